Context: an optimization exercise on an open-source flow, tuned for small area and a short achievable clock period. The choices shown serve that exercise and are no tape-out recipe. Function was checked by simulation only, so behaviour that the tests miss may differ from the original. The runs stand in the order in which they began. Some may have run side by side, so a run need not build on the results above it, and the first need not be the original design. The series may have gaps, and a smaller design here may also do less where the tests do not look. The flow treats the clock pin as an ideal source, which a real chip does not have. No activity file was given, so power comes from the tool's default toggle rates.

===== flow/run.sh =====
#!/bin/bash
# synth_recipe.tcl (not shown) runs the flow's synth.tcl, then flattens the netlist and writes it again
# the make line also repeats each setting of config.mk as NAME=value (left out here)
make -C /OpenROAD-flow-scripts/flow DESIGN_CONFIG=/design/flow/config.mk WORK_HOME=/design/flow/orfs CLKGATE_MAP_FILE= SYNTH_SCRIPT=/design/flow/synth_recipe.tcl finish

===== flow/config.mk =====
export PLATFORM = sky130hd
export DESIGN_NAME = bmd_latency_tracker
export DESIGN_NICKNAME = bmd_latency_tracker
export VERILOG_FILES = /design/flow/design.v
export SDC_FILE = /design/flow/constraint.sdc
export NUM_CORES = 4
export LEC_CHECK = 0
export CAP_MARGIN = 20
export CORE_MARGIN = 2
export CORE_UTILIZATION = 40
export SLEW_MARGIN = 20

===== flow/constraint.sdc =====
create_clock -name core_clock -period 5.0 [get_ports {clk}]
set_input_delay 1.0000 -clock core_clock [delete_from_list [all_inputs] [get_ports {clk}]]
set_output_delay 1.0000 -clock core_clock [all_outputs]
set_load 0.01 [all_outputs]

===== flow/design.v =====
package bmd_latency_pkg;
    localparam int CNT_W_DEF = 38;
    localparam int TAG_W_DEF = 6;
    localparam int SUM_W_DEF = 56;
    localparam int NUM_W_DEF = 32;
    localparam int SAT_W = 64;
    function automatic logic [SAT_W-1:0] sat_add(
        input logic [SAT_W-1:0] a,
        input logic [SAT_W-1:0] b,
        input int               w
    );
        logic [SAT_W:0] one;
        logic [SAT_W:0] lim;
        logic [SAT_W:0] s;
        one    = '0;
        one[0] = 1'b1;
        lim    = (one << w) - one;
        s      = {1'b0, a} + {1'b0, b};
        if (s > lim) begin
            s = lim;
        end
        sat_add = s[SAT_W-1:0];
    endfunction
endpackage
module bmd_latency_sdp_ram #(
    parameter int ADDR_W = 6,
    parameter int DATA_W = 38
) (
    input  logic              clk,
    input  logic              we,
    input  logic [ADDR_W-1:0] waddr,
    input  logic [DATA_W-1:0] wdata,
    input  logic              re,
    input  logic [ADDR_W-1:0] raddr,
    output logic [DATA_W-1:0] rdata
);
    localparam int DEPTH = 1 << ADDR_W;
    logic [DATA_W-1:0] mem [DEPTH];
    logic [DATA_W-1:0] rd_stage_q;
    logic [DATA_W-1:0] rd_stage_d;
    logic [DATA_W-1:0] rdata_q;
    logic [DATA_W-1:0] rdata_d;
    always_comb begin
        rd_stage_d = rd_stage_q;
        if (re) begin
            rd_stage_d = mem[raddr];
        end
        rdata_d = rd_stage_q;
    end
    always_ff @(posedge clk) begin
        if (we) begin
            mem[waddr] <= wdata;
        end
        rd_stage_q <= rd_stage_d;
        rdata_q    <= rdata_d;
    end
    assign rdata = rdata_q;
endmodule
module bmd_latency_tracker
#(
    parameter int CNT_W         = bmd_latency_pkg::CNT_W_DEF,
    parameter int TAG_W         = bmd_latency_pkg::TAG_W_DEF,
    parameter int SUM_W         = bmd_latency_pkg::SUM_W_DEF,
    parameter int NUM_W         = bmd_latency_pkg::NUM_W_DEF,
    parameter int SAMPLE_TARGET = 300000
) (
    input  logic             clk,
    input  logic             rst,
    input  logic [CNT_W-1:0] lat_cnt,
    input  logic             stats_clr,
    input  logic             stamp_vld,
    input  logic [TAG_W-1:0] stamp_tag,
    input  logic             cpl_vld,
    input  logic [TAG_W-1:0] cpl_tag,
    output logic             lat_vld,
    output logic [CNT_W-1:0] lat_data,
    output logic [CNT_W-1:0] lat_min,
    output logic [CNT_W-1:0] lat_max,
    output logic [SUM_W-1:0] lat_sum,
    output logic [NUM_W-1:0] lat_num,
    output logic             done,
    output logic             err_dup,
    output logic             err_orphan,
    output logic [TAG_W:0]   outstanding
);
    localparam int DEPTH = 1 << TAG_W;
    logic [DEPTH-1:0] valid_q, valid_d;
    logic [TAG_W:0]   outstanding_q, outstanding_d;
    logic             err_dup_q, err_dup_d;
    logic             err_orphan_q, err_orphan_d;
    logic             p1_vld_q, p1_vld_d;
    logic [CNT_W-1:0] p1_cnt_q, p1_cnt_d;
    logic             p2_vld_q, p2_vld_d;
    logic [CNT_W-1:0] p2_cnt_q, p2_cnt_d;
    logic             lat_vld_q, lat_vld_d;
    logic [CNT_W-1:0] lat_data_q, lat_data_d;
    logic [CNT_W-1:0] lat_min_q, lat_min_d;
    logic [CNT_W-1:0] lat_max_q, lat_max_d;
    logic [SUM_W-1:0] lat_sum_q, lat_sum_d;
    logic [NUM_W-1:0] lat_num_q, lat_num_d;
    logic             done_q, done_d;
    logic             clr_now;
    logic             cpl_hit;
    logic             same_tag;
    logic             stamp_inc;
    logic             ram_we;
    logic [CNT_W-1:0] ram_rdata;
    assign clr_now = rst | stats_clr;
    bmd_latency_sdp_ram #(
        .ADDR_W (TAG_W),
        .DATA_W (CNT_W)
    ) u_ram (
        .clk   (clk),
        .we    (ram_we),
        .waddr (stamp_tag),
        .wdata (lat_cnt),
        .re    (cpl_hit),
        .raddr (cpl_tag),
        .rdata (ram_rdata)
    );
    always_comb begin
        cpl_hit   = cpl_vld & valid_q[cpl_tag] & ~clr_now;
        same_tag  = stamp_vld & cpl_hit & (stamp_tag == cpl_tag);
        stamp_inc = stamp_vld & (~valid_q[stamp_tag] | same_tag);
        ram_we    = stamp_vld & ~clr_now;
        valid_d       = valid_q;
        outstanding_d = outstanding_q;
        err_dup_d     = err_dup_q;
        err_orphan_d  = err_orphan_q;
        p1_vld_d      = cpl_hit;
        p1_cnt_d      = lat_cnt;
        p2_vld_d      = p1_vld_q;
        p2_cnt_d      = p1_cnt_q;
        lat_vld_d     = p2_vld_q;
        lat_data_d    = lat_data_q;
        lat_min_d     = lat_min_q;
        lat_max_d     = lat_max_q;
        lat_sum_d     = lat_sum_q;
        lat_num_d     = lat_num_q;
        done_d        = done_q;
        if (cpl_hit) begin
            valid_d[cpl_tag] = 1'b0;
        end
        if (cpl_vld && !valid_q[cpl_tag]) begin
            err_orphan_d = 1'b1;
        end
        if (stamp_vld) begin
            valid_d[stamp_tag] = 1'b1;
            if (valid_q[stamp_tag] && !same_tag) begin
                err_dup_d = 1'b1;
            end
        end
        outstanding_d = outstanding_q + {{TAG_W{1'b0}}, stamp_inc}
                                      - {{TAG_W{1'b0}}, cpl_hit};
        if (p2_vld_q) begin
            lat_data_d = p2_cnt_q - ram_rdata;
        end
        if (lat_vld_q && !done_q) begin
            lat_num_d = NUM_W'(bmd_latency_pkg::sat_add(bmd_latency_pkg::SAT_W'(lat_num_q), bmd_latency_pkg::SAT_W'(1), NUM_W));
            lat_sum_d = SUM_W'(bmd_latency_pkg::sat_add(bmd_latency_pkg::SAT_W'(lat_sum_q), bmd_latency_pkg::SAT_W'(lat_data_q), SUM_W));
            if (lat_data_q < lat_min_q) begin
                lat_min_d = lat_data_q;
            end
            if (lat_data_q > lat_max_q) begin
                lat_max_d = lat_data_q;
            end
            done_d = (SAMPLE_TARGET != 0) && (lat_num_d == NUM_W'(SAMPLE_TARGET));
        end
        if (stats_clr) begin
            valid_d       = '0;
            outstanding_d = '0;
            err_dup_d     = 1'b0;
            err_orphan_d  = 1'b0;
            p1_vld_d      = 1'b0;
            p2_vld_d      = 1'b0;
            lat_vld_d     = 1'b0;
            lat_data_d    = '0;
            lat_min_d     = '1;
            lat_max_d     = '0;
            lat_sum_d     = '0;
            lat_num_d     = '0;
            done_d        = 1'b0;
        end
    end
    always_ff @(posedge clk) begin
        if (rst) begin
            valid_q       <= '0;
            outstanding_q <= '0;
            err_dup_q     <= 1'b0;
            err_orphan_q  <= 1'b0;
            p1_vld_q      <= 1'b0;
            p1_cnt_q      <= '0;
            p2_vld_q      <= 1'b0;
            p2_cnt_q      <= '0;
            lat_vld_q     <= 1'b0;
            lat_data_q    <= '0;
            lat_min_q     <= '1;
            lat_max_q     <= '0;
            lat_sum_q     <= '0;
            lat_num_q     <= '0;
            done_q        <= 1'b0;
        end else begin
            valid_q       <= valid_d;
            outstanding_q <= outstanding_d;
            err_dup_q     <= err_dup_d;
            err_orphan_q  <= err_orphan_d;
            p1_vld_q      <= p1_vld_d;
            p1_cnt_q      <= p1_cnt_d;
            p2_vld_q      <= p2_vld_d;
            p2_cnt_q      <= p2_cnt_d;
            lat_vld_q     <= lat_vld_d;
            lat_data_q    <= lat_data_d;
            lat_min_q     <= lat_min_d;
            lat_max_q     <= lat_max_d;
            lat_sum_q     <= lat_sum_d;
            lat_num_q     <= lat_num_d;
            done_q        <= done_d;
        end
    end
    assign lat_vld     = lat_vld_q;
    assign lat_data    = lat_data_q;
    assign lat_min     = lat_min_q;
    assign lat_max     = lat_max_q;
    assign lat_sum     = lat_sum_q;
    assign lat_num     = lat_num_q;
    assign done        = done_q;
    assign err_dup     = err_dup_q;
    assign err_orphan  = err_orphan_q;
    assign outstanding = outstanding_q;
endmodule

==> results of run 1 <==
==> power by group <==
group / leakage, nW / total, mW / switching (mW) / internal (mW)
Clock: 4.82 / 22.4 / 9.40 / 13.0
Sequential: 25.4 / 26.0 / 0.0389 / 26.0
Combinational: 14.2 / 2.42 / 1.55 / 0.863
Total: 44.4 / 50.8 / 11.0 / 39.8
==> path summary, 6_finish.rpt <==
kind	startpoint	end	cells past startpoint
worst max-delay path	valid_q[0]	outstanding_q[6]	20
worst max register to register	valid_q[0]	outstanding_q[6]	20
worst min-delay path	u_ram.rd_stage_q[34]	u_ram.rdata_q[34]	0
worst min register to register	u_ram.rd_stage_q[34]	u_ram.rdata_q[34]	0
==> kinds of logic after synthesis <==
logic type	count (synthesis)	share of synthesized area, %
AO/OA/AOI/OAI	1317	7.30
XOR/XNOR	109	0.826
adder cells (fa/ha/maj)	170	1.86
buffers and inverters	550	1.98
flip-flops	2863	71.0
multiplexers	922	12.9
AND/OR/NAND/NOR	993	4.11
==> registers in the layout, summed over array words and instances, names as in the netlist <==
register / cells
p2_cnt_q: 38
err_dup_q: 1
valid_q: 64
lat_data_q: 38
outstanding_q: 7
lat_vld_q: 1
done_q: 1
p1_cnt_q: 38
u_ram.mem: 2432
lat_sum_q: 56
p1_vld_q: 1
u_ram.rdata_q: 38
lat_num_q: 32
p2_vld_q: 1
lat_max_q: 38
u_ram.rd_stage_q: 38
err_orphan_q: 1
lat_min_q: 38
==> cells in the final DEF, fill, tap and decap left out, types with 101 or more instances in the layout <==
| cell | instances |
|---|---|
| clkdlybuf4s50_1 | 222 |
| edfxtp_1 | 2470 |
| o21ai_0 | 273 |
| ha_1 | 167 |
| mux4_2 | 458 |
| o221ai_1 | 213 |
| buf_4 | 246 |
| o22ai_1 | 150 |
| nor2b_1 | 101 |
| mux2i_1 | 462 |
| nor2_1 | 209 |
| dfxtp_1 | 392 |
| a21oi_1 | 352 |
| clkbuf_16 | 308 |
| inv_1 | 154 |
| nand2_1 | 281 |
==> metal layers <==
layer	routed length (um)	GRT usage (%)
met2	160000	36.5
met1	143000	32.4
met5	205	0
met4	8350	5.56
met3	30300	3.99
==> stage by stage <==
step	total power, mW	hold WS [ns]	instances	setup slack, ns	TNS, ns
after floorplan	27.9	0.323	6924	-0.386	-29.34
after global placement	28.9	0.331	10800	-0.271	-0.271
after detailed placement	29.0	0.327	10800	-0.187	-0.187
after CTS	51.2	0.346	11400	0.539	0
after global routing	52.3	0.348	11400	0.238	0
final	50.8	0.350	11400	0.571	0
==> critical path, cell delays in order, from the launching register on <==
cell and delay (ns):
dfxtp_1 0.45, mux2i_1 0.12, o221ai_1 0.27, buf_4 0.16, a21oi_1 0.05, o31ai_1 0.41
buf_4 0.21, o211ai_2 0.08, or4_1 0.55, nand2_1 0.10, nand2_1 0.06, ha_1 0.28
inv_1 0.04, ha_1 0.20, fa_1 0.42, a21o_1 0.20, a21oi_1 0.22, o21bai_1 0.09
a21oi_1 0.19, xnor2_1 0.14, nor2_1 0.05
==> final cells by class <==
class | instances | area, um^2
clock buffers | 373 | 8100
repair buffers | 540 | 5230
diodes | 13 | 32.5
clock inverters | 176 | 1770
flip-flops and latches | 2863 | 82000
inverters | 158 | 601
fillers | 24200 | 153000
multi-input cells | 3511 | 31800
well taps | 3781 | 4730
==> results_dict.tcl, run 1 <==
set metrics [dict create \
    cts_root_buffer "clkbuf_16" \
    start_util_pct 40.2 \
    initialDrtViolationCount 8264 \
    hpwl_mm 195 \
    period_share_pct 88.6 \
    grt_remaining_overflow 0 \
    syn_area_per_cell_um2 16.7 \
    endpoint_kind "register" \
    ctsHtreeMaxLevel 5 \
    layout_min_cycle_time_ns 4.43 \
    worstHoldPathType "register to register" \
    synth.cell_area_mm2 0.116 \
    clk_latency_ns 0.88 \
    grt_pass1_vias 65600 \
    max_freq_mhz 226 \
    ys_top_cells_by_area "edfxtp_1, mux4_2, dfxtp_1, mux2i_1, ha_1" \
    fp-row-count 197 \
    fin_worst_skew_ns 0.0546 \
    core_area_mm2 0.288 \
    synthCells 6924 \
    num_vias 67800 \
    synth_seq_cells 2863 \
    ys_warn_count 2 \
    ys_types 83 \
    cts_buffers 306 \
    wl_per_cell_um 29.9 \
    drv_slew 0 \
    cts_tree "done" \
    wl_mm 342 \
    drtPass1Iterations 6 \
    p_leak_nw 44.4 \
    viasPerCell 5.94 \
    setup_viol 0 \
    cts_resized 0 \
    path_clk_slew_ns 0.06 \
    clock_path_buffers 4 \
    place_congestion 0.922 \
    vdd_drop_max_v 0.000281 \
    cp.required_ns 5.72 \
    place_area_mm2 0.124 \
    finalInstanceArea_mm2 0.134 \
    rsz0062_at_grt "false" \
    die_height_um 542 \
    dieArea_mm2 0.293 \
    cts_setup_buffers 0 \
    max_slew_margin_pct 22.6 \
    path_max_fanout 3 \
    grt_usage_pct 22.8 \
    drt_drc_violations_left 0 \
    grt_pass1_wl_mm 485 \
    pwr_density_cell_mw_per_mm2 378 \
    synth_edf_count 2470 \
    synth_ff_type "edfxtp_1" \
    die_x_um 542 \
    layout-drive-gt1-share_pct 17.3 \
    synthArstFlopShare_pct 0 \
    yosysMostFrequentCell "edfxtp_1" \
    layout-area-overhead-vs-synth_pct 16.2 \
    r2r_slack_ns 0.57 \
    grt_antenna_before_repair 32 \
    cap_violations 0 \
    tightest_slew_ns 1.16 \
    hold_viol 0 \
    grt_max_degree 178 \
    synth.largest_area_cell "edfxtp_1" \
    worst-setup-path-type "register to register" \
    yosysSeqAreaShare_pct 71.0 \
    status "complete, no violations" \
    io-pin-count 268 \
    arrival_ns 5.15 \
    io_buffers 267 \
    synth_top_area_share_pct 64.2 \
    critPathLaunchType "register" \
    final_util_pct 46.7 \
    antenna_left 0 \
    nets 7605 \
    postCtsHoldBufs 0 \
    yosys-top-cells-count "edfxtp_1, mux2i_1, mux4_2" \
    clock-sinks 2863 \
]
==> run 2, diff against run 1 <==
==> flow/design.v (replaced) <==
package bmd_latency_pkg;
    localparam int CNT_W_DEF = 38;
    localparam int TAG_W_DEF = 6;
    localparam int SUM_W_DEF = 56;
    localparam int NUM_W_DEF = 32;
    localparam int SAT_W = 64;
    function automatic logic [SAT_W-1:0] sat_add(
        input logic [SAT_W-1:0] a,
        input logic [SAT_W-1:0] b,
        input int               w
    );
        logic [SAT_W:0] one;
        logic [SAT_W:0] lim;
        logic [SAT_W:0] s;
        one    = '0;
        one[0] = 1'b1;
        lim    = (one << w) - one;
        s      = {1'b0, a} + {1'b0, b};
        if (s > lim) begin
            s = lim;
        end
        sat_add = s[SAT_W-1:0];
    endfunction
    function automatic int bits_for(input int v);
        int n;
        n = 0;
        for (int i = 0; i < 31; i++) begin
            if ((1 << i) <= v) begin
                n = i + 1;
            end
        end
        bits_for = n;
    endfunction
endpackage
module bmd_latency_sdp_ram #(
    parameter int ADDR_W = 6,
    parameter int DATA_W = 38
) (
    input  logic              clk,
    input  logic              we,
    input  logic [ADDR_W-1:0] waddr,
    input  logic [DATA_W-1:0] wdata,
    input  logic [ADDR_W-1:0] raddr,
    output logic [DATA_W-1:0] rdata
);
    localparam int DEPTH = 1 << ADDR_W;
    logic [DATA_W-1:0] mem_q [DEPTH];
    logic [DEPTH-1:0]  wsel;
    logic [DEPTH-1:0]  rsel;
    always_comb begin
        for (int i = 0; i < DEPTH; i++) begin
            wsel[i] = we & (waddr == ADDR_W'(i));
            rsel[i] = (raddr == ADDR_W'(i));
        end
    end
    always_ff @(posedge clk) begin
        for (int i = 0; i < DEPTH; i++) begin
            mem_q[i] <= (wdata & {DATA_W{wsel[i]}}) | (mem_q[i] & {DATA_W{~wsel[i]}});
        end
    end
    always_comb begin
        rdata = '0;
        for (int i = 0; i < DEPTH; i++) begin
            rdata = rdata | (mem_q[i] & {DATA_W{rsel[i]}});
        end
    end
endmodule
module bmd_latency_tracker
#(
    parameter int CNT_W         = bmd_latency_pkg::CNT_W_DEF,
    parameter int TAG_W         = bmd_latency_pkg::TAG_W_DEF,
    parameter int SUM_W         = bmd_latency_pkg::SUM_W_DEF,
    parameter int NUM_W         = bmd_latency_pkg::NUM_W_DEF,
    parameter int SAMPLE_TARGET = 300000
) (
    input  logic             clk,
    input  logic             rst,
    input  logic [CNT_W-1:0] lat_cnt,
    input  logic             stats_clr,
    input  logic             stamp_vld,
    input  logic [TAG_W-1:0] stamp_tag,
    input  logic             cpl_vld,
    input  logic [TAG_W-1:0] cpl_tag,
    output logic             lat_vld,
    output logic [CNT_W-1:0] lat_data,
    output logic [CNT_W-1:0] lat_min,
    output logic [CNT_W-1:0] lat_max,
    output logic [SUM_W-1:0] lat_sum,
    output logic [NUM_W-1:0] lat_num,
    output logic             done,
    output logic             err_dup,
    output logic             err_orphan,
    output logic [TAG_W:0]   outstanding
);
    localparam int DEPTH = 1 << TAG_W;
    localparam int NUM_E = (SAMPLE_TARGET > 0 &&
                            bmd_latency_pkg::bits_for(SAMPLE_TARGET) < NUM_W)
                           ? bmd_latency_pkg::bits_for(SAMPLE_TARGET) : NUM_W;
    logic             clr_now;
    logic [DEPTH-1:0] valid_q;
    logic [TAG_W:0]   outstanding_q;
    logic             err_dup_q, err_orphan_q;
    logic             w_en_r;
    logic [TAG_W-1:0] w_tag_r;
    logic [CNT_W-1:0] cnt_r;
    logic [TAG_W-1:0] c_tag_r;
    logic             p1_vld_q;
    logic [CNT_W-1:0] rd_q;
    logic [CNT_W-1:0] p2_cnt_q;
    logic             p2_vld_q;
    logic [CNT_W-1:0] ram_rdata;
    logic             lat_vld_q;
    logic [CNT_W-1:0] lat_data_q;
    logic [CNT_W-1:0] lat_min_q;
    logic [CNT_W-1:0] lat_max_q;
    logic [SUM_W-1:0] lat_sum_q;
    logic [NUM_E-1:0] lat_num_q;
    logic             done_q;
    assign clr_now = rst | stats_clr;
    bmd_latency_sdp_ram #(
        .ADDR_W (TAG_W),
        .DATA_W (CNT_W)
    ) u_ram (
        .clk   (clk),
        .we    (w_en_r),
        .waddr (w_tag_r),
        .wdata (cnt_r),
        .raddr (c_tag_r),
        .rdata (ram_rdata)
    );
    logic             vc, vs, tag_eq;
    logic [DEPTH-1:0] cdec, sdec;
    logic             cpl_hit, stamp_inc;
    logic [TAG_W:0]   out_inc, out_dec;
    always_comb begin
        logic carry, borrow;
        carry  = 1'b1;
        borrow = 1'b1;
        for (int i = 0; i <= TAG_W; i++) begin
            out_inc[i] = outstanding_q[i] ^ carry;
            out_dec[i] = outstanding_q[i] ^ borrow;
            carry      = carry & outstanding_q[i];
            borrow     = borrow & ~outstanding_q[i];
        end
    end
    always_comb begin
        for (int i = 0; i < DEPTH; i++) begin
            cdec[i] = (cpl_tag == TAG_W'(i));
            sdec[i] = (stamp_tag == TAG_W'(i));
        end
        vc        = |(valid_q & cdec);
        vs        = |(valid_q & sdec);
        tag_eq    = (stamp_tag == cpl_tag);
        cpl_hit   = cpl_vld & vc & ~clr_now;
        stamp_inc = stamp_vld & (~vs | (cpl_vld & tag_eq));
    end
    always_ff @(posedge clk) begin
        if (clr_now) begin
            valid_q       <= '0;
            outstanding_q <= '0;
            err_dup_q     <= 1'b0;
            err_orphan_q  <= 1'b0;
        end else begin
            for (int i = 0; i < DEPTH; i++) begin
                if (stamp_vld && sdec[i]) begin
                    valid_q[i] <= 1'b1;
                end else if (cpl_vld && cdec[i]) begin
                    valid_q[i] <= 1'b0;
                end
            end
            if (stamp_inc && !cpl_hit) begin
                outstanding_q <= out_inc;
            end else if (!stamp_inc && cpl_hit) begin
                outstanding_q <= out_dec;
            end
            if (cpl_vld && !vc) begin
                err_orphan_q <= 1'b1;
            end
            if (stamp_vld && vs && !(cpl_vld && tag_eq)) begin
                err_dup_q <= 1'b1;
            end
        end
    end
    always_ff @(posedge clk) begin
        w_en_r  <= stamp_vld & ~clr_now;
        w_tag_r <= stamp_tag;
        cnt_r   <= lat_cnt;
        c_tag_r <= cpl_tag;
        rd_q    <= ram_rdata;
        p2_cnt_q <= cnt_r;
    end
    always_ff @(posedge clk) begin
        if (clr_now) begin
            p1_vld_q   <= 1'b0;
            p2_vld_q   <= 1'b0;
            lat_vld_q  <= 1'b0;
            lat_data_q <= '0;
        end else begin
            p1_vld_q  <= cpl_hit;
            p2_vld_q  <= p1_vld_q;
            lat_vld_q <= p2_vld_q;
            if (p2_vld_q) begin
                lat_data_q <= p2_cnt_q - rd_q;
            end
        end
    end
    logic [SUM_W:0] sum_ext;
    assign sum_ext = {1'b0, lat_sum_q} + {{(SUM_W+1-CNT_W){1'b0}}, lat_data_q};
    always_ff @(posedge clk) begin
        if (clr_now) begin
            lat_min_q <= '1;
            lat_max_q <= '0;
            lat_sum_q <= '0;
            lat_num_q <= '0;
            done_q    <= 1'b0;
        end else if (lat_vld_q && !done_q) begin
            if (NUM_E == NUM_W) begin
                if (lat_num_q != '1) lat_num_q <= lat_num_q + 1'b1;
            end else begin
                lat_num_q <= lat_num_q + 1'b1;
            end
            lat_sum_q <= sum_ext[SUM_W] ? {SUM_W{1'b1}} : sum_ext[SUM_W-1:0];
            if (lat_data_q < lat_min_q) begin
                lat_min_q <= lat_data_q;
            end
            if (lat_data_q > lat_max_q) begin
                lat_max_q <= lat_data_q;
            end
            done_q <= (SAMPLE_TARGET != 0) && (lat_num_q == NUM_E'(SAMPLE_TARGET - 1));
        end
    end
    assign lat_vld     = lat_vld_q;
    assign lat_data    = lat_data_q;
    assign lat_min     = lat_min_q;
    assign lat_max     = lat_max_q;
    assign lat_sum     = lat_sum_q;
    assign lat_num     = NUM_W'(lat_num_q);
    assign done        = done_q;
    assign err_dup     = err_dup_q;
    assign err_orphan  = err_orphan_q;
    assign outstanding = outstanding_q;
endmodule
==> run 2 against run 1 <==
- still clean
- synthesized cell count fell by 6.0%
- maximum frequency increased by 5.6%
- clock-buffer cell count grew 48
- worst setup slack improved by 0.23 ns
- clock power down 2%
- synthesized area is 8.3% lower
- non-clock buffer count up 81
- die area shrank 8.2%
- combinational power shrank 23%
- critical endpoint is now outstanding_q[6]
==> results_dict.tcl, run 2 <==
set metrics [dict create \
    layout-drive-gt1-share_pct 13.6 \
    post-route-worst-setup-slack_ns 0.804 \
    wl_per_cell_um 42.2 \
    yosys-top-cells-count "edfxtp_1, a221oi_1, a22o_1" \
    ys_types 84 \
    nets 7276 \
    drv_slew 0 \
    clock-sinks 2825 \
    grt_antenna_before_repair 34 \
    num_vias 74300 \
    endpoint_kind "register" \
    hold_viol 0 \
    stdcell_count 10800 \
    max_slew_margin_pct 14.5 \
    die_height_um 519 \
    clock_path_buffers 4 \
    cap_violations 0 \
    final_common_cell "edfxtp_1" \
    syn_area_per_cell_um2 16.3 \
    r2r_slack_ns 0.94 \
    layout.cells.most_common_list "edfxtp_1, a221oi_1, a22o_1" \
    cp.required_ns 5.85 \
    dp_slack_ns -0.100 \
    tightest_slew_ns 1.28 \
    drtPass1Iterations 9 \
    synth_top_area_share_pct 68.9 \
    whs_ns 0.476 \
    core_area_mm2 0.263 \
    clk_latency_ns 0.97 \
    worst-setup-path-type "input port to register" \
    vdd_drop_max_v 0.000380 \
    p_total_mw 49.9 \
    crit_start "stamp_tag[0]" \
    wl_mm 456 \
    critPathMaxStageDelay_ns 0.48 \
    pwr_density_cell_mw_per_mm2 396 \
    post-place-cells 10300 \
    grt_remaining_overflow 0 \
    start_util_pct 40.3 \
    synthArstFlopShare_pct 0 \
    die_x_um 519 \
    setup_viol 0 \
    cts_resized 0 \
    use_met3_pct 10.8 \
    synth_seq_cells 2825 \
    hpwl_mm 263 \
    synthCells 6508 \
    layout-area-overhead-vs-synth_pct 18.9 \
    yosysSeqAreaShare_pct 76.3 \
    critPathLaunchType "input port" \
    tns_ns 0 \
    ctsHtreeMaxLevel 5 \
    grt_pass1_wl_mm 602 \
    antenna_left 0 \
    synth.cell_area_mm2 0.106 \
    rsz0062_at_grt "false" \
    ys_warn_count 3 \
    finalInstanceArea_mm2 0.126 \
    yosysMostFrequentCell "edfxtp_1" \
    busiest_layer "met2" \
    fillers 22300 \
    io_buffers 254 \
    crit_path_cell_trace "clkdlybuf4s50_1, buf_4, buf_4, nor4_1, buf_4, a22o_1, a221oi_1, a31oi_1, a31oi_1, a22o_1, a21oi_1, nor2b_1, ha_1, or4_1, nand2b_1, nor3_1, a31oi_1, or3_1, a21oi_1" \
    initialDrtViolationCount 15000 \
    grt_max_degree 159 \
    layout_min_cycle_time_ns 4.20 \
    path_max_fanout 7 \
    drt_drc_violations_left 0 \
    cts_tree "done" \
    seqCellArea_mm2 0.0810 \
    dieArea_mm2 0.269 \
    arrival_ns 5.04 \
    multiInputGateArea_mm2 0.0241 \
    synth_edf_count 2432 \
    cts_buffers 305 \
    r2r-start "lat_data_q[0]" \
    max_freq_mhz 238 \
    fp-row-count 188 \
    viasPerCell 6.87 \
    grt_usage_pct 32.8 \
    place_area_mm2 0.116 \
    rr_endpoint "lat_sum_q[10]" \
    period_share_pct 83.9 \
    final_util_pct 47.9 \
    use_met1_pct 43.4 \
    postCtsHoldBufs 0 \
    use_met2_pct 48.7 \
    cts_setup_buffers 0 \
    ys_top_cells_by_area "edfxtp_1, dfxtp_1, a221oi_1, a22o_1, ha_1" \
    cts_root_buffer "clkbuf_16" \
    fin_worst_skew_ns 0.0644 \
    critPathSlowestCell "clkdlybuf4s50_1" \
    worstHoldPathType "register to register" \
    r2r_cells 13 \
    io-pin-count 268 \
    place_congestion 0.918 \
    status "complete, no violations" \
    setup.worst_path.end "outstanding_q[6]" \
    p_leak_nw 41.3 \
    path_clk_slew_ns 0.06 \
    synth_ff_type "edfxtp_1" \
    synth.largest_area_cell "edfxtp_1" \
    grt_pass1_vias 67100 \
]
[run 2: how the worst min path moves through the flow]
stage                      startpoint   endpoint  slack [ns]  cells after the start
after floorplan              p1_vld_q   p2_vld_q        0.41                      1
after global placement       p1_vld_q   p2_vld_q        0.45                      1
after detailed placement     p1_vld_q   p2_vld_q        0.44                      1
after CTS                 lat_cnt[18]  cnt_r[18]        0.45                      1
after global routing      lat_cnt[17]  cnt_r[17]        0.47                      1
final                        p1_vld_q   p2_vld_q        0.48                      1
[run 2: cell type report]
class,count,share of cell area [%]
clock buffers,421,6.80
well taps,3515,3.49
repair buffers,621,5.12
clock inverters,111,0.735
multi-input cells,3175,19.2
diodes,13,0.0258
flip-flops and latches,2825,64.3
inverters,139,0.414
[run 2: where the power goes]
part | total, mW | switching (mW) | leakage, nW | internal (mW)
Clock | 22.0 | 9.28 | 4.68 | 12.7
Combinational | 1.87 | 1.28 | 11.6 | 0.591
Sequential | 26.0 | 0.332 | 25.1 | 25.7
[run 2: routing by layer]
layer  wire (um)  share of wire [%]
met3       72200                 16
met2      196000                 43
met4       27400                6.0
met1      161000                 35
met5         229              0.050
[run 2: logic make-up (layout without fill, tap and decap cells)]
family | count (synthesis) | count (layout) | share of synthesized area [%]
other | 1 | 26 | 0.00354
flip-flops | 2825 | 2825 | 76.3
XOR/XNOR | 88 | 88 | 0.727
buffers and inverters | 520 | 1292 | 1.91
multiplexers | 27 | 27 | 0.256
adder cells (fa/ha/maj) | 154 | 154 | 1.83
AO/OA/AOI/OAI | 1869 | 1869 | 14.2
AND/OR/NAND/NOR | 1024 | 1024 | 4.75
[run 2: worst max-delay path: cells and delay by family]
family	cells	cell delay, ns
AOI/OAI and AO/OA	8	1.21
adders and majority gates	1	0.21
buffers and inverters	4	1.02
and+or+nand+nor	6	1.58
==> run 3, diff against run 2 <==
--- a/flow/design.v
+++ b/flow/design.v
@@ -32,2 +32,35 @@
         bits_for = n;
+    endfunction
+    localparam int PFX_W = 38;
+    function automatic logic [PFX_W:0] pfx_add(
+        input logic [PFX_W-1:0] a,
+        input logic [PFX_W-1:0] b,
+        input logic             cin
+    );
+        logic [PFX_W-1:0] p;
+        logic [PFX_W-1:0] g;
+        logic [PFX_W-1:0] gg;
+        logic [PFX_W-1:0] pp;
+        logic [PFX_W-1:0] gn;
+        logic [PFX_W-1:0] pn;
+        p  = a ^ b;
+        g  = a & b;
+        g[0] = g[0] | (p[0] & cin);
+        gg = g;
+        pp = p;
+        for (int d = 1; d < PFX_W; d = d * 2) begin
+            gn = gg;
+            pn = pp;
+            for (int i = d; i < PFX_W; i++) begin
+                gn[i] = gg[i] | (pp[i] & gg[i-d]);
+                pn[i] = pp[i] & pp[i-d];
+            end
+            gg = gn;
+            pp = pn;
+        end
+        pfx_add[0] = p[0] ^ cin;
+        for (int i = 1; i < PFX_W; i++) begin
+            pfx_add[i] = p[i] ^ gg[i-1];
+        end
+        pfx_add[PFX_W] = gg[PFX_W-1];
     endfunction
@@ -102,11 +135,8 @@
     logic             err_dup_q, err_orphan_q;
-    logic             w_en_r;
-    logic [TAG_W-1:0] w_tag_r;
     logic [CNT_W-1:0] cnt_r;
-    logic [TAG_W-1:0] c_tag_r;
+    logic [CNT_W-1:0] rd_q;
+    logic [CNT_W-1:0] ram_rdata;
     logic             p1_vld_q;
-    logic [CNT_W-1:0] rd_q;
-    logic [CNT_W-1:0] p2_cnt_q;
+    logic [CNT_W-1:0] diff_q;
     logic             p2_vld_q;
-    logic [CNT_W-1:0] ram_rdata;
     logic             lat_vld_q;
@@ -124,6 +154,6 @@
         .clk   (clk),
-        .we    (w_en_r),
-        .waddr (w_tag_r),
-        .wdata (cnt_r),
-        .raddr (c_tag_r),
+        .we    (stamp_vld & ~clr_now),
+        .waddr (stamp_tag),
+        .wdata (lat_cnt),
+        .raddr (cpl_tag),
         .rdata (ram_rdata)
@@ -132,4 +162,5 @@
     logic [DEPTH-1:0] cdec, sdec;
-    logic             cpl_hit, stamp_inc;
+    logic             cpl_hit;
     logic [TAG_W:0]   out_inc, out_dec;
+    logic [TAG_W:0]   out_c00, out_c01, out_c10, out_c11, out_sel;
     always_comb begin
@@ -146,11 +177,39 @@
     always_comb begin
+        logic [7:0] clo, chi, slo, shi, cg, sg;
+        for (int k = 0; k < 8; k++) begin
+            clo[k] = (cpl_tag[2:0] == 3'(k));
+            chi[k] = (cpl_tag[5:3] == 3'(k));
+            slo[k] = (stamp_tag[2:0] == 3'(k));
+            shi[k] = (stamp_tag[5:3] == 3'(k));
+        end
         for (int i = 0; i < DEPTH; i++) begin
-            cdec[i] = (cpl_tag == TAG_W'(i));
-            sdec[i] = (stamp_tag == TAG_W'(i));
-        end
-        vc        = |(valid_q & cdec);
-        vs        = |(valid_q & sdec);
-        tag_eq    = (stamp_tag == cpl_tag);
-        cpl_hit   = cpl_vld & vc & ~clr_now;
-        stamp_inc = stamp_vld & (~vs | (cpl_vld & tag_eq));
+            cdec[i] = clo[i % 8] & chi[i / 8];
+            sdec[i] = slo[i % 8] & shi[i / 8];
+        end
+        for (int j = 0; j < 8; j++) begin
+            cg[j] = |(valid_q[8*j +: 8] & clo);
+            sg[j] = |(valid_q[8*j +: 8] & slo);
+        end
+        vc      = |(cg & chi);
+        vs      = |(sg & shi);
+        tag_eq  = (stamp_tag == cpl_tag);
+        cpl_hit = cpl_vld & vc & ~clr_now;
+    end
+    always_comb begin
+        out_c00 = stamp_vld ? out_inc : outstanding_q;
+        out_c01 = outstanding_q;
+        if (stamp_vld && !cpl_vld) begin
+            out_c10 = out_inc;
+        end else if (!stamp_vld && cpl_vld) begin
+            out_c10 = out_dec;
+        end else begin
+            out_c10 = outstanding_q;
+        end
+        out_c11 = (cpl_vld && !(stamp_vld && tag_eq)) ? out_dec : outstanding_q;
+        case ({vc, vs})
+            2'b00:   out_sel = out_c00;
+            2'b01:   out_sel = out_c01;
+            2'b10:   out_sel = out_c10;
+            default: out_sel = out_c11;
+        endcase
     end
@@ -170,7 +229,3 @@
             end
-            if (stamp_inc && !cpl_hit) begin
-                outstanding_q <= out_inc;
-            end else if (!stamp_inc && cpl_hit) begin
-                outstanding_q <= out_dec;
-            end
+            outstanding_q <= out_sel;
             if (cpl_vld && !vc) begin
@@ -184,9 +239,8 @@
     always_ff @(posedge clk) begin
-        w_en_r  <= stamp_vld & ~clr_now;
-        w_tag_r <= stamp_tag;
         cnt_r   <= lat_cnt;
-        c_tag_r <= cpl_tag;
         rd_q    <= ram_rdata;
-        p2_cnt_q <= cnt_r;
-    end
+        diff_q  <= lat_diff[CNT_W-1:0];
+    end
+    logic [CNT_W:0] lat_diff;
+    assign lat_diff = bmd_latency_pkg::pfx_add(cnt_r, ~rd_q, 1'b1);
     always_ff @(posedge clk) begin
@@ -202,8 +256,39 @@
             if (p2_vld_q) begin
-                lat_data_q <= p2_cnt_q - rd_q;
-            end
-        end
-    end
-    logic [SUM_W:0] sum_ext;
-    assign sum_ext = {1'b0, lat_sum_q} + {{(SUM_W+1-CNT_W){1'b0}}, lat_data_q};
+                lat_data_q <= diff_q;
+            end
+        end
+    end
+    logic [CNT_W:0]       sum_lo;
+    logic [SUM_W-CNT_W-1:0] sum_hi_inc;
+    logic                 sum_sat;
+    logic [SUM_W-1:0]     sum_new;
+    logic                 sum_hi_ones;
+    logic [SUM_W-CNT_W-1:0] sum_hi_up;
+    always_comb begin
+        sum_lo      = bmd_latency_pkg::pfx_add(lat_sum_q[CNT_W-1:0], lat_data_q, 1'b0);
+        sum_hi_ones = &lat_sum_q[SUM_W-1:CNT_W];
+        sum_hi_inc  = lat_sum_q[SUM_W-1:CNT_W] + 1'b1;
+        sum_hi_up   = sum_hi_inc | {(SUM_W-CNT_W){sum_hi_ones}};
+        sum_sat     = sum_lo[CNT_W] & sum_hi_ones;
+        sum_new[CNT_W-1:0]     = sum_lo[CNT_W-1:0] | {CNT_W{sum_sat}};
+        sum_new[SUM_W-1:CNT_W] = sum_lo[CNT_W] ? sum_hi_up : lat_sum_q[SUM_W-1:CNT_W];
+    end
+    logic [CNT_W:0] c_min, c_minp, c_max, c_maxp;
+    logic           lt_min_r, lt_minp_r, gt_max_r, gt_maxp_r, prev_cnt_r;
+    logic           lt_min, gt_max;
+    always_comb begin
+        c_min  = bmd_latency_pkg::pfx_add(diff_q, ~lat_min_q, 1'b1);
+        c_minp = bmd_latency_pkg::pfx_add(diff_q, ~lat_data_q, 1'b1);
+        c_max  = bmd_latency_pkg::pfx_add(lat_max_q, ~diff_q, 1'b1);
+        c_maxp = bmd_latency_pkg::pfx_add(lat_data_q, ~diff_q, 1'b1);
+    end
+    always_ff @(posedge clk) begin
+        lt_min_r   <= ~c_min[CNT_W];
+        lt_minp_r  <= ~c_minp[CNT_W];
+        gt_max_r   <= ~c_max[CNT_W];
+        gt_maxp_r  <= ~c_maxp[CNT_W];
+        prev_cnt_r <= lat_vld_q & ~done_q;
+    end
+    assign lt_min = lt_min_r & (~prev_cnt_r | lt_minp_r);
+    assign gt_max = gt_max_r & (~prev_cnt_r | gt_maxp_r);
     always_ff @(posedge clk) begin
@@ -221,7 +306,7 @@
             end
-            lat_sum_q <= sum_ext[SUM_W] ? {SUM_W{1'b1}} : sum_ext[SUM_W-1:0];
-            if (lat_data_q < lat_min_q) begin
+            lat_sum_q <= sum_new;
+            if (lt_min) begin
                 lat_min_q <= lat_data_q;
             end
-            if (lat_data_q > lat_max_q) begin
+            if (gt_max) begin
                 lat_max_q <= lat_data_q;
==> flow/flow/run.sh (new file) <==
#!/bin/bash
# Standard ORFS layout, with plain buffers (not delay cells) on the ports,
# sizing free to change a cell's footprint, and no timing repair before
# placement (it would see ideal clocks and over-size the input paths).
set -euo pipefail
bash standard.sh \
  "BUFFER_PORTS_ARGS=-buffer_cell sky130_fd_sc_hd__buf_4" \
  "MATCH_CELL_FOOTPRINT=0" \
  "REMOVE_ABC_BUFFERS=1" \
  finish > orfs_make.log 2>&1
==> flow/standard.sh (new file) <==
#!/bin/bash
# synth_recipe.tcl (not shown) runs the flow's synth.tcl, then flattens the netlist and writes it again
# the make line also repeats each setting of config.mk as NAME=value (left out here)
make -C /OpenROAD-flow-scripts/flow DESIGN_CONFIG=/design/flow/config.mk WORK_HOME=/design/flow/orfs CLKGATE_MAP_FILE= SYNTH_SCRIPT=/design/flow/synth_recipe.tcl "${@:-finish}"
--- a/flow/config.mk
+++ b/flow/config.mk
@@ -10,2 +10,5 @@
 export CORE_UTILIZATION = 40
+export CTS_CLUSTER_DIAMETER = 100
+export CTS_CLUSTER_SIZE = 25
+export SETUP_SLACK_MARGIN = 2.0
 export SLEW_MARGIN = 20
removed: flow/run.sh
==> run 3 against run 2 <==
- core utilization fell by 1.9 points
- global-route usage fell by 0.39 points
- highest routed layer unchanged
- clock power is about 40% lower
- critical path type unchanged
==> results_dict.tcl, run 3 <==
set metrics [dict create \
    fin_worst_skew_ns 0.0619 \
    cts_tree "done" \
    yosysMostFrequentCell "edfxtp_1" \
    endpoint_kind "register" \
    viasPerCell 6.91 \
    antenna_left 0 \
    synthCells 6724 \
    cap_violations 0 \
    synth_seq_cells 2817 \
    max_freq_mhz 317 \
    synth.largest_area_cell "edfxtp_1" \
    yosysSeqAreaShare_pct 75.0 \
    grt_usage_pct 32.5 \
    ctsHtreeMaxLevel 4 \
    ys_top_cells_by_area "edfxtp_1, dfxtp_1, a221oi_1, a22o_1, ha_1" \
    dieArea_mm2 0.273 \
    layout.cells.most_common_list "edfxtp_1, a22o_1, a221oi_1" \
    arrival_ns 3.72 \
    critPathLaunchType "input port" \
    wl_per_cell_um 42.3 \
    yosys-top-cells-count "edfxtp_1, a221oi_1, a22o_1" \
    place_congestion 0.905 \
    highest_layer "met5" \
    die_x_um 523 \
    core_area_mm2 0.268 \
    wl_mm 457 \
    clock-sinks 2817 \
    start_util_pct 40.2 \
    critPathMostFrequentCell "buf_4" \
    period_share_pct 63.1 \
    syn_area_per_cell_um2 16.0 \
    ys_types 85 \
    drv_slew 0 \
    synthArstFlopShare_pct 0 \
    setup_viol 0 \
    final_common_cell "edfxtp_1" \
    critPathMaxStageDelay_ns 0.93 \
    layout-drive-gt1-share_pct 16.0 \
    p_total_mw 42.3 \
    worstHoldPathType "register to register" \
    die_height_um 523 \
    p_leak_nw 40.5 \
    stdcell_count 10800 \
    wl_met2_mm 194 \
    rsz0062_at_grt "true" \
    max_slew_margin_pct 11.0 \
    status "complete, no violations" \
    num_vias 74800 \
    pwr_density_cell_mw_per_mm2 343 \
    post-place-cells 10500 \
    path_clk_slew_ns 0.09 \
    vdd_drop_max_v 0.000323 \
    path_buf_inv 3 \
    synth_edf_count 2432 \
    synth_top_area_share_pct 67.8 \
    grt_max_degree 81 \
    nets 7439 \
    layout_min_cycle_time_ns 3.16 \
    clock_path_buffers 3 \
    cp_top_family "simple AND/OR/NAND/NOR gates" \
    fillers 22800 \
    fp-row-count 190 \
    drt_drc_violations_left 0 \
    worst-setup-path-type "input port to register" \
    layout-area-overhead-vs-synth_pct 14.5 \
    cts_root_buffer "clkbuf_16" \
    route.met3.wl_mm 75.8 \
    ys_warn_count 3 \
    drtPass1Iterations 6 \
    cts_buffers 136 \
    grt_pass1_wl_mm 601 \
    clk_latency_ns 0.90 \
    hpwl_mm 261 \
    place_area_mm2 0.118 \
    initialDrtViolationCount 14400 \
    path_max_fanout 28 \
    grt_pass1_vias 67300 \
    finalInstanceArea_mm2 0.123 \
    crit_path_cell_trace "buf_4, inv_1, nor2_1, nand2_1, nor2_4, buf_4" \
    wl_met1_mm 156 \
    cp.required_ns 5.56 \
    tightest_slew_ns 1.33 \
    hold_viol 0 \
    critPathSlowestCell "nor2_4" \
    synth.cell_area_mm2 0.108 \
    io-pin-count 268 \
    grt_remaining_overflow 0 \
    io_buffers 254 \
    grt_antenna_before_repair 27 \
    postCtsHoldBufs 0 \
    synth_ff_type "edfxtp_1" \
]
==> run 3: cell types whose count changed after synthesis, moves of 20 or more <==
cell      delta
inv_1       +49
nand3_1     -38
a32o_1      -64
buf_1       +22
a21oi_1    +112
mux2i_1     +33
a221oi_1    -20
ha_1        +84
a22oi_1     +25
nand2_1     +21
buf_2       +75
clkbuf_1    -95
nor3_1      -23
==> run 3: cells by family (layout without fill, tap and decap cells) <==
| logic type | count (synthesis) | count (layout) | synth area share, % |
|---|---|---|---|
| flip-flops | 2817 | 2817 | 75.0 |
| multiplexers | 81 | 81 | 0.887 |
| XOR/XNOR | 88 | 88 | 0.716 |
| AND/OR/NAND/NOR | 996 | 996 | 4.60 |
| adder cells (fa/ha/maj) | 238 | 238 | 2.78 |
| AO/OA/AOI/OAI | 1926 | 1926 | 13.9 |
| buffers and inverters | 577 | 1094 | 2.19 |
| other | 1 | 34 | 0.00348 |
==> run 3: path summary, 6_finish.rpt <==
check	from	end	slack, ns	cells after the start
setup / recovery	stamp_tag[2]	register	1.84	6
hold / removal	p1_vld_q	p2_vld_q	0.44	1
setup reg to reg	lat_data_q[0]	lat_sum_q[1]	1.93	13
hold reg to reg	p1_vld_q	p2_vld_q	0.44	1
==> run 3: final cells by class <==
| cell class | instances | area (um^2) | share of cell area [%] |
|---|---|---|---|
| Antenna cell | 21 | 52.6 | 0.0426 |
| Clock buffer | 216 | 3730 | 3.03 |
| Clock inverter | 29 | 507 | 0.411 |
| Inverter | 189 | 717 | 0.581 |
| Multi-Input combinational cell | 3342 | 26300 | 21.3 |
| Sequential cell | 2817 | 80800 | 65.5 |
| Tap cell | 3552 | 4440 | 3.60 |
| Timing Repair Buffer | 660 | 6750 | 5.47 |
==> run 3: power by group <==
group | internal, mW | switching, mW
Sequential | 25.8 | 0.433
Combinational | 0.999 | 1.87
Clock | 5.40 | 7.85
Total | 32.2 | 10.1
==> run 3: what timing repair did <==
item / 4_1_cts / 5_1_grt
resized for setup: 136 / 77
cloned: 2 / 1
setup endpoints to repair: 121 / 123
pin swaps: 21 / 35
endpoints found under the hold margin: 0 / 0
setup buffers: 21 / 37
==> run 3: worst register-to-register path, delay by kind of cell (launching register included) <==
kind / cells / cell delay, ns
compound gates: 6 / 1.32
buf+inv: 2 / 0.19
fa+ha+maj: 2 / 0.47
flops: 1 / 0.39
simple gates: 3 / 0.61
==> run 3: per-layer routing <==
layer	global-route usage [%]	vias up
met5	0.780	-
met2	48.0	7254
li1	-	28100
met3	12.2	1647
met1	41.1	37800
met4	18.0	32
==> run 3: metrics by stage <==
stage	setup TNS, ns	hold slack, ns	worst slack [ns]	utilization (%)
after floorplan	-3445.57	0.406	-1.47	-
after global placement	0	0.414	0.338	43.8
after detailed placement	0	0.429	0.371	43.9
after CTS	0	0.443	1.90	45.8
after global routing	0	0.463	1.87	46.0
final	0	0.436	1.84	46.0
==> run 4, diff against run 3 <==
--- a/flow/design.v
+++ b/flow/design.v
@@ -139,3 +139,6 @@
     logic             p1_vld_q;
-    logic [CNT_W-1:0] diff_q;
+    localparam int LO_W = CNT_W / 2;
+    logic [LO_W-1:0]       dlo_q;
+    logic [CNT_W-LO_W-1:0] dhi_q;
+    logic                  dbor_q;
     logic             p2_vld_q;
@@ -241,6 +244,5 @@
         rd_q    <= ram_rdata;
-        diff_q  <= lat_diff[CNT_W-1:0];
+        {dbor_q, dlo_q} <= {1'b0, cnt_r[LO_W-1:0]} - {1'b0, rd_q[LO_W-1:0]};
+        dhi_q           <= cnt_r[CNT_W-1:LO_W] - rd_q[CNT_W-1:LO_W];
     end
-    logic [CNT_W:0] lat_diff;
-    assign lat_diff = bmd_latency_pkg::pfx_add(cnt_r, ~rd_q, 1'b1);
     always_ff @(posedge clk) begin
@@ -256,3 +258,3 @@
             if (p2_vld_q) begin
-                lat_data_q <= diff_q;
+                lat_data_q <= {dhi_q - (CNT_W-LO_W)'(dbor_q), dlo_q};
             end
@@ -275,21 +277,11 @@
     end
-    logic [CNT_W:0] c_min, c_minp, c_max, c_maxp;
-    logic           lt_min_r, lt_minp_r, gt_max_r, gt_maxp_r, prev_cnt_r;
+    logic [CNT_W:0] min_cmp, max_cmp;
     logic           lt_min, gt_max;
     always_comb begin
-        c_min  = bmd_latency_pkg::pfx_add(diff_q, ~lat_min_q, 1'b1);
-        c_minp = bmd_latency_pkg::pfx_add(diff_q, ~lat_data_q, 1'b1);
-        c_max  = bmd_latency_pkg::pfx_add(lat_max_q, ~diff_q, 1'b1);
-        c_maxp = bmd_latency_pkg::pfx_add(lat_data_q, ~diff_q, 1'b1);
+        min_cmp = bmd_latency_pkg::pfx_add(lat_data_q, ~lat_min_q, 1'b1);
+        max_cmp = bmd_latency_pkg::pfx_add(lat_max_q, ~lat_data_q, 1'b1);
+        lt_min  = ~min_cmp[CNT_W];
+        gt_max  = ~max_cmp[CNT_W];
     end
     always_ff @(posedge clk) begin
-        lt_min_r   <= ~c_min[CNT_W];
-        lt_minp_r  <= ~c_minp[CNT_W];
-        gt_max_r   <= ~c_max[CNT_W];
-        gt_maxp_r  <= ~c_maxp[CNT_W];
-        prev_cnt_r <= lat_vld_q & ~done_q;
-    end
-    assign lt_min = lt_min_r & (~prev_cnt_r | lt_minp_r);
-    assign gt_max = gt_max_r & (~prev_cnt_r | gt_maxp_r);
-    always_ff @(posedge clk) begin
         if (clr_now) begin
==> run 4 against run 3 <==
- clock power decreased by 3%
- synthesized area decreased by 1.7%
- largest power group unchanged
- register-to-register slack got worse by 0.09 ns
- maximum frequency about the same
==> results_dict.tcl, run 4 <==
set metrics [dict create \
    synthCells 6511 \
    critPathMostFrequentCell "a21oi_2" \
    vdd_drop_max_v 0.000340 \
    drv_slew 0 \
    yosysMostFrequentCell "edfxtp_1" \
    layout-area-overhead-vs-synth_pct 14.6 \
    hp-start "p1_vld_q" \
    dieArea_mm2 0.269 \
    critPathLaunchType "register" \
    status "complete, no violations" \
    period_share_pct 63.1 \
    max_freq_mhz 317 \
    post-route-worst-setup-slack_ns 1.84 \
    r2r_cells 10 \
    io_buffers 254 \
    grt_max_degree 81 \
    clk_latency_ns 0.86 \
    hpwl_mm 249 \
    synth_top_area_share_pct 69.0 \
    antenna_left 0 \
    layout-drive-gt1-share_pct 16.4 \
    path_buf_inv 2 \
    seqCellArea_mm2 0.0807 \
    place_congestion 0.920 \
    rsz0062_at_grt "true" \
    grt_antenna_before_repair 29 \
    io-pin-count 268 \
    die_x_um 518 \
    synth_edf_count 2432 \
    tns_ns 0 \
    pwr_density_cell_mw_per_mm2 338 \
    worstHoldPathType "register to register" \
    final_common_cell "edfxtp_1" \
    path_max_fanout 3 \
    die_height_um 518 \
    syn_area_per_cell_um2 16.3 \
    arrival_ns 3.78 \
    max_slew_margin_pct 15.9 \
    path_clk_slew_ns 0.10 \
    fillers 22500 \
    synthArstFlopShare_pct 0 \
    hold_depth 1 \
    layout.cells.most_common_list "edfxtp_1, a22o_1, a221oi_1" \
    yosysSeqAreaShare_pct 76.2 \
    ys_types 71 \
    wl_per_cell_um 42.2 \
    cp.required_ns 5.62 \
    drtPass1Iterations 6 \
    crit_path_cell_trace "inv_2, ha_4, o21ai_2, a21oi_2, o41ai_2, buf_4, o311a_4, a21oi_2, a21oi_1, xnor2_1" \
    tightest_slew_ns 1.25 \
    rr_endpoint "dhi_q[13]" \
    cp_top_family "XOR/XNOR gates" \
    nets 7170 \
    critPathMaxStageDelay_ns 0.97 \
    ys_top_cells_by_area "edfxtp_1, dfxtp_1, a221oi_1, a22o_1, ha_1" \
    grt_remaining_overflow 0 \
    final_util_pct 46.2 \
    synth_ff_type "edfxtp_1" \
    worst-setup-path-type "register to register" \
    dp_slack_ns 0.553 \
    initialDrtViolationCount 14400 \
    setup_viol 0 \
    fp-row-count 188 \
    r2r_slack_ns 1.84 \
    yosys-top-cells-count "edfxtp_1, a221oi_1, a22o_1" \
    grt_usage_pct 31.9 \
    r2r-start "rd_q[21]" \
    clock_path_buffers 3 \
    critPathSlowestCell "xnor2_1" \
    start_util_pct 40.3 \
    grt_pass1_wl_mm 585 \
    endpoint_kind "register" \
    cts_tree "done" \
    synth.largest_area_cell "edfxtp_1" \
    crit_start "rd_q[21]" \
    multiInputGateArea_mm2 0.0249 \
    synth_seq_cells 2813 \
    ctsHtreeMaxLevel 4 \
    path_depth 10 \
    worstHoldEndpoint "p2_vld_q" \
    postCtsHoldBufs 0 \
    viasPerCell 6.89 \
    hold_viol 0 \
    num_vias 72900 \
    cts_root_buffer "clkbuf_16" \
    p_leak_nw 39.3 \
    layout_min_cycle_time_ns 3.16 \
    synth.cell_area_mm2 0.106 \
    cts_buffers 133 \
    cap_violations 0 \
    fin_worst_skew_ns 0.0474 \
    ys_warn_count 3 \
    wl_mm 447 \
    grt_pass1_vias 65300 \
    core_area_mm2 0.263 \
    clock-sinks 2813 \
    drt_drc_violations_left 0 \
]
==> run 4: cell types whose count changed after synthesis, moves of 33 or more <==
cell      previous run  this run
o21ai_0            155       202
inv_1              187       154
a22oi_1             92        56
nand3_1             50        87
ha_1               236       164
a21o_1              88        32
nand2_1            275       224
buf_2               79        17
a21oi_1            258       191
clkbuf_1           228       290
==> run 4: layout make-up <==
cell class,instances,share of cell area [%]
flip-flops and latches,2813,66.6
multi-input cells,3167,20.5
repair buffers,678,5.51
well taps,3515,3.63
clock buffers,218,3.08
inverters,155,0.486
clock inverters,21,0.186
diodes,20,0.0413
==> run 4: routing by layer <==
metal / up-vias / GRT usage, % / part of all wire, %
met3: 1531 / 10.8 / 16
met1: 36900 / 41.1 / 34
met2: 7017 / 47.7 / 43
met4: 36 / 16.7 / 6.7
li1: 27400 / - / -
met5: - / 0.320 / 0.12
==> run 4: worst max-delay path by stage <==
stage / to / slack (ns)
global route: dhi_q[18] / 1.83
CTS: dhi_q[18] / 1.83
global placement: rd_q[22] / 0.58
detailed placement: rd_q[22] / 0.55
floorplan: register / -4.44
finish: dhi_q[13] / 1.84
==> run 4: logic make-up after synthesis <==
family                   Yosys count  share of synthesized area (%)
XOR/XNOR                         102                          0.844
other                              1                        0.00354
flip-flops                      2813                           76.2
AO/OA/AOI/OAI                   1847                           13.6
AND/OR/NAND/NOR                  979                           4.56
multiplexers                      59                          0.754
adder cells (fa/ha/maj)          167                           2.00
buffers and inverters            543                           2.01
==> run 4: what timing repair did <==
action                     4_1_cts  5_1_grt
hold endpoints to repair         0        0
setup buffers                   55       25
cloned                           1        7
resized for setup              110      124
setup endpoints to repair      251      181
pin swaps                       31       35
==> run 4: where the power goes <==
part | internal [mW] | switching, mW | leakage [nW] | total [mW]
combinational | 0.655 | 1.63 | 12.4 | 2.29
clock | 5.27 | 7.52 | 1.89 | 12.8
sequential | 25.7 | 0.214 | 25.0 | 25.9
total | 31.6 | 9.36 | 39.3 | 41.0
==> run 4: worst reg2reg max path: cells and delay by family, from the launching register on <==
family / cells / cell delay, ns
AOI/OAI and AO/OA: 6 / 0.92
xor gates and xnor gates: 1 / 0.97
buffers and inverters: 2 / 0.26
DFF: 1 / 0.43
adders and majority gates: 1 / 0.32
==> run 4: stage by stage <==
stage	cells	cell area, um^2	hold slack [ns]	power (mW)
after global routing	10600	121000	0.465	41.8
after global placement	10200	115000	0.409	28.4
final	10600	121000	0.435	41.0
after detailed placement	10200	115000	0.416	28.4
after floorplan	6135	104000	0.406	27.2
after CTS	10500	120000	0.439	40.7
==> run 5, diff against run 4 <==
--- a/flow/flow/run.sh
+++ b/flow/flow/run.sh
@@ -6,3 +6,3 @@
 bash standard.sh \
-  "BUFFER_PORTS_ARGS=-buffer_cell sky130_fd_sc_hd__buf_4" \
+  "BUFFER_PORTS_ARGS=-buffer_cell sky130_fd_sc_hd__buf_2" \
   "MATCH_CELL_FOOTPRINT=0" \
--- a/flow/config.mk
+++ b/flow/config.mk
@@ -12,3 +12,3 @@
 export CTS_CLUSTER_SIZE = 25
-export SETUP_SLACK_MARGIN = 2.0
+export SETUP_SLACK_MARGIN = 2.3
 export SLEW_MARGIN = 20
==> run 5 against run 4 <==
- flip-flop and latch count stayed put
- clock-buffer cell count is 5 lower
- routed wire length is 2.2% higher
- combinational power is 7% higher
- non-clock buffer count is 150 higher
- core utilization is 0.91 points higher
- worst setup slack worse by 0.013 ns
- register-to-register slack hardly changed
- sequential share of layout area is 1.3 points lower
- critical path type unchanged
- highest routed layer unchanged
==> results_dict.tcl, run 5 <==
set metrics [dict create \
    start_util_pct 40.3 \
    critPathSlowestCell "xnor2_4" \
    yosysSeqAreaShare_pct 76.2 \
    synthCells 6511 \
    cts_buffers 135 \
    layout_min_cycle_time_ns 3.17 \
    dieArea_mm2 0.269 \
    clock-sinks 2813 \
    ys_warn_count 3 \
    nets 7323 \
    p_switching_mw 9.61 \
    grt_max_degree 101 \
    clock_path_buffers 3 \
    yosysMostFrequentCell "edfxtp_1" \
    max_freq_mhz 316 \
    wl_mm 457 \
    fp-row-count 188 \
    io_buffers 254 \
    final_common_cell "edfxtp_1" \
    syn_area_per_cell_um2 16.3 \
    drtPass1Iterations 6 \
    layout-area-overhead-vs-synth_pct 16.8 \
    io-pin-count 268 \
    max_slew_margin_pct 21.5 \
    place_congestion 0.926 \
    clock_power_share_pct 31.6 \
    die_x_um 518 \
    r2r_slack_ns 1.83 \
    pwr-share-comb_pct 5.9 \
    clk_latency_ns 0.89 \
    synth_seq_cells 2813 \
    grt_remaining_overflow 0 \
    synth_top_area_share_pct 69.0 \
    num_vias 74200 \
    switching_share_pct 23.1 \
    vdd_drop_max_v 0.000268 \
    fillers 22200 \
    grt_pass1_wl_mm 594 \
    grt_pass1_vias 66000 \
    synthArstFlopShare_pct 0 \
    worstHoldPathType "register to register" \
    pwr_density_cell_mw_per_mm2 336 \
    ys_top_cells_by_area "edfxtp_1, dfxtp_1, a221oi_1, a22o_1, ha_1" \
    postCtsHoldBufs 0 \
    tightest_slew_ns 1.18 \
    synth_ff_type "edfxtp_1" \
    grt_usage_pct 32.5 \
    drv_slew 0 \
    fin_worst_skew_ns 0.0533 \
    period_share_pct 63.4 \
    p_int_mw 31.9 \
    layout-drive-gt1-share_pct 20.0 \
    tns_ns 0 \
    hold_viol 0 \
    setup_viol 0 \
    core_area_mm2 0.263 \
    pwr-share-seq_pct 62.5 \
    wl_per_cell_um 42.5 \
    antenna_left 0 \
    cts_root_buffer "clkbuf_16" \
    yosys-top-cells-count "edfxtp_1, a221oi_1, a22o_1" \
    worst-setup-path-type "register to register" \
    ctsHtreeMaxLevel 4 \
    critPathMaxStageDelay_ns 0.41 \
    grt_antenna_before_repair 41 \
    arrival_ns 3.87 \
    path_max_fanout 4 \
    critPathMostFrequentCell "buf_4" \
    rsz0062_at_grt "true" \
    status "complete, no violations" \
    viasPerCell 6.90 \
    synth_edf_count 2432 \
    critPathLaunchType "register" \
    cap_violations 0 \
    endpoint_kind "register" \
    drt_drc_violations_left 0 \
    die_height_um 518 \
    post-route-worst-setup-slack_ns 1.83 \
    synth.largest_area_cell "edfxtp_1" \
    layout.cells.most_common_list "edfxtp_1, a22o_1, a221oi_1" \
    whs_ns 0.435 \
    cts_tree "done" \
    synth.cell_area_mm2 0.106 \
    place_area_mm2 0.115 \
    p_leak_nw 40.4 \
    cp.required_ns 5.70 \
    crit_path_cell_trace "buf_4, fa_2, nor2b_2, o21ai_2, a21oi_2, o41ai_2, buf_4, o2111a_2, o31ai_4, o21ai_1, nand2b_1, a21oi_4, xnor2_4" \
    finalInstanceArea_mm2 0.124 \
    final_util_pct 47.1 \
    dp_slack_ns 0.707 \
    hpwl_mm 249 \
    path_clk_slew_ns 0.11 \
    ys_types 71 \
    initialDrtViolationCount 15000 \
]
run 5: cell counts after synthesis:
No cell type changed its count.
run 5: power by group through the flow:
stage	clock network (mW)	registers, mW	logic (mW)
6_report	13.1	25.9	2.46
3_3_place_gp	0	26.5	1.93
5_1_grt	13.8	26.0	2.51
3_5_place_dp	0	26.5	1.97
4_1_cts	13.0	25.9	2.17
2_1_floorplan	0	26.3	0.865
run 5: critical path: cells and delay by family, from the launching register on:
kind	cells	cell delay, ns
flops	1	0.39
fa+ha+maj	1	0.37
xor+xnor	1	0.41
buf+inv	2	0.30
compound gates	7	1.15
simple gates	2	0.35
run 5: metal layers:
layer	up-vias	GRT usage (%)	wire, um
met5	-	0	237
met4	22	18.1	32100
met3	1578	12.0	76900
met2	7254	47.5	193000
met1	37600	41.8	155000
li1	27800	-	-
run 5: repair_timing:
item | in CTS | in global routing
endpoints found under the setup margin | 822 | 350
pin swaps | 94 | 84
gates resized for setup | 283 | 167
cloned | 15 | 5
setup buffers | 125 | 70
run 5: area by class of cell:
class / instances / area [um^2] / share of cell area [%]
repair buffers: 828 / 8120 / 6.56
diodes: 36 / 90.1 / 0.0728
clock inverters: 27 / 403 / 0.326
inverters: 155 / 593 / 0.480
clock buffers: 213 / 3730 / 3.02
multi-input cells: 3168 / 25600 / 20.7
flip-flops and latches: 2813 / 80800 / 65.3
well taps: 3515 / 4400 / 3.56
run 5: final timing paths:
check,startpoint,end,cells after the start
worst max-delay path,rd_q[20],dhi_q[18],13
worst min-delay path,p1_vld_q,p2_vld_q,1
worst max register to register,rd_q[20],dhi_q[18],13
worst min register to register,p1_vld_q,p2_vld_q,1
run 5: cell families after synthesis:
kind of cell | count (synthesis) | synth area share, %
buffers and inverters | 543 | 2.01
AND/OR/NAND/NOR | 979 | 4.56
other | 1 | 0.00354
adder cells (fa/ha/maj) | 167 | 2.00
flip-flops | 2813 | 76.2
multiplexers | 59 | 0.754
AO/OA/AOI/OAI | 1847 | 13.6
XOR/XNOR | 102 | 0.844
run 5: through the flow:
stage | cells | power, mW
3_3_place_gp | 10300 | 28.4
2_1_floorplan | 6135 | 27.2
3_5_place_dp | 10300 | 28.4
4_1_cts | 10600 | 41.1
6_report | 10800 | 41.5
5_1_grt | 10700 | 42.3
==> run 6, diff against run 5 <==
--- a/flow/design.v
+++ b/flow/design.v
@@ -33,69 +33,44 @@
     endfunction
-    localparam int PFX_W = 38;
-    function automatic logic [PFX_W:0] pfx_add(
-        input logic [PFX_W-1:0] a,
-        input logic [PFX_W-1:0] b,
-        input logic             cin
-    );
-        logic [PFX_W-1:0] p;
-        logic [PFX_W-1:0] g;
-        logic [PFX_W-1:0] gg;
-        logic [PFX_W-1:0] pp;
-        logic [PFX_W-1:0] gn;
-        logic [PFX_W-1:0] pn;
-        p  = a ^ b;
-        g  = a & b;
-        g[0] = g[0] | (p[0] & cin);
-        gg = g;
-        pp = p;
-        for (int d = 1; d < PFX_W; d = d * 2) begin
-            gn = gg;
-            pn = pp;
-            for (int i = d; i < PFX_W; i++) begin
-                gn[i] = gg[i] | (pp[i] & gg[i-d]);
-                pn[i] = pp[i] & pp[i-d];
-            end
-            gg = gn;
-            pp = pn;
-        end
-        pfx_add[0] = p[0] ^ cin;
-        for (int i = 1; i < PFX_W; i++) begin
-            pfx_add[i] = p[i] ^ gg[i-1];
-        end
-        pfx_add[PFX_W] = gg[PFX_W-1];
-    endfunction
 endpackage
-module bmd_latency_sdp_ram #(
-    parameter int ADDR_W = 6,
-    parameter int DATA_W = 38
+module bmd_latency_satadd #(
+    parameter int W  = 56,
+    parameter int BW = 38
 ) (
-    input  logic              clk,
-    input  logic              we,
-    input  logic [ADDR_W-1:0] waddr,
-    input  logic [DATA_W-1:0] wdata,
-    input  logic [ADDR_W-1:0] raddr,
-    output logic [DATA_W-1:0] rdata
+    input  logic [W-1:0]  a,
+    input  logic [BW-1:0] b,
+    output logic [W-1:0]  s
 );
-    localparam int DEPTH = 1 << ADDR_W;
-    logic [DATA_W-1:0] mem_q [DEPTH];
-    logic [DEPTH-1:0]  wsel;
-    logic [DEPTH-1:0]  rsel;
-    always_comb begin
-        for (int i = 0; i < DEPTH; i++) begin
-            wsel[i] = we & (waddr == ADDR_W'(i));
-            rsel[i] = (raddr == ADDR_W'(i));
-        end
-    end
-    always_ff @(posedge clk) begin
-        for (int i = 0; i < DEPTH; i++) begin
-            mem_q[i] <= (wdata & {DATA_W{wsel[i]}}) | (mem_q[i] & {DATA_W{~wsel[i]}});
-        end
-    end
-    always_comb begin
-        rdata = '0;
-        for (int i = 0; i < DEPTH; i++) begin
-            rdata = rdata | (mem_q[i] & {DATA_W{rsel[i]}});
-        end
+    logic [BW:0]     lo;
+    logic [W-BW-1:0] hi_inc;
+    logic [W-BW-1:0] hi_up;
+    logic            hi_ones;
+    logic            sat;
+    always_comb begin
+        lo      = {1'b0, a[BW-1:0]} + {1'b0, b};
+        hi_ones = &a[W-1:BW];
+        hi_inc  = a[W-1:BW] + 1'b1;
+        hi_up   = hi_inc | {(W-BW){hi_ones}};
+        sat     = lo[BW] & hi_ones;
+        s[BW-1:0] = lo[BW-1:0] | {BW{sat}};
+        s[W-1:BW] = lo[BW] ? hi_up : a[W-1:BW];
     end
 endmodule
+module bmd_latency_sub #(
+    parameter int W = 19
+) (
+    input  logic [W-1:0] a,
+    input  logic [W-1:0] b,
+    output logic [W:0]   s
+);
+    assign s = {1'b0, a} - {1'b0, b};
+endmodule
+module bmd_latency_lt #(
+    parameter int W = 38
+) (
+    input  logic [W-1:0] a,
+    input  logic [W-1:0] b,
+    output logic         lt
+);
+    assign lt = a < b;
+endmodule
 module bmd_latency_tracker
@@ -152,13 +127,22 @@
     assign clr_now = rst | stats_clr;
-    bmd_latency_sdp_ram #(
-        .ADDR_W (TAG_W),
-        .DATA_W (CNT_W)
-    ) u_ram (
-        .clk   (clk),
-        .we    (stamp_vld & ~clr_now),
-        .waddr (stamp_tag),
-        .wdata (lat_cnt),
-        .raddr (cpl_tag),
-        .rdata (ram_rdata)
-    );
+    logic [CNT_W-1:0] mem_q [DEPTH];
+    logic [DEPTH-1:0] wsel;
+    logic [DEPTH-1:0] rsel;
+    logic             ram_we;
+    assign ram_we = stamp_vld & ~clr_now;
+    always_comb begin
+        for (int i = 0; i < DEPTH; i++) begin
+            wsel[i] = ram_we & (stamp_tag == TAG_W'(i));
+            rsel[i] = (cpl_tag == TAG_W'(i));
+        end
+        ram_rdata = '0;
+        for (int i = 0; i < DEPTH; i++) begin
+            ram_rdata = ram_rdata | (mem_q[i] & {CNT_W{rsel[i]}});
+        end
+    end
+    always_ff @(posedge clk) begin
+        for (int i = 0; i < DEPTH; i++) begin
+            mem_q[i] <= (lat_cnt & {CNT_W{wsel[i]}}) | (mem_q[i] & {CNT_W{~wsel[i]}});
+        end
+    end
     logic             vc, vs, tag_eq;
@@ -241,2 +225,14 @@
     end
+    logic [LO_W:0]       d_lo;
+    logic [CNT_W-LO_W:0] d_hi;
+    bmd_latency_sub #(.W(LO_W)) u_sub_lo (
+        .a (cnt_r[LO_W-1:0]),
+        .b (rd_q[LO_W-1:0]),
+        .s (d_lo)
+    );
+    bmd_latency_sub #(.W(CNT_W-LO_W)) u_sub_hi (
+        .a (cnt_r[CNT_W-1:LO_W]),
+        .b (rd_q[CNT_W-1:LO_W]),
+        .s (d_hi)
+    );
     always_ff @(posedge clk) begin
@@ -244,4 +240,4 @@
         rd_q    <= ram_rdata;
-        {dbor_q, dlo_q} <= {1'b0, cnt_r[LO_W-1:0]} - {1'b0, rd_q[LO_W-1:0]};
-        dhi_q           <= cnt_r[CNT_W-1:LO_W] - rd_q[CNT_W-1:LO_W];
+        {dbor_q, dlo_q} <= d_lo;
+        dhi_q           <= d_hi[CNT_W-LO_W-1:0];
     end
@@ -262,25 +258,19 @@
     end
-    logic [CNT_W:0]       sum_lo;
-    logic [SUM_W-CNT_W-1:0] sum_hi_inc;
-    logic                 sum_sat;
-    logic [SUM_W-1:0]     sum_new;
-    logic                 sum_hi_ones;
-    logic [SUM_W-CNT_W-1:0] sum_hi_up;
-    always_comb begin
-        sum_lo      = bmd_latency_pkg::pfx_add(lat_sum_q[CNT_W-1:0], lat_data_q, 1'b0);
-        sum_hi_ones = &lat_sum_q[SUM_W-1:CNT_W];
-        sum_hi_inc  = lat_sum_q[SUM_W-1:CNT_W] + 1'b1;
-        sum_hi_up   = sum_hi_inc | {(SUM_W-CNT_W){sum_hi_ones}};
-        sum_sat     = sum_lo[CNT_W] & sum_hi_ones;
-        sum_new[CNT_W-1:0]     = sum_lo[CNT_W-1:0] | {CNT_W{sum_sat}};
-        sum_new[SUM_W-1:CNT_W] = sum_lo[CNT_W] ? sum_hi_up : lat_sum_q[SUM_W-1:CNT_W];
-    end
-    logic [CNT_W:0] min_cmp, max_cmp;
-    logic           lt_min, gt_max;
-    always_comb begin
-        min_cmp = bmd_latency_pkg::pfx_add(lat_data_q, ~lat_min_q, 1'b1);
-        max_cmp = bmd_latency_pkg::pfx_add(lat_max_q, ~lat_data_q, 1'b1);
-        lt_min  = ~min_cmp[CNT_W];
-        gt_max  = ~max_cmp[CNT_W];
-    end
+    logic [SUM_W-1:0] sum_new;
+    bmd_latency_satadd #(.W(SUM_W), .BW(CNT_W)) u_sum (
+        .a (lat_sum_q),
+        .b (lat_data_q),
+        .s (sum_new)
+    );
+    logic lt_min, gt_max;
+    bmd_latency_lt #(.W(CNT_W)) u_lt_min (
+        .a  (lat_data_q),
+        .b  (lat_min_q),
+        .lt (lt_min)
+    );
+    bmd_latency_lt #(.W(CNT_W)) u_gt_max (
+        .a  (lat_max_q),
+        .b  (lat_data_q),
+        .lt (gt_max)
+    );
     always_ff @(posedge clk) begin
--- a/flow/config.mk
+++ b/flow/config.mk
@@ -14 +14,2 @@
 export SLEW_MARGIN = 20
+export SYNTH_HIERARCHICAL = 1
==> run 6 against run 5 <==
- still clean on timing, DRC and antenna
- flip-flop and latch count is the same
- maximum frequency grew 7.9%
- cell count rose by 3.0%
- via count rose by 3.0%
- power about the same
- non-clock buffer count decreased by 68
- routed wire length is 1.1% higher
- clock skew up 0.0035 ns
- global-route usage is 0.22 points higher
- largest cell class unchanged
- largest power group unchanged
- highest routed layer unchanged
==> results_dict.tcl, run 6 <==
set metrics [dict create \
    dp_slack_ns 0.389 \
    pwr_density_cell_mw_per_mm2 333 \
    wl_per_cell_um 41.7 \
    hpwl_mm 252 \
    hold_viol 0 \
    fp-row-count 190 \
    clk_latency_ns 0.90 \
    start_util_pct 40.1 \
    ctsHtreeMaxLevel 4 \
    worstHoldPathType "register to register" \
    layout.cells.most_common_list "edfxtp_1, a22o_1, a221oi_1" \
    status "complete, no violations" \
    cts_tree "done" \
    syn_area_per_cell_um2 15.6 \
    p_int_mw 31.8 \
    switching_share_pct 23.4 \
    cts_root_buffer "clkbuf_16" \
    rsz0062_at_grt "true" \
    p_switching_mw 9.72 \
    cap_violations 0 \
    clock_power_share_pct 31.8 \
    io-pin-count 268 \
    grt_antenna_before_repair 33 \
    antenna_left 0 \
    worst-setup-path-type "register to register" \
    period_share_pct 58.7 \
    p_leak_nw 40.7 \
    grt_remaining_overflow 0 \
    place_area_mm2 0.116 \
    postCtsHoldBufs 0 \
    drv_slew 0 \
    viasPerCell 6.90 \
    tns_ns 0 \
    fin_worst_skew_ns 0.0568 \
    io_buffers 254 \
    dieArea_mm2 0.273 \
    nets 7609 \
    pwr-share-seq_pct 62.5 \
    max_slew_margin_pct 23.0 \
    grt_pass1_wl_mm 606 \
    drtPass1Iterations 8 \
    drt_drc_violations_left 0 \
    layout_min_cycle_time_ns 2.94 \
    cp.required_ns 5.72 \
    layout-drive-gt1-share_pct 19.2 \
    endpoint_kind "register" \
    grt_pass1_vias 68300 \
    tightest_slew_ns 1.16 \
    pwr-share-comb_pct 5.8 \
    synthCells 6885 \
    critPathLaunchType "register" \
    initialDrtViolationCount 14800 \
    grt_usage_pct 32.7 \
    post-route-worst-setup-slack_ns 2.06 \
    path_max_fanout 6 \
    layout-area-overhead-vs-synth_pct 16.1 \
    finalInstanceArea_mm2 0.125 \
    max_freq_mhz 341 \
    wl_mm 462 \
    clock-sinks 2813 \
    setup_viol 0 \
    arrival_ns 3.66 \
    post-place-cells 10600 \
    place_congestion 0.930 \
    die_height_um 522 \
    grt_max_degree 136 \
    final_common_cell "edfxtp_1" \
    die_x_um 522 \
    vdd_drop_max_v 0.000429 \
    synth.cell_area_mm2 0.107 \
    stdcell_count 11100 \
    clock_path_buffers 3 \
    cts_buffers 135 \
    ys_warn_count 9 \
    core_area_mm2 0.268 \
    num_vias 76400 \
    path_clk_slew_ns 0.11 \
]
## run 6: what timing repair did
| action | 4_1_cts | 5_1_grt |
|---|---|---|
| hold endpoints to repair | 0 | 0 |
| pin swaps | 100 | 51 |
| gates resized for setup | 325 | 176 |
| cloned | 10 | 6 |
| setup buffers | 122 | 36 |
| setup endpoints to repair | 1199 | 289 |
## run 6: worst max-delay path, stage by stage, from the launching register on
cell and delay [ns]:
dfxtp_4 0.38, ha_1 0.21, a21o_1 0.20, or3_4 0.34, o211a_4 0.27, a211o_4 0.35
a21oi_4 0.14, buf_12 0.15, o21ai_4 0.11, buf_6 0.18, nand3_4 0.05, mux2_4 0.30
nand2_2 0.06, a21oi_2 0.05
## run 6: layer usage
layer  track usage [%]  up-vias  part of all wire, %
met1              42.5    38700                   34
li1                  -    28700                    -
met2              48.0     7171                   42
met5                 0        -                0.049
met3              11.4     1750                   16
met4              17.7       30                  7.2
## run 6: through the flow
stage / utilization (%) / power (mW) / hold WS (ns)
final: 46.6 / 41.5 / 0.436
after global routing: 46.6 / 42.3 / 0.473
after global placement: 43.5 / 28.5 / 0.412
after detailed placement: 43.5 / 28.6 / 0.413
after CTS: 46.1 / 41.3 / 0.439
after floorplan: - / 27.3 / 0.406
## run 6: area by class of cell
type	count	area, um^2
tap	3552	4440
fill	23100	143000
multi-input combinational	3529	27300
inverter	147	556
clock inverter	24	479
clock buffer	211	3740
timing repair buffer	760	7420
sequential	2813	80700
antenna	38	95.1
## run 6: worst paths after layout
| kind | from | to | slack (ns) | cells past startpoint |
|---|---|---|---|---|
| hold reg to reg | p1_vld_q | p2_vld_q | 0.44 | 1 |
| hold / removal | p1_vld_q | p2_vld_q | 0.44 | 1 |
| setup reg to reg | lat_data_q[4] | lat_sum_q[50] | 2.06 | 13 |
| setup / recovery | lat_data_q[4] | lat_sum_q[50] | 2.06 | 13 |
## run 6: power groups by stage
stage / registers (mW) / logic (mW) / clock network (mW)
2_1_floorplan: 26.4 / 0.988 / 0
3_3_place_gp: 26.5 / 2.06 / 0
3_5_place_dp: 26.5 / 2.10 / 0
4_1_cts: 25.9 / 2.20 / 13.1
5_1_grt: 26.0 / 2.47 / 13.9
6_report: 25.9 / 2.40 / 13.2
==> run 7, diff against run 6 <==
--- a/flow/flow/run.sh
+++ b/flow/flow/run.sh
@@ -6,3 +6,3 @@
 bash standard.sh \
-  "BUFFER_PORTS_ARGS=-buffer_cell sky130_fd_sc_hd__buf_2" \
+  "BUFFER_PORTS_ARGS=-buffer_cell sky130_fd_sc_hd__buf_4" \
   "MATCH_CELL_FOOTPRINT=0" \
--- a/flow/config.mk
+++ b/flow/config.mk
@@ -9,3 +9,3 @@
 export CORE_MARGIN = 2
-export CORE_UTILIZATION = 40
+export CORE_UTILIZATION = 50
 export CTS_CLUSTER_DIAMETER = 100
==> run 7 against run 6 <==
- clock-buffer cell count up 15
- worst setup slack worse by 0.14 ns
- cell area down 0.78%
- cell count down 6.8%
- clock skew down 0.018 ns
- sequential power about the same
- critical path type unchanged
- largest power group unchanged
==> results_dict.tcl, run 7 <==
set metrics [dict create \
    initialDrtViolationCount 14500 \
    use_met3_pct 13.6 \
    finalInstanceArea_mm2 0.124 \
    path_max_fanout 5 \
    dieArea_mm2 0.219 \
    synth.cell_area_mm2 0.107 \
    clk_latency_ns 0.87 \
    arrival_ns 3.78 \
    final_common_cell "edfxtp_1" \
    io_buffers 254 \
    syn_area_per_cell_um2 15.6 \
    die_height_um 468 \
    grt_pass1_wl_mm 605 \
    cts_tree "done" \
    fp-row-count 170 \
    pwr_density_cell_mw_per_mm2 332 \
    nets 7565 \
    crit_path_cell_trace "ha_4, a21o_1, or3_4, o211a_4, a211o_1, a21oi_4, o21ai_4, buf_4, buf_6, nand3_2, mux2_4, nand2_1, a21oi_1" \
    path_buf_inv 2 \
    io-pin-count 268 \
    drv_slew 0 \
    critPathMaxStageDelay_ns 0.37 \
    grt_usage_pct 41.3 \
    use_met2_pct 60.9 \
    grt_pass1_vias 67300 \
    final_util_pct 57.8 \
    drtPass1Iterations 8 \
    vdd_drop_max_v 0.000436 \
    p_leak_nw 40.5 \
    cts_root_buffer "clkbuf_16" \
    cp.required_ns 5.71 \
    layout.cells.most_common_list "edfxtp_1, a22o_1, a221oi_1" \
    worstHoldPathType "register to register" \
    hold_viol 0 \
    critPathSlowestCell "dfxtp_4" \
    hpwl_mm 243 \
    worst-setup-path-type "register to register" \
    antenna_left 0 \
    die_x_um 468 \
    critPathLaunchType "register" \
    stdcell_count 10300 \
    p_total_mw 41.0 \
    tightest_slew_ns 1.07 \
    wl_per_cell_um 44.9 \
    place_area_mm2 0.116 \
    postCtsHoldBufs 0 \
    use_met1_pct 54.0 \
    ctsHtreeMaxLevel 4 \
    busiest_layer "met2" \
    place_congestion 0.940 \
    max_freq_mhz 326 \
    rsz0062_at_grt "true" \
    cts_buffers 132 \
    layout-area-overhead-vs-synth_pct 15.2 \
    viasPerCell 7.39 \
    layout_min_cycle_time_ns 3.07 \
    grt_max_degree 128 \
    grt_antenna_before_repair 23 \
    max_slew_margin_pct 28.2 \
    grt_remaining_overflow 0 \
    fin_worst_skew_ns 0.0388 \
    status "complete, no violations" \
    synthCells 6885 \
    cp_top_family "compound AO/OA/AOI/OAI gates" \
    num_vias 76300 \
    start_util_pct 50.2 \
    whs_ns 0.448 \
    clock-sinks 2813 \
    drt_drc_violations_left 0 \
    cap_violations 0 \
    post-place-cells 9892 \
    layout-drive-gt1-share_pct 18.2 \
    setup_viol 0 \
    ys_warn_count 9 \
    wl_mm 463 \
    path_clk_slew_ns 0.10 \
    period_share_pct 61.4 \
    clock_path_buffers 3 \
    endpoint_kind "register" \
    core_area_mm2 0.214 \
]
run 7: changes by cell type in the layout (fill, tap and decap cells not counted), sizes merged:
cell      previous run  this run
buf                751       708
clkbuf             220       240
clkinv              15         4
clkinvlp             1         2
diode               38        34
inv                155       151
nor2b               19        17
o21ai              140       138
or3b                16        17
run 7: path summary, 6_finish.rpt:
path	depth (start not counted)	startpoint	slack, ns	to
hold reg to reg	1	p1_vld_q	0.45	p2_vld_q
setup / recovery	13	lat_data_q[5]	1.93	lat_sum_q[42]
hold / removal	1	p1_vld_q	0.45	p2_vld_q
setup reg to reg	13	lat_data_q[5]	1.93	lat_sum_q[42]
run 7: area by class of cell:
cell class | instances | area [um^2]
sequential | 2813 | 80700
inverter | 147 | 554
antenna | 34 | 85.1
tap | 2838 | 3550
fill | 16200 | 90400
clock inverter | 10 | 106
clock buffer | 226 | 3810
multi-input combinational | 3526 | 27100
timing repair buffer | 722 | 7910
run 7: report_power, final:
group / switching [mW] / internal, mW / leakage [nW]
combinational: 1.61 / 0.710 / 13.7
sequential: 0.231 / 25.7 / 25.0
clock: 7.48 / 5.31 / 1.87
run 7: repair_timing:
item | CTS | global route
resized for setup | 265 | 206
setup endpoints to repair | 758 | 417
cloned | 12 | 8
pin swaps | 83 | 71
setup buffers | 84 | 50
run 7: metal layers:
| metal | wire length (um) | vias up |
|---|---|---|
| li1 | - | 28700 |
| met1 | 154000 | 38500 |
| met2 | 197000 | 7426 |
| met3 | 77400 | 1691 |
| met4 | 34500 | 18 |
| met5 | 276 | - |
run 7: stage by stage:
stage / worst slack, ns / setup TNS (ns)
floorplan: -0.521 / -1194.44
global placement: 0.635 / 0
global route: 1.87 / 0
CTS: 1.94 / 0
detailed placement: 0.595 / 0
finish: 1.93 / 0
==> run 8, diff against run 7 <==
--- a/flow/config.mk
+++ b/flow/config.mk
@@ -9,6 +9,6 @@
 export CORE_MARGIN = 2
-export CORE_UTILIZATION = 50
+export CORE_UTILIZATION = 45
 export CTS_CLUSTER_DIAMETER = 100
 export CTS_CLUSTER_SIZE = 25
-export SETUP_SLACK_MARGIN = 2.3
+export SETUP_SLACK_MARGIN = 2.4
 export SLEW_MARGIN = 20
==> run 8 against run 7 <==
- power is 1.4% higher
- synthesized cell count stayed put
- core utilization fell by 4.1 points
- critical path depth unchanged
- register-to-register slack better by 0.18 ns
- still clean on timing, DRC and antenna
==> results_dict.tcl, run 8 <==
set metrics [dict create \
    fin_worst_skew_ns 0.0409 \
    drtPass1Iterations 7 \
    worstHoldEndpoint "p2_vld_q" \
    layout_min_cycle_time_ns 2.89 \
    hpwl_mm 250 \
    layout-area-overhead-vs-synth_pct 18.8 \
    wl_met1_mm 156 \
    clock-sinks 2813 \
    num_vias 77200 \
    rr_endpoint "lat_sum_q[36]" \
    layout.cells.most_common_list "edfxtp_1, buf_4, a22o_1" \
    hold_viol 0 \
    endpoint_kind "register" \
    path_max_fanout 3 \
    wl_met2_mm 198 \
    vdd_drop_max_v 0.000406 \
    place_congestion 0.928 \
    drv_slew 0 \
    io-pin-count 268 \
    hold_depth 1 \
    cp_top_family "compound AO/OA/AOI/OAI gates" \
    pwr_density_cell_mw_per_mm2 326 \
    ys_warn_count 9 \
    cap_violations 0 \
    wl_per_cell_um 43.5 \
    final_common_cell "edfxtp_1" \
    viasPerCell 7.14 \
    die_height_um 493 \
    grt_usage_pct 36.7 \
    grt_pass1_wl_mm 605 \
    tns_ns 0 \
    final_util_pct 53.7 \
    worst-setup-path-type "register to register" \
    path_buf_inv 1 \
    drt_drc_violations_left 0 \
    clock_path_buffers 3 \
    route.met3.wl_mm 80.1 \
    postCtsHoldBufs 0 \
    initialDrtViolationCount 15000 \
    cts_root_buffer "clkbuf_16" \
    p_total_mw 41.6 \
    max_slew_margin_pct 25.3 \
    p_leak_nw 42.1 \
    synth.cell_area_mm2 0.107 \
    clk_latency_ns 0.87 \
    io_buffers 254 \
    grt_remaining_overflow 0 \
    crit_path_cell_trace "ha_4, inv_2, fa_2, nand2b_4, a21oi_4, o211a_4, and3_4, o2111ai_4, a211o_1, mux2_4, o21ai_2, nand2_1, a21oi_1" \
    rsz0062_at_grt "true" \
    die_x_um 493 \
    core_area_mm2 0.238 \
    max_freq_mhz 346 \
    period_share_pct 57.8 \
    start_util_pct 45.2 \
    setup_viol 0 \
    cts_buffers 135 \
    layout-drive-gt1-share_pct 21.8 \
    critPathSlowestCell "dfxtp_4" \
    status "complete, no violations" \
    highest_layer "met5" \
    wl_mm 470 \
    arrival_ns 3.65 \
    grt_antenna_before_repair 40 \
    antenna_left 0 \
    worstHoldPathType "register to register" \
    critPathLaunchType "register" \
    cp.required_ns 5.76 \
    cts_tree "done" \
    hp-start "p1_vld_q" \
    tightest_slew_ns 1.12 \
    dieArea_mm2 0.243 \
    path_depth 13 \
    r2r_cells 13 \
    nets 7735 \
    grt_pass1_vias 68100 \
    stdcell_count 10800 \
    post-place-cells 10300 \
    post-route-worst-setup-slack_ns 2.11 \
    syn_area_per_cell_um2 15.6 \
    grt_max_degree 105 \
    r2r-start "lat_data_q[0]" \
    ctsHtreeMaxLevel 4 \
    path_clk_slew_ns 0.10 \
    dp_slack_ns 0.661 \
    r2r_slack_ns 2.11 \
    critPathMaxStageDelay_ns 0.39 \
    synthCells 6885 \
    fp-row-count 179 \
]
==> run 8: worst max path at each step <==
stage                         end  slack, ns          start
detailed placement        rd_q[9]       0.66     cpl_tag[1]
global placement          rd_q[9]       0.69     cpl_tag[1]
finish              lat_sum_q[36]       2.11  lat_data_q[0]
floorplan                register      -0.52            rst
global route        lat_sum_q[50]       2.04   lat_sum_q[3]
CTS                 lat_sum_q[55]       2.12  lat_data_q[5]
==> run 8: layout make-up <==
type,instances,area (um^2)
inverters,147,559
clock buffers,218,3750
clock inverters,26,410
well taps,3167,3960
diodes,30,75.1
repair buffers,886,9850
fillers,18800,110000
flip-flops and latches,2813,80800
multi-input cells,3529,28300
==> run 8: per-stage QoR <==
step	area (um^2)	hold WS (ns)
2_1_floorplan	106000	0.406
3_3_place_gp	117000	0.413
3_5_place_dp	117000	0.412
4_1_cts	124000	0.434
5_1_grt	128000	0.472
6_report	128000	0.431
==> run 8: power breakdown <==
| part | internal (mW) | total [mW] | switching (mW) | leakage [nW] |
|---|---|---|---|---|
| Sequential | 25.7 | 25.9 | 0.223 | 25.0 |
| Combinational | 0.801 | 2.58 | 1.78 | 15.1 |
| Clock | 5.42 | 13.1 | 7.69 | 1.98 |
| Total | 31.9 | 41.6 | 9.70 | 42.1 |
==> run 8: layer usage <==
layer,vias up,global-route usage [%]
met1,38800,47.8
met2,7603,53.5
met4,38,21.2
met5,-,0.528
li1,29000,-
met3,1777,12.7
==> run 8: what timing repair did <==
item,CTS,global route
pin swaps,78,108
resized for setup,376,315
setup endpoints to repair,1487,486
cloned,21,22
setup buffers,137,98
endpoints found under the hold margin,0,0

-- port drivers added, routing unchanged --
The results above use ideal ports. As a check the final layouts listed here were re-extracted and re-timed, cells and wires unchanged. Step 1, drivers: a clkbuf_16 drives clk and a buf_2 each remaining input, both assumed. Step 2, shift: input delay + t, output delay - t, t = (earliest + latest rising clock arrival at the registers) / 2. This alone moves slack from input paths to output paths. a / b / c = ideal ports / drivers / drivers and shift; a / b = the first two.
run | t, ns | setup slack, ns | slew at the worst register clock pin (ns) | worst data-port slew with drivers (ns)
run 1 | 0.952 | 0.571 / 0.571 / -0.254 | 0.07 / 0.07 | 0.25
run 2 | 1.030 | 0.804 / 0.867 / -0.163 | 0.07 / 0.07 | 0.13
run 3 | 0.960 | 1.844 / 1.917 / 0.957 | 0.11 / 0.11 | 0.23
run 4 | 0.933 | 1.845 / 1.845 / 0.927 | 0.11 / 0.11 | 0.24
run 5 | 0.963 | 1.831 / 1.831 / 1.237 | 0.11 / 0.11 | 0.34
run 6 | 0.972 | 2.064 / 2.064 / 1.203 | 0.11 / 0.11 | 0.36
run 7 | 0.944 | 1.928 / 1.928 / 1.235 | 0.11 / 0.11 | 0.18
run 8 | 0.944 | 2.110 / 2.031 / 1.087 | 0.11 / 0.11 | 0.22
Met with ideal ports but missed after step 2: setup timing in run 1 and run 2. For run 8, which loses most, drivers alone change the setup slack by -0.079 ns; drivers and shift together by -1.023 ns.
